Background: an optimization exercise with open tools, aiming at small area, a short achievable clock period and few clock cycles per item. Do not read the settings as production practice. In this exercise RTL edits were held to simulation tests only and were not proved equivalent to the original. Runs are listed by start time; runs that overlapped did not see each other's results, and the first one shown may already differ from the original design. The series may have gaps, and a smaller design here may also do less where the tests do not look. Power is estimated from default activity; no workload was simulated.

==> design/flow/design.v <==
`default_nettype none
package mmcs_pkg;
  localparam int DEF_FRAME_DEPTH = 64;
  localparam int SAMPLE_W        = 32;
  localparam int PIXEL_W         = 8;
  localparam int NUM_W           = SAMPLE_W + PIXEL_W;
  localparam int STEP_W          = $clog2(PIXEL_W);
  localparam int Q_MID           = 128;
  localparam logic MODE_PLAIN  = 1'b0;
  localparam logic MODE_INVERT = 1'b1;
  typedef enum logic [2:0] {
    S_LOAD,
    S_READ,
    S_DIFF,
    S_SCALE,
    S_DIV,
    S_FMT,
    S_OUT
  } state_t;
  typedef struct packed {
    logic take;         
    logic emit_start;   
    logic rd;           
    logic sub;          
    logic scale;        
    logic step;         
    logic fmt;          
    logic beat_done;    
  } cmd_t;
  typedef struct packed {
    logic last_elem;    
    logic div_done;     
  } sts_t;
endpackage
`default_nettype wire
`default_nettype none
module mmcs_ram #(
  parameter int WIDTH = 32,
  parameter int DEPTH = 64,
  localparam int AW = (DEPTH > 1) ? $clog2(DEPTH) : 1
) (
  input  wire logic             clk,
  input  wire logic             we,
  input  wire logic [AW-1:0]    waddr,
  input  wire logic [WIDTH-1:0] wdata,
  input  wire logic             re,
  input  wire logic [AW-1:0]    raddr,
  output logic      [WIDTH-1:0] rdata
);
  logic [WIDTH-1:0] mem [DEPTH];
  always_ff @(posedge clk) begin
    if (we) begin
      mem[waddr] <= wdata;
    end
    if (re) begin
      rdata <= mem[raddr];
    end
  end
endmodule
`default_nettype wire
`default_nettype none
module mmcs_ctrl
(
  input  wire logic clk,
  input  wire logic rst_n,
  input  wire logic in_tvalid,
  input  wire logic in_tlast,
  output logic      in_tready,
  output logic      out_tvalid,
  input  wire logic out_tready,
  output mmcs_pkg::cmd_t cmd,
  input  wire mmcs_pkg::sts_t sts
);
  mmcs_pkg::state_t state_r, state_nxt;
  always_ff @(posedge clk) begin
    if (!rst_n) begin
      state_r <= mmcs_pkg::S_LOAD;
    end else begin
      state_r <= state_nxt;
    end
  end
  always_comb begin
    state_nxt = state_r;
    unique case (state_r)
      mmcs_pkg::S_LOAD:  if (in_tvalid && in_tlast) state_nxt = mmcs_pkg::S_READ;
      mmcs_pkg::S_READ:  state_nxt = mmcs_pkg::S_DIFF;
      mmcs_pkg::S_DIFF:  state_nxt = mmcs_pkg::S_SCALE;
      mmcs_pkg::S_SCALE: state_nxt = mmcs_pkg::S_DIV;
      mmcs_pkg::S_DIV:   if (sts.div_done) state_nxt = mmcs_pkg::S_FMT;
      mmcs_pkg::S_FMT:   state_nxt = mmcs_pkg::S_OUT;
      mmcs_pkg::S_OUT: begin
        if (out_tready) state_nxt = sts.last_elem ? mmcs_pkg::S_LOAD : mmcs_pkg::S_READ;
      end
      default: state_nxt = mmcs_pkg::S_LOAD;
    endcase
  end
  always_comb begin
    in_tready      = (state_r == mmcs_pkg::S_LOAD);
    out_tvalid     = (state_r == mmcs_pkg::S_OUT);
    cmd            = '0;
    cmd.take       = (state_r == mmcs_pkg::S_LOAD) && in_tvalid;
    cmd.emit_start = (state_r == mmcs_pkg::S_LOAD) && in_tvalid && in_tlast;
    cmd.rd         = (state_r == mmcs_pkg::S_READ);
    cmd.sub        = (state_r == mmcs_pkg::S_DIFF);
    cmd.scale      = (state_r == mmcs_pkg::S_SCALE);
    cmd.step       = (state_r == mmcs_pkg::S_DIV);
    cmd.fmt        = (state_r == mmcs_pkg::S_FMT);
    cmd.beat_done  = (state_r == mmcs_pkg::S_OUT) && out_tready;
  end
endmodule
`default_nettype wire
`default_nettype none
module mmcs_dp
#(
  parameter int FRAME_DEPTH = mmcs_pkg::DEF_FRAME_DEPTH
) (
  input  wire logic                       clk,
  input  wire logic                       rst_n,
  input  wire mmcs_pkg::cmd_t cmd,
  output mmcs_pkg::sts_t sts,
  input  wire logic signed [mmcs_pkg::SAMPLE_W-1:0] in_tdata,
  input  wire logic                       cfg_wr_en,
  input  wire logic                       cfg_wr_data,
  output logic             [mmcs_pkg::PIXEL_W-1:0]  out_tdata,
  output logic                            out_tlast
);
  localparam int AW = (FRAME_DEPTH > 1) ? $clog2(FRAME_DEPTH) : 1;
  localparam int CW = $clog2(FRAME_DEPTH + 1);
  logic [CW-1:0]        count_r, idx_r;
  logic                 mode_r;
  logic [mmcs_pkg::SAMPLE_W-1:0]  min_r, max_r, span_r, diff_r;
  logic [mmcs_pkg::SAMPLE_W-1:0]  rd_data;
  logic [mmcs_pkg::NUM_W-1:0]     rem_r, trial;
  logic [mmcs_pkg::PIXEL_W-1:0]   q_r;
  logic [mmcs_pkg::STEP_W-1:0]    k_r;
  logic                 store;
  logic                 q_bit;
  logic [mmcs_pkg::PIXEL_W:0]     t_val;
  logic                 t_inc;
  logic [mmcs_pkg::PIXEL_W-1:0]   pix;
  assign store = cmd.take && (count_r < CW'(FRAME_DEPTH));
  mmcs_ram #(
    .WIDTH (mmcs_pkg::SAMPLE_W),
    .DEPTH (FRAME_DEPTH)
  ) u_ram (
    .clk   (clk),
    .we    (store),
    .waddr (count_r[AW-1:0]),
    .wdata (in_tdata),
    .re    (cmd.rd),
    .raddr (idx_r[AW-1:0]),
    .rdata (rd_data)
  );
  always_ff @(posedge clk) begin
    if (!rst_n) begin
      count_r <= '0;
      idx_r   <= '0;
      mode_r  <= mmcs_pkg::MODE_PLAIN;
      k_r     <= '0;
    end else begin
      if (cfg_wr_en) mode_r <= cfg_wr_data;
      if (store) count_r <= count_r + CW'(1);
      if (cmd.emit_start) idx_r <= '0;
      if (cmd.beat_done) begin
        if (sts.last_elem) begin
          count_r <= '0;
        end else begin
          idx_r <= idx_r + CW'(1);
        end
      end
      if (cmd.scale) k_r <= mmcs_pkg::STEP_W'(mmcs_pkg::PIXEL_W - 1);
      else if (cmd.step) k_r <= k_r - mmcs_pkg::STEP_W'(1);
    end
  end
  always_ff @(posedge clk) begin
    if (store) begin
      if (count_r == '0) begin
        min_r <= in_tdata;
        max_r <= in_tdata;
      end else begin
        if ($signed(in_tdata) < $signed(min_r)) min_r <= in_tdata;
        if ($signed(in_tdata) > $signed(max_r)) max_r <= in_tdata;
      end
    end
  end
  assign trial = rem_r - (mmcs_pkg::NUM_W'(span_r) << k_r);
  assign q_bit = (rem_r >= (mmcs_pkg::NUM_W'(span_r) << k_r));
  always_ff @(posedge clk) begin
    if (cmd.rd) span_r <= max_r - min_r;
    if (cmd.sub) diff_r <= rd_data - min_r;
    if (cmd.scale) begin
      rem_r <= {diff_r, {mmcs_pkg::PIXEL_W{1'b0}}} - mmcs_pkg::NUM_W'(diff_r);
      q_r   <= '0;
    end else if (cmd.step) begin
      if (q_bit) rem_r <= trial;
      q_r <= {q_r[mmcs_pkg::PIXEL_W-2:0], q_bit};
    end
  end
  assign t_inc = !q_r[mmcs_pkg::PIXEL_W-1] && (rem_r != '0);
  assign t_val = {1'b0, q_r} - (mmcs_pkg::PIXEL_W+1)'(mmcs_pkg::Q_MID) + (mmcs_pkg::PIXEL_W+1)'(t_inc);
  always_comb begin
    if (span_r == '0) begin
      pix = '0;
    end else if (mode_r == mmcs_pkg::MODE_INVERT) begin
      pix = ~t_val[mmcs_pkg::PIXEL_W-1:0];
    end else begin
      pix = q_r;
    end
  end
  always_ff @(posedge clk) begin
    if (cmd.fmt) begin
      out_tdata <= pix;
      out_tlast <= sts.last_elem;
    end
  end
  assign sts.last_elem = ((idx_r + CW'(1)) == count_r);
  assign sts.div_done  = (k_r == '0);
endmodule
`default_nettype wire
`default_nettype none
module min_max_contrast_stretch
#(
  parameter int FRAME_DEPTH = mmcs_pkg::DEF_FRAME_DEPTH
) (
  input  wire logic                       clk,
  input  wire logic                       rst_n,
  input  wire logic                       in_tvalid,
  output logic                            in_tready,
  input  wire logic signed [mmcs_pkg::SAMPLE_W-1:0] in_tdata,    
  input  wire logic                       in_tlast,    
  output logic                            out_tvalid,
  input  wire logic                       out_tready,
  output logic             [mmcs_pkg::PIXEL_W-1:0]  out_tdata,   
  output logic                            out_tlast,   
  input  wire logic                       cfg_wr_en,
  input  wire logic                       cfg_wr_data  
);
  mmcs_pkg::cmd_t cmd;
  mmcs_pkg::sts_t sts;
  mmcs_ctrl u_ctrl (
    .clk        (clk),
    .rst_n      (rst_n),
    .in_tvalid  (in_tvalid),
    .in_tlast   (in_tlast),
    .in_tready  (in_tready),
    .out_tvalid (out_tvalid),
    .out_tready (out_tready),
    .cmd        (cmd),
    .sts        (sts)
  );
  mmcs_dp #(
    .FRAME_DEPTH (FRAME_DEPTH)
  ) u_dp (
    .clk         (clk),
    .rst_n       (rst_n),
    .cmd         (cmd),
    .sts         (sts),
    .in_tdata    (in_tdata),
    .cfg_wr_en   (cfg_wr_en),
    .cfg_wr_data (cfg_wr_data),
    .out_tdata   (out_tdata),
    .out_tlast   (out_tlast)
  );
endmodule
`default_nettype wire
==> design/flow/run.sh <==
#!/bin/bash
# synth_recipe.tcl (not shown) runs the flow's synth.tcl, then flattens the netlist and writes it again
# the make line also repeats each setting of config.mk as NAME=value (left out here)
make -C /OpenROAD-flow-scripts/flow DESIGN_CONFIG=/design/flow/config.mk WORK_HOME=/design/flow/orfs CLKGATE_MAP_FILE= SYNTH_SCRIPT=/design/flow/synth_recipe.tcl finish
==> design/flow/config.mk <==
export PLATFORM = sky130hd
export DESIGN_NAME = min_max_contrast_stretch
export DESIGN_NICKNAME = min_max_contrast_stretch
export VERILOG_FILES = /design/flow/design.v
export SDC_FILE = /design/flow/constraint.sdc
export NUM_CORES = 4
export LEC_CHECK = 0
export CAP_MARGIN = 20
export CORE_MARGIN = 2
export CORE_UTILIZATION = 40
export SLEW_MARGIN = 20
==> design/flow/constraint.sdc <==
create_clock -name core_clock -period 6.0 [get_ports {clk}]
set_input_delay 1.2000 -clock core_clock [delete_from_list [all_inputs] [get_ports {clk}]]
set_output_delay 1.2000 -clock core_clock [all_outputs]
set_load 0.01 [all_outputs]
==> summary.txt, run 1 <==
Outcome
  • Status: finished clean

Synth
  • Post-synth top area cell: edfxtp_1
  • Synth area leaders: edfxtp_1 70%, mux4_2 6.8%, mux2i_1 5.6%
  • Syn nets: 5,852
  • Syn. warnings: 3
  • EDFF count, synth: 2,257
  • Asr flop ratio synth: 0
  • Top_reg_cell synth: edfxtp_1
  • Unique masters post-synth: 84
  • Synth Cell Area: 96,200 um2
  • Seq cells post-synth: 2,286
  • Cells after Synth: 5,614
  • Sequential area share after synthesis: 0.711
  • Top-area cell type share of the netlist area: 0.705
  • Synthesized area per cell: 17.1 um2

Die
  • Row count: 180
  • Die Y: 494 um
  • Starting Density: 0.401
  • Area of the die: 244,000 um2
  • Core ar.: 240,000 um2
  • Die Wd: 494 um
  • IO Pins: 50

Routing
  • 1st-pass router iterations: 5
  • Routed Antenna Nets: 0
  • DR iter-0 viols: 6,190
  • Routed vias/inst: 5.87
  • Post-DR wirelength/cell: 29.7 um
  • Final WL: 273,000 um
  • Routed vias: 53,900
  • Post-route DRC: 0

STA
  • Worst-Margin Slew: 1.26 ns
  • Hold_ws: 0.552 ns
  • Final Skew: 0.0784 ns
  • Setup-failing EPs final: 0
  • Max Slew Vio Count: 0
  • Max_slew headroom: 0.155
  • Max Freq: 201 MHz
  • RSZ-0062 raised after global routing: false
  • Tcrit/Tclk final: 0.829
  • Final critical-path required period: 4.97 ns
  • TNS Setup: 0 ns
  • Final worst-path setup slack: 1.03 ns
  • Hold Vio Cnt, Final: 0

Clock tree
  • CTS H-tree lvls: 4
  • Worst skew pair latency: 0.89 ns
  • Total clock sinks: 2,286
  • CTS tree: done
  • Hold Buf Count CTS: 0
  • Root buffer cell: clkbuf_16
  • Clk buf depth: 3
  • # resized after CTS: 0
  • Total CTS buffers: 230
  • Worst-path clk slew: 0.06 ns
  • Number of post-CTS setup repair buffers: 0

Final layout
  • Final nets: 6,036
  • Share of layout cells above drive strength 1: 0.164
  • Synth-to-Final Area Change: 13.5%
  • Fin util: 0.455

Worst setup path
  • CP Data Arrival Time: 5.42 ns
  • Setup CP Type: register to register
  • Worst r2r path cells: 13
  • End of the critical path: u_dp.rem_r[1]$_DFFE_PP_
  • Worst Path Required: 6.45 ns
  • Cell breakdown of the critical path: mux4_2 -> mux2i_1 -> ha_1 -> nand2_4 -> or4_4 -> o221ai_4 -> a41oi_4 -> o21bai_2 -> a31oi_2 -> nor2_1 -> o41a_1 -> or2_1 -> buf_4
  • Worst-path fanout max: 43
  • Worst R2R Setup Slack: 1.03 ns
  • Crit-path slowest cell: dfxtp_2
  • Worst setup SP type: register
  • Crit end category: register
  • FF-to-FF Start: u_dp.k_r[1]$_SDFFE_PN0P_
  • Worst r2r dst: u_dp.rem_r[1]$_DFFE_PP_
  • Max incr delay on CP: 0.97 ns
  • Worst setup path startpoint: u_dp.k_r[1]$_SDFFE_PN0P_

Global route
  • Vias in the first global route: 52,400
  • Total grt overflow: 0
  • Tot GR Track Use: 0.220
  • Global-route wire length before repair: 386,000 um
  • Largest net degree at the start of global routing: 99
  • Initial antenna violation count: 27

Flow run
  • Max-Cap Viols: 0

Pwr
  • Switching power: 8810 uW
  • Maximum vdd drop: 401 uV
  • Power Internal: 27,300 uW
  • Switching part of the total: 0.244
  • Flop pwr share: 0.505
  • Pwr/cell area: 331 nW/um2
  • Leak Pwr: 0.0339 uW
  • Clock power share: 0.396
  • Logic pwr share: 0.100

Worst hold path
  • Hold WC Path Type: register to register

Place
  • Final HPWL DP: 172,000 um
  • IO Port Bufs: 49
  • GPL Wtd Cong: 0.913
  • Pre-CTS WS: 1.00 ns
==> metal layers <==
metal  vias up  routed length (um)  global-route usage
met4        14               10900              0.0860
li1      23300                   -                   -
met3       414               22000              0.0436
met2      2258              128000               0.346
met5         -                  95                   0
met1     28000              112000               0.301
==> logic make-up (layout without fill, tap and decap cells) <==
kind of cell,after synthesis,count (layout),synth area share
adders and majority gates,199,199,0.0261
and+or+nand+nor,662,662,0.0325
muxes,828,828,0.124
other,0,8,0
buffers and inverters,426,807,0.0182
AOI/OAI and AO/OA,1066,1066,0.0750
xor gates and xnor gates,147,147,0.0134
DFF,2286,2286,0.711
==> sequential cells by signal, indices dropped and copies added (netlist names) <==
name / count
u_dp.u_ram.mem: 2048
u_dp.rem_r: 40
u_dp.diff_r: 32
u_dp.max_r: 32
u_dp.min_r: 32
u_dp.span_r: 32
u_dp.u_ram.rdata: 32
u_dp.out_tdata: 8
u_dp.q_r: 8
u_dp.count_r: 7
u_dp.idx_r: 7
u_ctrl.state_r: 3
u_dp.k_r: 3
u_dp.mode_r: 1
u_dp.out_tlast: 1
==> critical path, delay by kind of cell (launching register included) <==
kind            cells  cell delay, ns
compound gates      5            1.15
fa+ha+maj           1            0.27
buf+inv             1            0.46
flops               1            0.97
mux                 2            0.87
simple gates        4            0.82
==> cell usage in the layout (no fill, tap or decap), drive strengths merged, types with 16 or more instances in the layout <==
| cell | Yosys | routed |
|---|---|---|
| xor2 | 47 | 47 |
| buf | 107 | 220 |
| clkdlybuf4s50 | 4 | 17 |
| o21bai | 16 | 16 |
| nand2 | 124 | 124 |
| a211oi | 48 | 48 |
| nand3 | 38 | 38 |
| dfxtp | 29 | 29 |
| ha | 196 | 196 |
| a21o | 73 | 73 |
| nor2b | 18 | 18 |
| nor2 | 244 | 244 |
| o22ai | 128 | 128 |
| nor4 | 24 | 24 |
| a21oi | 329 | 329 |
| clkinv | 0 | 113 |
| xnor2 | 100 | 100 |
| mux2i | 534 | 534 |
| nor3 | 95 | 95 |
| a31oi | 16 | 16 |
| nand4 | 34 | 34 |
| edfxtp | 2257 | 2257 |
| o21ai | 105 | 105 |
| o21a | 17 | 17 |
| o221ai | 246 | 246 |
| mux4 | 292 | 292 |
| bufinv | 0 | 21 |
| inv | 141 | 151 |
| clkbuf | 174 | 268 |
| clkinvlp | 0 | 17 |
| nand2b | 16 | 16 |
==> cell type report <==
type,instances,area (um2)
clock buffer,268,5940
antenna,8,20.0
clock inverter,161,1590
multi-input combinational,2902,26600
timing repair buffer,237,2100
fill,20500,131000
tap,3185,3990
sequential,2286,68400
inverter,141,539
==> Yosys cell counts (all sizes together) (95+ instances only) <==
library cell and count:
a21oi 329, o21ai 105, xnor2 100, buf 107, edfxtp 2257, o22ai 128, clkbuf 174, inv 141
nor3 95, mux2i 534, o221ai 246, nand2 124, ha 196, nor2 244, mux4 292
==> how the worst min path moves through the flow <==
stage,endpoint,cells after the start,slack [ns],from
floorplan,u_dp.q_r[0]$_SDFFE_PP0N_,1,0.48,u_dp.q_r[0]$_SDFFE_PP0N_
global placement,u_dp.q_r[7]$_SDFFE_PP0N_,2,0.53,u_dp.q_r[7]$_SDFFE_PP0N_
detailed placement,u_dp.q_r[5]$_SDFFE_PP0N_,1,0.54,u_dp.q_r[5]$_SDFFE_PP0N_
CTS,u_dp.q_r[5]$_SDFFE_PP0N_,1,0.55,u_dp.q_r[5]$_SDFFE_PP0N_
global route,u_dp.q_r[0]$_SDFFE_PP0N_,1,0.58,u_dp.q_r[0]$_SDFFE_PP0N_
finish,u_dp.q_r[7]$_SDFFE_PP0N_,2,0.55,u_dp.q_r[7]$_SDFFE_PP0N_
==> power groups by stage <==
stage | combinational [uW] | sequential (uW) | clock (uW)
finish | 3600 | 18200 | 14300
global route | 3910 | 18200 | 15100
CTS | 3530 | 18200 | 14500
detailed placement | 3510 | 18500 | 0
global placement | 3470 | 18500 | 0
floorplan | 2260 | 18400 | 0
==> through the flow <==
stage | power [uW] | cells | area (um2)
after floorplan | 20700 | 5614 | 96200
after global placement | 22000 | 8746 | 101000
after detailed placement | 22100 | 8750 | 102000
after CTS | 36200 | 9179 | 109000
after global routing | 37300 | 9183 | 109000
final | 36100 | 9188 | 109000
Testbench counts, summed over its fixed seeds: cycles 64,036, items 4,574.
==> run 2: changes to the inputs <==
==> design/flow/design.v (replaced) <==
`default_nettype none
package mmcs_pkg;
  localparam int DEF_FRAME_DEPTH = 64;
  localparam int SAMPLE_W        = 32;
  localparam int PIXEL_W         = 8;
  localparam int RING_N          = DEF_FRAME_DEPTH + 2;
  localparam int RING_TAP        = RING_N - 3;
  localparam int SLOT_W          = $clog2(RING_N);
  localparam int FRAMES          = 3;
  localparam int CREDITS         = 12;
endpackage
`default_nettype wire
`default_nettype none
module mmcs_ram #(
  parameter int WIDTH = 33,
  parameter int DEPTH = 66
) (
  input  wire logic                  clk,
  input  wire logic                  we,
  input  wire logic [WIDTH-1:0]      wdata,
  output logic [DEPTH-1:0][WIDTH-1:0] q
);
  always_ff @(posedge clk) begin
    q <= {q[DEPTH-2:0], (we ? wdata : q[DEPTH-1])};
  end
endmodule
`default_nettype wire
`default_nettype none
module mmcs_ctrl #(
  parameter int DEPTH = 66,
  parameter int TAP   = 63
) (
  input  wire logic clk,
  input  wire logic rst_n,
  input  wire logic we,         
  input  wire logic clr,        
  output logic      v_tap       
);
  logic [DEPTH-1:0] v;
  always_ff @(posedge clk) begin
    if (!rst_n) begin
      v <= '0;
    end else begin
      for (int i = 1; i < DEPTH; i++) v[i] <= v[i-1];
      v[0]     <= we | v[DEPTH-1];
      v[TAP+1] <= v[TAP] & ~clr;
    end
  end
  assign v_tap = v[TAP];
endmodule
`default_nettype wire
`default_nettype none
module mmcs_dp #(
  parameter int K = 7
) (
  input  wire logic [K+32:0] rin,
  input  wire logic [31:0]   s,
  output logic               qb,
  output logic [K+31:0]      rout
);
  logic [32:0] a;
  logic [33:0] t;
  assign a  = rin[K+32:K];
  assign t  = {1'b0, a} - {2'b0, s};
  assign qb = ~t[33];
  if (K > 0) begin : g_lo
    assign rout = {(qb ? t[31:0] : a[31:0]), rin[K-1:0]};
  end else begin : g_nolo
    assign rout = qb ? t[31:0] : a[31:0];
  end
endmodule
`default_nettype wire
`default_nettype none
module min_max_contrast_stretch
#(
  parameter int FRAME_DEPTH = mmcs_pkg::DEF_FRAME_DEPTH
) (
  input  wire logic                       clk,
  input  wire logic                       rst_n,
  input  wire logic                       in_tvalid,
  output logic                            in_tready,
  input  wire logic signed [mmcs_pkg::SAMPLE_W-1:0] in_tdata,    
  input  wire logic                       in_tlast,    
  output logic                            out_tvalid,
  input  wire logic                       out_tready,
  output logic             [mmcs_pkg::PIXEL_W-1:0]  out_tdata,   
  output logic                            out_tlast,   
  input  wire logic                       cfg_wr_en,
  input  wire logic                       cfg_wr_data  
);
  localparam int RN  = mmcs_pkg::RING_N;
  localparam int TAP = mmcs_pkg::RING_TAP;
  localparam int SW  = mmcs_pkg::SLOT_W;
  localparam int NF  = mmcs_pkg::FRAMES;
  localparam int NFW = $clog2(NF + 1);
  localparam int NC  = mmcs_pkg::CREDITS;
  localparam int NCW = $clog2(NC + 1);
  localparam int OQ  = NC - 1;              
  localparam int OQW = $clog2(OQ);
  logic mode_r;
  always_ff @(posedge clk) begin
    if (!rst_n)         mode_r <= 1'b0;
    else if (cfg_wr_en) mode_r <= cfg_wr_data;
  end
  logic        rdy_r;
  logic [6:0]  fcnt_r;                      
  logic [31:0] ix_r;
  logic        iv_r, ist_r, ifirst_r, ilast_r, itl_r;
  logic acc, st;
  assign in_tready = rdy_r;
  assign acc = in_tvalid & rdy_r;
  assign st  = (fcnt_r != 7'd64);
  logic [6:0] fcnt_nx;
  always_comb begin
    fcnt_nx = fcnt_r;
    if (acc) begin
      if (in_tlast)  fcnt_nx = 7'd0;
      else if (st)   fcnt_nx = fcnt_r + 7'd1;
    end
  end
  always_ff @(posedge clk) begin
    ix_r     <= in_tdata;
    ist_r    <= st;
    ifirst_r <= (fcnt_r == 7'd0);
    ilast_r  <= in_tlast;
    itl_r    <= st & (in_tlast | (fcnt_r == 7'd63));
    if (!rst_n) begin
      iv_r   <= 1'b0;
      fcnt_r <= 7'd0;
    end else begin
      iv_r   <= acc;
      fcnt_r <= fcnt_nx;
    end
  end
  logic wr, close_ev;
  assign wr       = iv_r & ist_r;
  assign close_ev = iv_r & ilast_r;
  logic [31:0] mn_r, mx_r, mn_n, mx_n;
  always_comb begin
    mn_n = mn_r;
    mx_n = mx_r;
    if (wr) begin
      if (ifirst_r || ($signed(ix_r) < $signed(mn_r))) mn_n = ix_r;
      if (ifirst_r || ($signed(ix_r) > $signed(mx_r))) mx_n = ix_r;
    end
  end
  always_ff @(posedge clk) begin
    mn_r <= mn_n;
    mx_r <= mx_n;
  end
  logic [RN-1:0][32:0] ring;
  mmcs_ram #(.WIDTH(33), .DEPTH(RN)) u_ring (
    .clk   (clk),
    .we    (wr),
    .wdata ({itl_r, ix_r}),
    .q     (ring)
  );
  logic launch, v_tap, t_tap;
  logic [31:0] x_tap;
  assign x_tap = ring[TAP][31:0];
  assign t_tap = ring[TAP][32];
  mmcs_ctrl #(.DEPTH(RN), .TAP(TAP)) u_valid (
    .clk   (clk),
    .rst_n (rst_n),
    .we    (wr),
    .clr   (launch),
    .v_tap (v_tap)
  );
  logic [SW-1:0] e_r;
  always_ff @(posedge clk) begin
    if (!rst_n)                      e_r <= '0;
    else if (e_r == SW'(RN - 1))     e_r <= '0;
    else                             e_r <= e_r + SW'(1);
  end
  logic [NF-1:0][31:0] fq_mn, fq_mx;
  logic [NFW-1:0]      fq_cnt;              
  logic [NFW-1:0]      nf_r;                
  logic [$clog2(NF)-1:0] fq_rp, fq_wp;
  logic [31:0]         mnH, mxH;
  logic                pop;
  assign mnH = fq_mn[fq_rp];
  assign mxH = fq_mx[fq_rp];
  assign pop = launch & t_tap;
  always_ff @(posedge clk) begin
    if (close_ev) begin
      fq_mn[fq_wp] <= mn_n;
      fq_mx[fq_wp] <= mx_n;
    end
  end
  logic acc_first;
  assign acc_first = acc & (fcnt_r == 7'd0);
  always_ff @(posedge clk) begin
    if (!rst_n) begin
      fq_cnt <= '0;
      nf_r   <= '0;
      fq_rp  <= '0;
      fq_wp  <= '0;
    end else begin
      fq_cnt <= fq_cnt + NFW'(close_ev) - NFW'(pop);
      nf_r   <= nf_r + NFW'(acc_first) - NFW'(pop);
      if (close_ev) fq_wp <= (fq_wp == ($clog2(NF))'(NF - 1)) ? '0 : fq_wp + 1'b1;
      if (pop)      fq_rp <= (fq_rp == ($clog2(NF))'(NF - 1)) ? '0 : fq_rp + 1'b1;
    end
  end
  logic          sync_r, sync_nx;
  logic [SW-1:0] hb_r;
  logic [NCW-1:0] ocnt_r;
  logic          here, at_hb, credit;
  assign at_hb  = (e_r == hb_r);
  assign here   = v_tap & (sync_r | at_hb);
  assign credit = (ocnt_r < NCW'(NC));
  assign launch = here & (fq_cnt != '0) & credit;
  always_comb begin
    if (sync_r) sync_nx = ~(v_tap & ~launch);
    else        sync_nx = at_hb & launch;
  end
  always_ff @(posedge clk) begin
    if (!rst_n) begin
      sync_r <= 1'b1;
    end else begin
      sync_r <= sync_nx;
    end
    if (sync_r && v_tap && !launch) hb_r <= e_r;
  end
  logic [SW-1:0] np1_r;                     
  logic          acc_store, cont_ok, free_z, rdy_nx;
  logic [NFW-1:0] nf_nx;
  assign acc_store = acc & st;
  assign free_z    = ~v_tap | launch;
  assign cont_ok   = acc_store | (e_r == np1_r);
  assign nf_nx     = nf_r + NFW'(acc_first) - NFW'(pop);
  always_comb begin
    if (fcnt_nx == 7'd64)     rdy_nx = 1'b1;
    else if (fcnt_nx == 7'd0) rdy_nx = free_z & (sync_nx | cont_ok) & (nf_nx < NFW'(NF));
    else                      rdy_nx = free_z & cont_ok;
  end
  always_ff @(posedge clk) begin
    if (!rst_n) rdy_r <= 1'b0;
    else        rdy_r <= rdy_nx;
    if (acc_store) np1_r <= e_r;
  end
  logic [31:0] d1, s1;
  logic        v1, l1, z1;
  always_ff @(posedge clk) begin
    d1 <= x_tap - mnH;
    s1 <= mxH - mnH;
    z1 <= (mxH == mnH);
    l1 <= t_tap;
  end
  logic [39:0] n2;
  logic [31:0] s2;
  logic        v2, l2, z2;
  always_ff @(posedge clk) begin
    n2 <= {d1, 8'd0} - {8'd0, d1};
    s2 <= s1;
    z2 <= z1;
    l2 <= l1;
  end
  logic [39:0] r7;   logic [38:0] r6;   logic [37:0] r5;   logic [36:0] r4;
  logic [35:0] r3;   logic [34:0] r2;   logic [33:0] r1;   logic [32:0] r0;
  logic [38:0] r7n;  logic [37:0] r6n;  logic [36:0] r5n;  logic [35:0] r4n;
  logic [34:0] r3n;  logic [33:0] r2n;  logic [32:0] r1n;
  logic [31:0] sd [7:0];
  logic [7:0]  vd, ld, zd;
  logic [7:0]  qd [7:0];
  logic [7:0]  qb;
  assign r7 = n2;
  mmcs_dp #(.K(7)) u_d7 (.rin(r7), .s(s2),    .qb(qb[7]), .rout(r7n));
  always_ff @(posedge clk) begin
    r6 <= r7n; sd[6] <= s2; zd[6] <= z2; ld[6] <= l2; qd[6] <= {7'd0, qb[7]};
  end
  mmcs_dp #(.K(6)) u_d6 (.rin(r6), .s(sd[6]), .qb(qb[6]), .rout(r6n));
  always_ff @(posedge clk) begin
    r5 <= r6n; sd[5] <= sd[6]; zd[5] <= zd[6]; ld[5] <= ld[6]; qd[5] <= {qd[6][6:0], qb[6]};
  end
  mmcs_dp #(.K(5)) u_d5 (.rin(r5), .s(sd[5]), .qb(qb[5]), .rout(r5n));
  always_ff @(posedge clk) begin
    r4 <= r5n; sd[4] <= sd[5]; zd[4] <= zd[5]; ld[4] <= ld[5]; qd[4] <= {qd[5][6:0], qb[5]};
  end
  mmcs_dp #(.K(4)) u_d4 (.rin(r4), .s(sd[4]), .qb(qb[4]), .rout(r4n));
  always_ff @(posedge clk) begin
    r3 <= r4n; sd[3] <= sd[4]; zd[3] <= zd[4]; ld[3] <= ld[4]; qd[3] <= {qd[4][6:0], qb[4]};
  end
  mmcs_dp #(.K(3)) u_d3 (.rin(r3), .s(sd[3]), .qb(qb[3]), .rout(r3n));
  always_ff @(posedge clk) begin
    r2 <= r3n; sd[2] <= sd[3]; zd[2] <= zd[3]; ld[2] <= ld[3]; qd[2] <= {qd[3][6:0], qb[3]};
  end
  mmcs_dp #(.K(2)) u_d2 (.rin(r2), .s(sd[2]), .qb(qb[2]), .rout(r2n));
  always_ff @(posedge clk) begin
    r1 <= r2n; sd[1] <= sd[2]; zd[1] <= zd[2]; ld[1] <= ld[2]; qd[1] <= {qd[2][6:0], qb[2]};
  end
  mmcs_dp #(.K(1)) u_d1 (.rin(r1), .s(sd[1]), .qb(qb[1]), .rout(r1n));
  always_ff @(posedge clk) begin
    r0 <= r1n; sd[0] <= sd[1]; zd[0] <= zd[1]; ld[0] <= ld[1]; qd[0] <= {qd[1][6:0], qb[1]};
  end
  logic        q0b, nz0;
  logic [7:0]  qf;
  logic        nzf, zf, lf;
  assign q0b = ({1'b0, r0} >= {2'b0, sd[0]});
  assign nz0 = q0b ? (r0 != {1'b0, sd[0]}) : (r0 != 33'd0);
  always_ff @(posedge clk) begin
    qf  <= {qd[0][6:0], q0b};
    nzf <= nz0;
    zf  <= zd[0];
    lf  <= ld[0];
  end
  logic vf;
  always_ff @(posedge clk) begin
    if (!rst_n) begin
      v1 <= 1'b0; v2 <= 1'b0; vd[6:0] <= '0; vf <= 1'b0;
    end else begin
      v1 <= launch;
      v2 <= v1;
      vd[6] <= v2;
      for (int i = 0; i < 6; i++) vd[i] <= vd[i+1];
      vf <= vd[0];
    end
  end
  logic [7:0] pix;
  always_comb begin
    if (zf)          pix = 8'h00;
    else if (mode_r) pix = ~((qf ^ 8'h80) + {7'd0, ~qf[7] & nzf});
    else             pix = qf;
  end
  logic       ov_r, ol_r;
  logic [7:0] od_r;
  logic [OQ-1:0][8:0] oq;
  logic [OQW-1:0] oq_rp, oq_wp;
  logic [OQW:0]   oq_cnt;
  logic xfer, take, direct, oq_pop, oq_push;
  assign out_tvalid = ov_r;
  assign out_tdata  = od_r;
  assign out_tlast  = ol_r;
  assign xfer    = ov_r & out_tready;
  assign take    = ~ov_r | out_tready;
  assign oq_pop  = take & (oq_cnt != '0);
  assign direct  = take & (oq_cnt == '0);
  assign oq_push = vf & ~direct;
  always_ff @(posedge clk) begin
    if (oq_pop) begin
      od_r <= oq[oq_rp][7:0];
      ol_r <= oq[oq_rp][8];
    end else if (direct) begin
      od_r <= pix;
      ol_r <= lf;
    end
    if (oq_push) oq[oq_wp] <= {lf, pix};
  end
  always_ff @(posedge clk) begin
    if (!rst_n) begin
      ov_r   <= 1'b0;
      oq_rp  <= '0;
      oq_wp  <= '0;
      oq_cnt <= '0;
      ocnt_r <= '0;
    end else begin
      if (take) ov_r <= (oq_cnt != '0) | vf;
      if (oq_pop)  oq_rp <= (oq_rp == OQW'(OQ - 1)) ? '0 : oq_rp + 1'b1;
      if (oq_push) oq_wp <= (oq_wp == OQW'(OQ - 1)) ? '0 : oq_wp + 1'b1;
      oq_cnt <= oq_cnt + (OQW+1)'(oq_push) - (OQW+1)'(oq_pop);
      ocnt_r <= ocnt_r + NCW'(launch) - NCW'(xfer);
    end
  end
endmodule
`default_nettype wire
==> run 2 against run 1 <==
Effect of this change:
- sequential share of layout area shrank 1.4 points
- total power rose by 55%
- final cell count rose by 28%
- critical path depth grew 2
- cell area grew 6.0%
- register-to-register slack improved by 0.06 ns
- die area grew 4.4%
- utilization is 0.68 points higher
- area after synthesis up 4.5%
- fmax grew 1.2%
- sequential cell count increased by 1093
- hold slack worse by 0.29 ns
- critical path type unchanged
- critical endpoint is now s1[30]$_DFF_P_
==> summary.txt, run 2 <==
Place
  • Final HPWL DP: 112,000 um (-35%)
  • Pre-CTS WS: 1.14 ns (+0.139 ns)
  • IO Port Bufs: 49 (unchanged)
  • GPL Wtd Cong: 0.877 (-4.0%)

Worst setup path
  • Worst-path fanout max: 39 (-9.3%)
  • Delay-heaviest family, CP: compound AO/OA/AOI/OAI gates
  • Worst r2r path cells: 15 (+2)
  • Worst Path Required: 6.79 ns (+0.34 ns)
  • Setup CP Type: register to register
  • CP Data Arrival Time: 5.71 ns (+0.29 ns)
  • Worst setup SP type: register
  • Crit end category: register
  • Max incr delay on CP: 0.72 ns (-0.25 ns)
  • Critical path depth in cells: 15 (+2)
  • Buf/Inv on CP: 1 (unchanged)
  • Cell breakdown of the critical path: buf_4 -> mux2i_1 -> nor2_1 -> a21oi_1 -> ha_1 -> and3_1 -> and3_1 -> nand4_1 -> nor2_1 -> a221o_1 -> o221a_2 -> a31o_2 -> or4b_1 -> a31oi_1 -> xnor2_1
  • Crit-path slowest cell: buf_4

Pwr
  • Switching power: 14,600 uW (+66%)
  • Power Internal: 41,200 uW (+51%)
  • Flop pwr share: 0.457 (-0.048)
  • Pwr/cell area: 483 nW/um2 (+46%)
  • Logic pwr share: 0.183 (+0.083)
  • Leak Pwr: 0.0484 uW (+43%)
  • Maximum vdd drop: 325 uV (-19%)
  • Switching part of the total: 0.262 (+0.0178)
  • Clock power share: 0.359 (-0.037)

Clock tree
  • Number of post-CTS setup repair buffers: 0 (unchanged)
  • CTS tree: done
  • Hold Buf Count CTS: 0 (unchanged)
  • Total clock sinks: 3,379 (+48%)
  • Total CTS buffers: 328 (+43%)
  • Root buffer cell: clkbuf_16
  • Worst-path clk slew: 0.06 ns (about the same)
  • # resized after CTS: 0 (unchanged)
  • CTS H-tree lvls: 5 (+1)
  • Clk buf depth: 4 (+1)
  • Worst skew pair latency: 0.95 ns (+0.06 ns)

Die
  • Die Wd: 505 um (+2.2%)
  • Die Y: 505 um (+2.2%)
  • Row count: 184 (+2.2%)
  • IO Pins: 50 (unchanged)
  • Starting Density: 0.401 (about the same)
  • Area of the die: 255,000 um2 (+4.4%)
  • Core ar.: 250,000 um2 (+4.4%)

Final layout
  • Synth-to-Final Area Change: 15.2%
  • Most common cell after layout, fill and taps aside: dfxtp_1
  • Share of layout cells above drive strength 1: 0.0942 (-0.0702)
  • Biggest register: u_ring.q
  • Most frequent cells in the layout: 3,062 x dfxtp_1, 716 x inv_1, 433 x ha_1, 343 x nand2_1, 343 x clkbuf_16
  • Biggest regs: u_ring.q x2178, sd x224, oq x99
  • Max FFs per register: 2,178 (+6.3%)
  • Area of the multi-input gates: 26,500 um2 (-0.67%)
  • Final nets: 8,651 (+43%)
  • # fillers: 22,400 (+9.1%)
  • Register area: 70,800 um2 (+3.5%)

Routing
  • 1st-pass router iterations: 6 (+1)
  • Routed vias: 54,500 (+1.1%)
  • Routed Antenna Nets: 0 (unchanged)
  • Post-DR wirelength/cell: 14.6 um (-51%)
  • Final WL: 172,000 um (-37%)
  • Routed vias/inst: 4.64 (-21%)
  • DR iter-0 viols: 3,044 (-51%)
  • Post-route DRC: 0 (unchanged)

STA
  • Tcrit/Tclk final: 0.819 (-0.00989)
  • Final Skew: 0.0898 ns (+0.0114 ns)
  • TNS Setup: 0 ns (unchanged)
  • Setup-failing EPs final: 0 (unchanged)
  • Final critical-path required period: 4.91 ns (-0.0593 ns)
  • Worst-Margin Slew: 1.12 ns (-0.137 ns)
  • Hold Vio Cnt, Final: 0 (unchanged)
  • RSZ-0062 raised after global routing: false
  • Max Freq: 203 MHz (+1.2%)
  • Max_slew headroom: 0.245 (+0.0892)
  • Final worst-path setup slack: 1.09 ns (+0.0593 ns)
  • Max Slew Vio Count: 0 (unchanged)

Global route
  • Global-route wire length before repair: 282,000 um (-27%)
  • Total grt overflow: 0 (unchanged)
  • Largest net degree at the start of global routing: 106 (+7.1%)
  • Initial antenna violation count: 13 (-52%)
  • Tot GR Track Use: 0.133 (-0.0862)
  • Vias in the first global route: 55,200 (+5.4%)

Synth
  • Post-synth top area cell: dfxtp_1
  • Top-area cell type share of the netlist area: 0.611 (-0.0941)
  • Commonest cells in the netlist: 3,065 x dfxtp_1, 717 x inv_1, 436 x ha_1
  • Synth Cell Area: 100,000 um2 (+4.5%)
  • Synth area leaders: dfxtp_1 61%, edfxtp_1 9.4%, ha_1 5.4%
  • Seq cells post-synth: 3,379 (+48%)
  • Syn. warnings: 7 (+4)
  • Cell with the most instances after synthesis: dfxtp_1
  • Top_reg_cell synth: dfxtp_1
  • Syn nets: 8,403 (+44%)
  • Sequential area share after synthesis: 0.704 (-0.00627)
  • EDFF count, synth: 314 (-86%)
  • Synthesized area per cell: 12.7 um2 (-26%)
  • Asr flop ratio synth: 0 (unchanged)
  • Cells after Synth: 7,917 (+41%)
  • Unique masters post-synth: 88 (+4.8%)

Flow run
  • Max-Cap Viols: 0 (unchanged)

Outcome
  • Status: finished clean

Worst hold path
  • Hold Path Depth: 0 (-2)
  • Hold WC Path Type: register to register
## run 2: worst paths after layout
check                               end  slack (ns)                  start
setup / recovery         s1[30]$_DFF_P_        1.09  fq_rp[0]$_SDFFE_PN0P_
hold / removal    u_ring.q[513]$_DFF_P_        0.27  u_ring.q[480]$_DFF_P_
setup reg to reg         s1[30]$_DFF_P_        1.09  fq_rp[0]$_SDFFE_PN0P_
hold reg to reg   u_ring.q[513]$_DFF_P_        0.27  u_ring.q[480]$_DFF_P_
## run 2: power by group through the flow
stage	clock (uW)	sequential [uW]	combinational, uW
floorplan	0	25700	8120
global placement	0	26000	9800
detailed placement	0	26000	10100
CTS	20700	25500	10200
global route	21600	25700	11600
finish	20100	25500	10200
## run 2: layer usage
| layer | track usage | wire, um | share of wire |
|---|---|---|---|
| met3 | 0.0270 | 8380 | 0.049 |
| met2 | 0.212 | 76500 | 0.44 |
| met1 | 0.179 | 81500 | 0.47 |
| met5 | 0 | 0 | 0 |
| met4 | 0.0528 | 5640 | 0.033 |
## run 2: kinds of logic after synthesis
family	after synthesis	share of synthesized area
AND/OR/NAND/NOR	1187	0.0567
multiplexers	270	0.0307
adder cells (fa/ha/maj)	447	0.0565
buffers and inverters	884	0.0336
AO/OA/AOI/OAI	1451	0.0922
XOR/XNOR	299	0.0261
flip-flops	3379	0.704
## run 2: area by class of cell
cell class / instances / share of cell area
clock buffers: 456 / 0.0834
well taps: 3348 / 0.0362
clock inverters: 113 / 0.00992
flip-flops and latches: 3379 / 0.612
multi-input cells: 3654 / 0.229
repair buffers: 84 / 0.00666
diodes: 5 / 0.000108
inverters: 718 / 0.0233
## run 2: per-stage QoR
step	hold WS (ns)	util	cell area [um2]	std cells	power, uW
2_1_floorplan	0.310	-	100000	7917	33800
3_3_place_gp	0.310	0.419	105000	11200	35800
3_5_place_dp	0.312	0.419	105000	11200	36100
4_1_cts	0.255	0.462	116000	11800	56400
5_1_grt	0.258	0.462	116000	11800	58900
6_report	0.266	0.462	116000	11800	55900
Testbench counts for the RTL of run 2, summed over its fixed seeds: cycles 5,886, items 4,574.
==> run 3: changes to the inputs <==
--- a/design/flow/design.v
+++ b/design/flow/design.v
@@ -52,2 +52,37 @@
 `default_nettype none
+module mmcs_add #(
+  parameter int W = 32
+) (
+  input  wire logic [W-1:0] a,
+  input  wire logic [W-1:0] b,
+  input  wire logic         cin,
+  output logic      [W-1:0] sum,
+  output logic              cout,
+  output logic      [W-1:0] prop       
+);
+  localparam int L = $clog2(W);
+  logic [W-1:0] g [L+1];
+  logic [W-1:0] p [L+1];
+  assign prop = a ^ b;
+  assign p[0] = prop;
+  assign g[0] = {a[W-1:1] & b[W-1:1], (a[0] & b[0]) | (prop[0] & cin)};
+  for (genvar l = 0; l < L; l++) begin : g_lvl
+    for (genvar i = 0; i < W; i++) begin : g_bit
+      if (((i >> l) & 1) == 1) begin : g_cmb
+        localparam int J = ((i >> l) << l) - 1;
+        assign g[l+1][i] = g[l][i] | (p[l][i] & g[l][J]);
+        assign p[l+1][i] = p[l][i] & p[l][J];
+      end else begin : g_pass
+        assign g[l+1][i] = g[l][i];
+        assign p[l+1][i] = p[l][i];
+      end
+    end
+  end
+  if (W > 1) begin : g_sum
+    assign sum = prop ^ {g[L][W-2:0], cin};
+  end else begin : g_sum1
+    assign sum = prop ^ cin;
+  end
+  assign cout = g[L][W-1];
+endmodule
 module mmcs_dp #(
@@ -56,11 +91,18 @@
   input  wire logic [K+32:0] rin,
-  input  wire logic [31:0]   s,
+  input  wire logic [31:0]   sn,      
   output logic               qb,
+  output logic               eq,      
   output logic [K+31:0]      rout
 );
-  logic [32:0] a;
-  logic [33:0] t;
-  assign a  = rin[K+32:K];
-  assign t  = {1'b0, a} - {2'b0, s};
-  assign qb = ~t[33];
+  logic [32:0] a, t, pr;
+  assign a = rin[K+32:K];
+  mmcs_add #(.W(33)) u_add (
+    .a    (a),
+    .b    ({1'b1, sn}),
+    .cin  (1'b1),
+    .sum  (t),
+    .cout (qb),
+    .prop (pr)
+  );
+  assign eq = &pr;
   if (K > 0) begin : g_lo
@@ -177,12 +219,20 @@
   logic [NFW-1:0]      nf_r;                
-  logic [$clog2(NF)-1:0] fq_rp, fq_wp;
+  logic [NF-1:0]       fq_rs, fq_ws;
   logic [31:0]         mnH, mxH;
   logic                pop;
-  assign mnH = fq_mn[fq_rp];
-  assign mxH = fq_mx[fq_rp];
+  always_comb begin
+    mnH = '0;
+    mxH = '0;
+    for (int i = 0; i < NF; i++) begin
+      mnH = mnH | (fq_mn[i] & {32{fq_rs[i]}});
+      mxH = mxH | (fq_mx[i] & {32{fq_rs[i]}});
+    end
+  end
   assign pop = launch & t_tap;
   always_ff @(posedge clk) begin
-    if (close_ev) begin
-      fq_mn[fq_wp] <= mn_n;
-      fq_mx[fq_wp] <= mx_n;
+    for (int i = 0; i < NF; i++) begin
+      if (close_ev && fq_ws[i]) begin
+        fq_mn[i] <= mn_n;
+        fq_mx[i] <= mx_n;
+      end
     end
@@ -195,4 +245,4 @@
       nf_r   <= '0;
-      fq_rp  <= '0;
-      fq_wp  <= '0;
+      fq_rs  <= NF'(1);
+      fq_ws  <= NF'(1);
     end else begin
@@ -200,4 +250,4 @@
       nf_r   <= nf_r + NFW'(acc_first) - NFW'(pop);
-      if (close_ev) fq_wp <= (fq_wp == ($clog2(NF))'(NF - 1)) ? '0 : fq_wp + 1'b1;
-      if (pop)      fq_rp <= (fq_rp == ($clog2(NF))'(NF - 1)) ? '0 : fq_rp + 1'b1;
+      if (close_ev) fq_ws <= {fq_ws[NF-2:0], fq_ws[NF-1]};
+      if (pop)      fq_rs <= {fq_rs[NF-2:0], fq_rs[NF-1]};
     end
@@ -241,18 +291,26 @@
   end
-  logic [31:0] d1, s1;
-  logic        v1, l1, z1;
+  logic [31:0] d1, sn1, d1_n, sn1_n;
+  logic        v1, l1;
+  mmcs_add #(.W(32)) u_sub_d (
+    .a (x_tap), .b (~mnH), .cin (1'b1), .sum (d1_n), .cout (), .prop ()
+  );
+  mmcs_add #(.W(32)) u_sub_s (
+    .a (mnH), .b (~mxH), .cin (1'b0), .sum (sn1_n), .cout (), .prop ()
+  );
   always_ff @(posedge clk) begin
-    d1 <= x_tap - mnH;
-    s1 <= mxH - mnH;
-    z1 <= (mxH == mnH);
-    l1 <= t_tap;
+    d1  <= d1_n;
+    sn1 <= sn1_n;
+    l1  <= t_tap;
   end
-  logic [39:0] n2;
-  logic [31:0] s2;
+  logic [39:0] n2, n2_n;
+  logic [31:0] sn2;
   logic        v2, l2, z2;
+  mmcs_add #(.W(40)) u_mul (
+    .a ({d1, 8'd0}), .b (~{8'd0, d1}), .cin (1'b1), .sum (n2_n), .cout (), .prop ()
+  );
   always_ff @(posedge clk) begin
-    n2 <= {d1, 8'd0} - {8'd0, d1};
-    s2 <= s1;
-    z2 <= z1;
-    l2 <= l1;
+    n2  <= n2_n;
+    sn2 <= sn1;
+    z2  <= &sn1;
+    l2  <= l1;
   end
@@ -261,3 +319,3 @@
   logic [38:0] r7n;  logic [37:0] r6n;  logic [36:0] r5n;  logic [35:0] r4n;
-  logic [34:0] r3n;  logic [33:0] r2n;  logic [32:0] r1n;
+  logic [34:0] r3n;  logic [33:0] r2n;  logic [32:0] r1n;  logic [31:0] r0n;
   logic [31:0] sd [7:0];
@@ -265,9 +323,9 @@
   logic [7:0]  qd [7:0];
-  logic [7:0]  qb;
+  logic [7:0]  qb, eqb;
   assign r7 = n2;
-  mmcs_dp #(.K(7)) u_d7 (.rin(r7), .s(s2),    .qb(qb[7]), .rout(r7n));
+  mmcs_dp #(.K(7)) u_d7 (.rin(r7), .sn(sn2),   .qb(qb[7]), .eq(eqb[7]), .rout(r7n));
   always_ff @(posedge clk) begin
-    r6 <= r7n; sd[6] <= s2; zd[6] <= z2; ld[6] <= l2; qd[6] <= {7'd0, qb[7]};
+    r6 <= r7n; sd[6] <= sn2; zd[6] <= z2; ld[6] <= l2; qd[6] <= {7'd0, qb[7]};
   end
-  mmcs_dp #(.K(6)) u_d6 (.rin(r6), .s(sd[6]), .qb(qb[6]), .rout(r6n));
+  mmcs_dp #(.K(6)) u_d6 (.rin(r6), .sn(sd[6]), .qb(qb[6]), .eq(eqb[6]), .rout(r6n));
   always_ff @(posedge clk) begin
@@ -275,3 +333,3 @@
   end
-  mmcs_dp #(.K(5)) u_d5 (.rin(r5), .s(sd[5]), .qb(qb[5]), .rout(r5n));
+  mmcs_dp #(.K(5)) u_d5 (.rin(r5), .sn(sd[5]), .qb(qb[5]), .eq(eqb[5]), .rout(r5n));
   always_ff @(posedge clk) begin
@@ -279,3 +337,3 @@
   end
-  mmcs_dp #(.K(4)) u_d4 (.rin(r4), .s(sd[4]), .qb(qb[4]), .rout(r4n));
+  mmcs_dp #(.K(4)) u_d4 (.rin(r4), .sn(sd[4]), .qb(qb[4]), .eq(eqb[4]), .rout(r4n));
   always_ff @(posedge clk) begin
@@ -283,3 +341,3 @@
   end
-  mmcs_dp #(.K(3)) u_d3 (.rin(r3), .s(sd[3]), .qb(qb[3]), .rout(r3n));
+  mmcs_dp #(.K(3)) u_d3 (.rin(r3), .sn(sd[3]), .qb(qb[3]), .eq(eqb[3]), .rout(r3n));
   always_ff @(posedge clk) begin
@@ -287,3 +345,3 @@
   end
-  mmcs_dp #(.K(2)) u_d2 (.rin(r2), .s(sd[2]), .qb(qb[2]), .rout(r2n));
+  mmcs_dp #(.K(2)) u_d2 (.rin(r2), .sn(sd[2]), .qb(qb[2]), .eq(eqb[2]), .rout(r2n));
   always_ff @(posedge clk) begin
@@ -291,3 +349,3 @@
   end
-  mmcs_dp #(.K(1)) u_d1 (.rin(r1), .s(sd[1]), .qb(qb[1]), .rout(r1n));
+  mmcs_dp #(.K(1)) u_d1 (.rin(r1), .sn(sd[1]), .qb(qb[1]), .eq(eqb[1]), .rout(r1n));
   always_ff @(posedge clk) begin
@@ -295,9 +353,9 @@
   end
-  logic        q0b, nz0;
+  logic        nz0;
   logic [7:0]  qf;
   logic        nzf, zf, lf;
-  assign q0b = ({1'b0, r0} >= {2'b0, sd[0]});
-  assign nz0 = q0b ? (r0 != {1'b0, sd[0]}) : (r0 != 33'd0);
+  mmcs_dp #(.K(0)) u_d0 (.rin(r0), .sn(sd[0]), .qb(qb[0]), .eq(eqb[0]), .rout(r0n));
+  assign nz0 = qb[0] ? ~eqb[0] : (r0 != 33'd0);
   always_ff @(posedge clk) begin
-    qf  <= {qd[0][6:0], q0b};
+    qf  <= {qd[0][6:0], qb[0]};
     nzf <= nz0;
@@ -327,5 +385,4 @@
   logic [OQ-1:0][8:0] oq;
-  logic [OQW-1:0] oq_rp, oq_wp;
-  logic [OQW:0]   oq_cnt;
-  logic xfer, take, direct, oq_pop, oq_push;
+  logic [OQW:0]   oq_rp, oq_wp;             
+  logic xfer, take, oq_empty, oq_rd, bypass;
   assign out_tvalid = ov_r;
@@ -333,16 +390,20 @@
   assign out_tlast  = ol_r;
-  assign xfer    = ov_r & out_tready;
-  assign take    = ~ov_r | out_tready;
-  assign oq_pop  = take & (oq_cnt != '0);
-  assign direct  = take & (oq_cnt == '0);
-  assign oq_push = vf & ~direct;
-  always_ff @(posedge clk) begin
-    if (oq_pop) begin
-      od_r <= oq[oq_rp][7:0];
-      ol_r <= oq[oq_rp][8];
-    end else if (direct) begin
-      od_r <= pix;
-      ol_r <= lf;
+  assign xfer     = ov_r & out_tready;
+  assign take     = ~ov_r | out_tready;
+  assign oq_empty = (oq_rp == oq_wp);
+  assign bypass   = oq_empty & vf;
+  assign oq_rd    = take & (~oq_empty | vf);
+  always_ff @(posedge clk) begin
+    if (take) begin
+      if (oq_empty) begin
+        od_r <= pix;
+        ol_r <= lf;
+      end else begin
+        od_r <= oq[oq_rp[OQW-1:0]][7:0];
+        ol_r <= oq[oq_rp[OQW-1:0]][8];
+      end
+    end
+    for (int i = 0; i < OQ; i++) begin
+      if (vf && (oq_wp[OQW-1:0] == OQW'(i))) oq[i] <= {lf, pix};
     end
-    if (oq_push) oq[oq_wp] <= {lf, pix};
   end
@@ -353,9 +414,7 @@
       oq_wp  <= '0;
-      oq_cnt <= '0;
       ocnt_r <= '0;
     end else begin
-      if (take) ov_r <= (oq_cnt != '0) | vf;
-      if (oq_pop)  oq_rp <= (oq_rp == OQW'(OQ - 1)) ? '0 : oq_rp + 1'b1;
-      if (oq_push) oq_wp <= (oq_wp == OQW'(OQ - 1)) ? '0 : oq_wp + 1'b1;
-      oq_cnt <= oq_cnt + (OQW+1)'(oq_push) - (OQW+1)'(oq_pop);
+      if (take) ov_r <= ~oq_empty | vf;
+      if (oq_rd) oq_rp <= (oq_rp[OQW-1:0] == OQW'(OQ - 1)) ? {~oq_rp[OQW], OQW'(0)} : oq_rp + 1'b1;
+      if (vf)    oq_wp <= (oq_wp[OQW-1:0] == OQW'(OQ - 1)) ? {~oq_wp[OQW], OQW'(0)} : oq_wp + 1'b1;
       ocnt_r <= ocnt_r + NCW'(launch) - NCW'(xfer);
--- a/design/flow/config.mk
+++ b/design/flow/config.mk
@@ -9,3 +9,7 @@
 export CORE_MARGIN = 2
-export CORE_UTILIZATION = 40
+export CORE_UTILIZATION = 60
+export CTS_CLUSTER_DIAMETER = 80
+export CTS_CLUSTER_SIZE = 30
+export PLACE_DENSITY = 0.7
+export SETUP_SLACK_MARGIN = 3.2
 export SLEW_MARGIN = 20
==> run 3 against run 2 <==
Effect of this change:
- sequential cell count is 2 lower
- utilization grew 24 points
- non-clock buffer count increased by 329
- via count fell by 17%
- register-to-register slack better by 1.6 ns
- cell area decreased by 6.7%
- final cell count is 24% lower
- hold slack improved by 0.053 ns
- largest cell class unchanged
- largest power group unchanged
==> summary.txt, run 3 <==
STA
  • Tcrit/Tclk final: 0.553 (-0.266)
  • Max Freq: 301 MHz (+48%)
  • RSZ-0062 raised after global routing: true
  • Max Slew Vio Count: 0 (unchanged)
  • Setup-failing EPs final: 0 (unchanged)
  • Final critical-path required period: 3.32 ns (-1.60 ns)
  • Final Skew: 0.0328 ns (-0.0569 ns)
  • Max_slew headroom: 0.286 (+0.0413)
  • Worst-Margin Slew: 1.06 ns (-0.0588 ns)
  • Final worst-path setup slack: 2.68 ns (+1.60 ns)
  • TNS Setup: 0 ns (unchanged)
  • Hold Vio Cnt, Final: 0 (unchanged)

Global route
  • Global-route wire length before repair: 239,000 um (-15%)
  • Vias in the first global route: 45,400 (-18%)
  • Largest net degree at the start of global routing: 84 (-21%)
  • Tot GR Track Use: 0.190 (+0.0561)
  • Initial antenna violation count: 6 (-7)
  • Total grt overflow: 0 (unchanged)

Clock tree
  • Total CTS buffers: 141 (-57%)
  • Worst-path clk slew: 0.10 ns (+0.04 ns)
  • Worst skew pair latency: 0.82 ns (-0.13 ns)
  • Root buffer cell: clkbuf_16
  • CTS H-tree lvls: 4 (-1)
  • Clk buf depth: 3 (-1)
  • CTS tree: done
  • Hold Buf Count CTS: 0 (unchanged)
  • Total clock sinks: 3,377 (-0.059%)

Synth
  • Asr flop ratio synth: 0 (unchanged)
  • Post-synth top area cell: dfxtp_1
  • Top-area cell type share of the netlist area: 0.658 (+0.0474)
  • Synth Cell Area: 93,200 um2 (-7.3%)
  • Cells after Synth: 6,398 (-19%)
  • Top_reg_cell synth: dfxtp_1
  • Cell with the most instances after synthesis: dfxtp_1
  • Seq cells post-synth: 3,377 (-0.059%)
  • Syn. warnings: 16 (+9)
  • Commonest cells in the netlist: 3,063 x dfxtp_1, 413 x ha_1, 323 x a21oi_1
  • Synthesized area per cell: 14.6 um2 (+15%)
  • Sequential area share after synthesis: 0.759 (+0.0547)
  • Syn nets: 6,898 (-18%)
  • Synth area leaders: dfxtp_1 66%, edfxtp_1 10%, ha_1 5.5%
  • EDFF count, synth: 314 (unchanged)
  • Unique masters post-synth: 95 (+8.0%)

Pwr
  • Maximum vdd drop: 358 uV (+10%)
  • Pwr/cell area: 475 nW/um2 (-1.6%)
  • Pwr Total: 51,300 uW (-8.2%)
  • Leak Pwr: 0.0441 uW (-8.8%)

Routing
  • 1st-pass router iterations: 7 (+1)
  • Post-DR wirelength/cell: 17.1 um (+17%)
  • Routed vias: 45,100 (-17%)
  • Post-route DRC: 0 (unchanged)
  • Routed vias/inst: 5.03 (+8.6%)
  • Final WL: 153,000 um (-11%)
  • DR iter-0 viols: 2,672 (-12%)
  • Routed Antenna Nets: 0 (unchanged)

Worst setup path
  • Worst-path fanout max: 7 (-82%)
  • CP Data Arrival Time: 4.04 ns (-1.67 ns)
  • Cell breakdown of the critical path: inv_2 -> ha_4 -> inv_2 -> fa_2 -> a211oi_4 -> o211ai_1 -> a211oi_2 -> nor3_2 -> a41o_1 -> a221oi_4 -> o211ai_4 -> buf_8 -> buf_12 -> buf_16 -> a21oi_1
  • Max incr delay on CP: 0.36 ns (-0.36 ns)
  • Crit end category: register
  • Setup CP Type: register to register
  • Delay-heaviest family, CP: compound AO/OA/AOI/OAI gates
  • Worst setup SP type: register
  • Crit-path slowest cell: dfxtp_2
  • Worst Path Required: 6.72 ns (-0.07 ns)
  • CP dominant cell by count: inv_2
  • Buf/Inv on CP: 5 (+4)

Die
  • Area of the die: 159,000 um2 (-38%)
  • IO Pins: 50 (unchanged)
  • Die Wd: 398 um (-21%)
  • Core ar.: 154,000 um2 (-38%)
  • Row count: 144 (-22%)
  • Die Y: 398 um (-21%)
  • Starting Density: 0.604 (+0.203)

Place
  • Pre-CTS WS: 2.10 ns (+0.958 ns)
  • GPL Wtd Cong: 0.821 (-6.3%)
  • IO Port Bufs: 49 (unchanged)
  • Final HPWL DP: 87,700 um (-22%)

Final layout
  • Most common cell after layout, fill and taps aside: dfxtp_1
  • Max FFs per register: 2,178 (unchanged)
  • Most frequent cells in the layout: 3,005 x dfxtp_1, 375 x ha_1, 314 x edfxtp_1, 228 x inv_1
  • Share of layout cells above drive strength 1: 0.193 (+0.0983)
  • Fin util: 0.700 (+0.238)
  • Biggest regs: u_ring.q x2178, sd x224, oq x99
  • Final nets: 7,355 (-15%)
  • Synth-to-Final Area Change: 15.9%
  • Biggest register: u_ring.q

Worst hold path
  • Hold WC Path Type: register to register

Flow run
  • Max-Cap Viols: 0 (unchanged)

Outcome
  • Status: finished clean
run 3: cell types whose count changed after synthesis, sizes merged, moves of 68 or more:
cell	change
inv	-454
nand2	-192
a22o	-68
mux2i	-105
o22ai	-208
o21ai	-177
run 3: cell type report:
| class | instances | area [um2] |
|---|---|---|
| Multi-Input combinational cell | 2658 | 24300 |
| Sequential cell | 3377 | 70900 |
| Timing Repair Buffer | 413 | 4970 |
| Fill cell | 10200 | 46200 |
| Inverter | 264 | 1010 |
| Antenna cell | 1 | 2.50 |
| Clock buffer | 165 | 3760 |
| Clock inverter | 40 | 597 |
| Tap cell | 2044 | 2560 |
run 3: repair_timing:
item / 4_1_cts / 5_1_grt
endpoints found under the setup margin: 572 / 550
setup buffers: 218 / 70
resized for setup: 623 / 400
endpoints found under the hold margin: 0 / 0
cloned: 49 / 5
pin swaps: 206 / 178
run 3: per-layer routing:
metal,up-vias,wire [um],GRT usage
li1,22600,-,-
met2,734,73000,0.316
met1,21500,69300,0.250
met4,2,5540,0.0761
met3,302,5160,0.0281
met5,-,10,0
run 3: cells by family after synthesis:
group,Yosys count,share of synthesized area
AO/OA/AOI/OAI,885,0.0632
XOR/XNOR,271,0.0255
adder cells (fa/ha/maj),461,0.0658
buffers and inverters,373,0.0164
flip-flops,3377,0.759
multiplexers,185,0.0254
AND/OR/NAND/NOR,846,0.0447
run 3: power by group:
| part | internal, uW | switching [uW] |
|---|---|---|
| logic | 7140 | 6740 |
| registers | 24800 | 1180 |
| clock network | 4730 | 6680 |
| total | 36700 | 14600 |
run 3: through the flow:
stage	hold slack [ns]	instance area, um2	cells
after floorplan	0.310	93400	6398
after global placement	0.310	96200	8414
after detailed placement	0.312	96200	8414
after CTS	0.321	106000	8886
after global routing	0.321	108000	8962
final	0.319	108000	8962
run 3: path summary, 6_finish.rpt:
kind | start | endpoint | slack [ns] | depth (start not counted)
worst max register to register | sd[4][0]$_DFF_P_ | r3[21]$_DFF_P_ | 2.68 | 15
worst max-delay path | sd[4][0]$_DFF_P_ | r3[21]$_DFF_P_ | 2.68 | 15
worst min register to register | u_ring.q[728]$_DFF_P_ | u_ring.q[761]$_DFF_P_ | 0.32 | 0
worst min-delay path | u_ring.q[728]$_DFF_P_ | u_ring.q[761]$_DFF_P_ | 0.32 | 0
Testbench counts for the RTL of run 3, summed over its fixed seeds: cycles 5,886, items 4,574.
==> run 4: changes to the inputs <==
--- a/design/flow/config.mk
+++ b/design/flow/config.mk
@@ -13,3 +13,2 @@
 export PLACE_DENSITY = 0.7
-export SETUP_SLACK_MARGIN = 3.2
 export SLEW_MARGIN = 20
==> run 4 against run 3 <==
Effect of this change:
- area after synthesis unchanged
- sequential cell count unchanged
- total power fell by 11%
- non-clock buffer count decreased by 327
- combinational power is 37% lower
- fmax fell by 19%
- clock skew fell by 0.0064 ns
- die area unchanged
- cell area decreased by 7.1%
- highest routed layer is now met4
==> summary.txt, run 4 <==
Routing
  • Routed Antenna Nets: 0 (unchanged)
  • Final WL: 134,000 um (-13%)
  • Post-DR wirelength/cell: 15.5 um (-9.2%)
  • Routed vias/inst: 4.94 (-1.9%)
  • Post-route DRC: 0 (unchanged)
  • Routed vias: 42,600 (-5.6%)
  • 1st-pass router iterations: 6 (-1)
  • DR iter-0 viols: 2,621 (-1.9%)

Final layout
  • Max FFs per register: 2,178 (unchanged)
  • # fillers: 11,100 (+9.6%)
  • Most common cell after layout, fill and taps aside: dfxtp_1
  • Synth-to-Final Area Change: 7.72%
  • Share of layout cells above drive strength 1: 0.0620 (-0.131)
  • Biggest regs: u_ring.q x2178, sd x224, oq x99
  • Most frequent cells in the layout: 3,060 x dfxtp_1, 413 x ha_1, 322 x a21oi_1, 314 x edfxtp_1, 292 x nor2_1
  • Final nets: 7,018 (-4.6%)
  • Register area: 70,800 um2 (-0.14%)
  • Biggest register: u_ring.q
  • Area of the multi-input gates: 21,000 um2 (-14%)

Clock tree
  • Total CTS buffers: 141 (unchanged)
  • Total clock sinks: 3,377 (unchanged)
  • Clk buf depth: 3 (unchanged)
  • Number of post-CTS setup repair buffers: 0 (-100%)
  • Hold Buf Count CTS: 0 (unchanged)
  • Worst skew pair latency: 0.80 ns (-0.02 ns)
  • CTS H-tree lvls: 4 (unchanged)
  • Worst-path clk slew: 0.10 ns (about the same)
  • # resized after CTS: 0 (-100%)
  • Root buffer cell: clkbuf_16
  • CTS tree: done

Worst setup path
  • Worst setup path startpoint: fq_rs[0]$_SDFFE_PN1P_
  • Worst-path fanout max: 25 (+18)
  • CP Data Arrival Time: 4.80 ns (+0.76 ns)
  • Cell breakdown of the critical path: a222oi_1 -> inv_1 -> ha_1 -> fa_1 -> a211oi_1 -> o21bai_1 -> o21ai_0 -> o211ai_1 -> a31oi_1 -> o21ai_1 -> a21o_1 -> a21oi_1 -> xnor2_1
  • Delay-heaviest family, CP: compound AO/OA/AOI/OAI gates
  • Worst setup SP type: register
  • Setup CP Type: register to register
  • Buf/Inv on CP: 1 (-4)
  • FF-to-FF Start: fq_rs[0]$_SDFFE_PN1P_
  • Worst R2R Setup Slack: 1.93 ns (-0.75 ns)
  • Worst Path Required: 6.72 ns (about the same)
  • Crit-path slowest cell: a31oi_1
  • Crit end category: register
  • Max incr delay on CP: 0.55 ns (+0.19 ns)

STA
  • TNS Setup: 0 ns (unchanged)
  • Final Skew: 0.0264 ns (-0.00643 ns)
  • Max Slew Vio Count: 0 (unchanged)
  • Setup-failing EPs final: 0 (unchanged)
  • Tcrit/Tclk final: 0.679 (+0.126)
  • Final worst-path setup slack: 1.93 ns (-0.754 ns)
  • Final critical-path required period: 4.07 ns (+0.754 ns)
  • RSZ-0062 raised after global routing: false
  • Max Freq: 246 MHz (-19%)
  • Max_slew headroom: 0.354 (+0.0681)
  • Hold Vio Cnt, Final: 0 (unchanged)
  • Worst-Margin Slew: 0.965 ns (-0.0986 ns)

Synth
  • EDFF count, synth: 314 (unchanged)
  • Simple-gate area share of the yosys netlist: 0.0447 (unchanged)
  • Commonest cells in the netlist: 3,063 x dfxtp_1, 413 x ha_1, 323 x a21oi_1
  • Asr flop ratio synth: 0 (unchanged)
  • Top-area cell type share of the netlist area: 0.658 (unchanged)
  • Fraction of synthesized area in multiplexers: 0.0254 (unchanged)
  • Cell with the most instances after synthesis: dfxtp_1
  • Syn. warnings: 16 (unchanged)
  • Unique masters post-synth: 95 (unchanged)
  • Adder-cell area share of the yosys netlist: 0.0658 (unchanged)
  • Top_reg_cell synth: dfxtp_1
  • XOR/XNOR Fraction of Synth Area: 0.0255 (unchanged)
  • Synth Cell Area: 93,200 um2 (unchanged)
  • Cells after Synth: 6,398 (unchanged)
  • Sequential area share after synthesis: 0.759 (unchanged)
  • Synth area leaders: dfxtp_1 66%, edfxtp_1 10%, ha_1 5.5%
  • Synthesized area per cell: 14.6 um2 (unchanged)
  • Syn nets: 6,898 (unchanged)
  • Compound-Gate Fraction of Synth Area: 0.0632 (unchanged)
  • Post-synth top area cell: dfxtp_1
  • Main combinational cell family by area after synthesis: adder cells
  • Seq cells post-synth: 3,377 (unchanged)

Global route
  • Initial antenna violation count: 10 (+4)
  • Total grt overflow: 0 (unchanged)
  • Vias in the first global route: 42,400 (-6.5%)
  • Tot GR Track Use: 0.170 (-0.0195)
  • Global-route wire length before repair: 218,000 um (-8.9%)
  • Largest net degree at the start of global routing: 53 (-37%)

Die
  • Die Y: 398 um (unchanged)
  • Row count: 144 (unchanged)
  • Die Wd: 398 um (unchanged)
  • Core ar.: 154,000 um2 (unchanged)
  • Area of the die: 159,000 um2 (unchanged)
  • Starting Density: 0.604 (unchanged)
  • IO Pins: 50 (unchanged)

Outcome
  • Status: finished clean

Place
  • IO Port Bufs: 49 (unchanged)
  • Pre-CTS WS: 1.99 ns (-0.108 ns)
  • Final HPWL DP: 87,900 um (+0.23%)
  • GPL Wtd Cong: 0.850 (+3.5%)

Worst hold path
  • Hold WC Path Type: register to register
  • HP Start: u_ring.q[592]$_DFF_P_

Pwr
  • Maximum vdd drop: 307 uV (-14%)
  • Pwr/cell area: 456 nW/um2 (-3.9%)
  • Leak Pwr: 0.0409 uW (-7.2%)

Flow run
  • Max-Cap Viols: 0 (unchanged)
run 4: cell counts after synthesis:
No cell type changed its count.
run 4: area by class of cell:
cell class / instances / area share
clock inverter: 42 / 0.00649
antenna: 1 / 0.0000249
inverter: 264 / 0.00987
timing repair buffer: 86 / 0.00773
clock buffer: 164 / 0.0369
tap: 2044 / 0.0255
sequential: 3377 / 0.705
multi-input combinational: 2648 / 0.209
run 4: final timing paths:
check / to / cells after the start
worst min register to register: u_ring.q[625]$_DFF_P_ / 0
worst max register to register: sn1[31]$_DFF_P_ / 13
worst max-delay path: sn1[31]$_DFF_P_ / 13
worst min-delay path: u_ring.q[625]$_DFF_P_ / 0
run 4: through the flow:
| stage | util | hold slack, ns | cell area, um2 | total power [uW] | instances |
|---|---|---|---|---|---|
| 2_1_floorplan | - | 0.310 | 93200 | 33000 | 6398 |
| 3_3_place_gp | 0.623 | 0.310 | 96000 | 34600 | 8419 |
| 3_5_place_dp | 0.623 | 0.312 | 96000 | 35000 | 8419 |
| 4_1_cts | 0.651 | 0.324 | 100000 | 46200 | 8625 |
| 5_1_grt | 0.651 | 0.328 | 100000 | 48400 | 8625 |
| 6_report | 0.651 | 0.316 | 100000 | 45800 | 8626 |
run 4: cell families after synthesis:
group                    Yosys count
AND/OR/NAND/NOR                  846
buffers and inverters            373
flip-flops                      3377
multiplexers                     185
adder cells (fa/ha/maj)          461
AO/OA/AOI/OAI                    885
XOR/XNOR                         271
run 4: power by group:
| group | switching, uW | internal (uW) | total [uW] |
|---|---|---|---|
| Combinational | 4710 | 4010 | 8710 |
| Sequential | 954 | 24800 | 25800 |
| Clock | 6600 | 4730 | 11300 |
| Total | 12300 | 33600 | 45800 |
run 4: worst reg2reg max path: stages, from the launching register on:
cell and delay (ns):
dfxtp_2 0.48, a222oi_1 0.39, inv_1 0.12, ha_1 0.22
fa_1 0.43, a211oi_1 0.24, o21bai_1 0.15, o21ai_0 0.42
o211ai_1 0.35, a31oi_1 0.55, o21ai_1 0.16, a21o_1 0.21
a21oi_1 0.17, xnor2_1 0.13
run 4: routing by layer:
layer,up-vias,wire length [um],GRT usage
li1,21900,-,-
met1,19900,66400,0.241
met2,605,59500,0.270
met3,204,4430,0.0260
met4,0,3420,0.0548
met5,-,0,0
==> run 5: changes to the inputs <==
--- a/design/flow/config.mk
+++ b/design/flow/config.mk
@@ -13,2 +13,3 @@
 export PLACE_DENSITY = 0.7
+export SETUP_SLACK_MARGIN = 2.8
 export SLEW_MARGIN = 20
==> run 5 against run 4 <==
Effect of this change:
- first-iteration DRC count decreased by 4.7%
- combinational power increased by 19%
- non-clock buffer count increased by 129
- clock skew increased by 0.014 ns
- total power increased by 3.7%
- worst setup slack improved by 0.78 ns
- sequential cell count unchanged
- sequential share of layout area decreased by 1.8 points
- critical path depth unchanged
- largest power group unchanged
==> summary.txt, run 5 <==
Synth
  • Post-synth top area cell: dfxtp_1
  • Asr flop ratio synth: 0 (unchanged)
  • Top-area cell type share of the netlist area: 0.658 (unchanged)
  • Synthesized area per cell: 14.6 um2 (unchanged)
  • Commonest cells in the netlist: 3,063 x dfxtp_1, 413 x ha_1, 323 x a21oi_1
  • Syn nets: 6,898 (unchanged)
  • Sequential area share after synthesis: 0.759 (unchanged)
  • Seq cells post-synth: 3,377 (unchanged)
  • Unique masters post-synth: 95 (unchanged)
  • Synth area leaders: dfxtp_1 66%, edfxtp_1 10%, ha_1 5.5%
  • EDFF count, synth: 314 (unchanged)
  • Syn. warnings: 16 (unchanged)
  • Cells after Synth: 6,398 (unchanged)
  • Cell with the most instances after synthesis: dfxtp_1
  • Top_reg_cell synth: dfxtp_1
  • Synth Cell Area: 93,200 um2 (unchanged)

Clock tree
  • Total CTS buffers: 140 (-0.71%)
  • Total clock sinks: 3,377 (unchanged)
  • Root buffer cell: clkbuf_16
  • Hold Buf Count CTS: 0 (unchanged)
  • CTS tree: done
  • Clk buf depth: 3 (unchanged)
  • Worst-path clk slew: 0.10 ns (about the same)
  • CTS H-tree lvls: 4 (unchanged)
  • Worst skew pair latency: 0.82 ns (+0.02 ns)

Final layout
  • Most frequent cells in the layout: 3,026 x dfxtp_1, 399 x ha_1, 314 x edfxtp_1, 303 x a21oi_1, 270 x nor2_1
  • # fillers: 10,800 (-2.7%)
  • Most common cell after layout, fill and taps aside: dfxtp_1
  • Max FFs per register: 2,178 (unchanged)
  • Final nets: 7,159 (+2.0%)
  • Share of layout cells above drive strength 1: 0.107 (+0.0449)
  • Biggest register: u_ring.q
  • Final instance area: 103,000 um2 (+2.7%)
  • Fin cells: 8,760 (+1.6%)
  • Synth-to-Final Area Change: 10.7%
  • Biggest regs: u_ring.q x2178, sd x224, oq x99

Place
  • IO Port Bufs: 49 (unchanged)
  • Pre-CTS WS: 2.00 ns (+0.0100 ns)
  • DP Area: 96,000 um2 (about the same)
  • Placed cells: 8,414 (-0.059%)
  • Final HPWL DP: 87,200 um (-0.80%)
  • GPL Wtd Cong: 0.829 (-2.5%)

Global route
  • Initial antenna violation count: 6 (-4)
  • Global-route wire length before repair: 227,000 um (+3.9%)
  • Largest net degree at the start of global routing: 53 (unchanged)
  • Total grt overflow: 0 (unchanged)
  • Vias in the first global route: 43,700 (+2.9%)
  • Tot GR Track Use: 0.178 (+0.00755)

STA
  • Max_slew headroom: 0.0713 (-0.283)
  • RSZ-0062 raised after global routing: true
  • Max Slew Vio Count: 0 (unchanged)
  • Tcrit/Tclk final: 0.549 (-0.130)
  • Final Skew: 0.0403 ns (+0.0139 ns)
  • Worst-Margin Slew: 1.38 ns (+0.413 ns)
  • Setup-failing EPs final: 0 (unchanged)
  • Hold Vio Cnt, Final: 0 (unchanged)
  • Final critical-path required period: 3.30 ns (-0.777 ns)
  • Final worst-path setup slack: 2.70 ns (+0.777 ns)
  • Max Freq: 303 MHz (+24%)
  • TNS Setup: 0 ns (unchanged)

Routing
  • Top layer in use: met4
  • Routed Antenna Nets: 0 (unchanged)
  • Wl on met1: 66,800 um (+0.69%)
  • Final WL: 142,000 um (+6.4%)
  • Routed vias: 43,700 (+2.5%)
  • Post-route DRC: 0 (unchanged)
  • Routed vias/inst: 4.98 (+0.93%)
  • Post-DR wirelength/cell: 16.2 um (+4.8%)
  • Met3 wire len: 4420 um (-0.11%)
  • DR iter-0 viols: 2,498 (-4.7%)
  • 1st-pass router iterations: 6 (unchanged)
  • Met2 wire length: 66,100 um (+11%)

Die
  • Die Y: 398 um (unchanged)
  • Starting Density: 0.604 (unchanged)
  • Core ar.: 154,000 um2 (unchanged)
  • Row count: 144 (unchanged)
  • Die Wd: 398 um (unchanged)
  • Area of the die: 159,000 um2 (unchanged)
  • IO Pins: 50 (unchanged)

Worst setup path
  • Worst Path Required: 6.54 ns (-0.18 ns)
  • Worst setup SP type: register
  • CP Data Arrival Time: 3.83 ns (-0.97 ns)
  • Worst R2R Setup Slack: 2.70 ns (+0.78 ns)
  • Max incr delay on CP: 0.40 ns (-0.15 ns)
  • Cell breakdown of the critical path: inv_2 -> ha_4 -> a21o_1 -> a21o_1 -> a21o_1 -> a21o_1 -> a2111oi_4 -> xor2_1 -> nor2_2 -> a311oi_4 -> buf_6 -> buf_12 -> mux2_4
  • Crit-path slowest cell: a2111oi_4
  • Worst-path fanout max: 5 (-80%)
  • Setup CP Type: register to register
  • CP dominant cell by count: a21o_1
  • Crit end category: register

Pwr
  • Pwr/cell area: 461 nW/um2 (+0.96%)
  • Leak Pwr: 0.0421 uW (+2.8%)
  • Pwr Total: 47,500 uW (+3.7%)
  • Maximum vdd drop: 300 uV (-2.2%)

Worst hold path
  • Hold WC Path Type: register to register

Outcome
  • Status: finished clean

Flow run
  • Max-Cap Viols: 0 (unchanged)
-- run 5: timing repair --
| item | 4_1_cts | 5_1_grt |
|---|---|---|
| cloned | 19 | 9 |
| setup endpoints to repair | 514 | 438 |
| resized for setup | 169 | 154 |
| setup buffers | 58 | 61 |
| pin swaps | 48 | 81 |
| endpoints found under the hold margin | 0 | 0 |
-- run 5: layer usage --
| metal | track usage | up-vias |
|---|---|---|
| li1 | - | 22200 |
| met1 | 0.241 | 20600 |
| met2 | 0.289 | 663 |
| met3 | 0.0256 | 256 |
| met4 | 0.0701 | 0 |
| met5 | 0 | - |
-- run 5: per-stage QoR --
| stage | utilization | hold slack (ns) |
|---|---|---|
| after global placement | 0.623 | 0.310 |
| final | 0.669 | 0.319 |
| after detailed placement | 0.623 | 0.312 |
| after CTS | 0.660 | 0.314 |
| after floorplan | - | 0.310 |
| after global routing | 0.669 | 0.317 |
-- run 5: path summary, 6_finish.rpt --
kind / startpoint / end / cells past startpoint
worst min-delay path: u_ring.q[705]$_DFF_P_ / u_ring.q[738]$_DFF_P_ / 0
worst min register to register: u_ring.q[705]$_DFF_P_ / u_ring.q[738]$_DFF_P_ / 0
worst max register to register: mx_r[9]$_DFF_P_ / fq_mx[61]$_DFFE_PP_ / 13
worst max-delay path: mx_r[9]$_DFF_P_ / fq_mx[61]$_DFFE_PP_ / 13
-- run 5: cell families (layout without fill, tap and decap cells) --
| group | after synthesis | in the layout | share of synthesized area |
|---|---|---|---|
| other cells | 0 | 1 | 0 |
| mux | 185 | 185 | 0.0254 |
| compound gates | 885 | 898 | 0.0632 |
| simple gates | 846 | 846 | 0.0447 |
| xor+xnor | 271 | 271 | 0.0255 |
| flops | 3377 | 3377 | 0.759 |
| fa+ha+maj | 461 | 461 | 0.0658 |
| buf+inv | 373 | 677 | 0.0164 |
-- run 5: power breakdown --
part | switching [uW] | leakage [uW] | internal, uW | total (uW)
clock network | 6660 | 0.00208 | 4620 | 11300
logic | 5400 | 0.0121 | 5000 | 10400
registers | 1030 | 0.0279 | 24800 | 25800
total | 13100 | 0.0421 | 34400 | 47500
-- run 5: critical path: cells and delay by family, from the launching register on --
family | cells | cell delay [ns]
xor+xnor | 1 | 0.22
simple gates | 1 | 0.09
mux | 1 | 0.32
flops | 1 | 0.35
compound gates | 6 | 1.40
fa+ha+maj | 1 | 0.23
buf+inv | 3 | 0.42
-- run 5: cell type report --
cell class / count / area, um2 / area share
Inverter: 264 / 996 / 0.00966
Clock buffer: 159 / 3630 / 0.0352
Multi-Input combinational cell: 2661 / 22100 / 0.215
Antenna cell: 1 / 2.50 / 0.0000243
Timing Repair Buffer: 215 / 2360 / 0.0229
Sequential cell: 3377 / 70800 / 0.687
Tap cell: 2044 / 2560 / 0.0248
Clock inverter: 39 / 648 / 0.00628
==> run 6: changes to the inputs <==
--- a/design/flow/design.v
+++ b/design/flow/design.v
@@ -9,3 +9,3 @@
   localparam int FRAMES          = 3;
-  localparam int CREDITS         = 12;
+  localparam int CREDITS         = 11;
 endpackage
@@ -87,2 +87,29 @@
 endmodule
+module mmcs_lt #(
+  parameter int W = 32
+) (
+  input  wire logic [W-1:0] a,
+  input  wire logic [W-1:0] b,
+  output logic              lt        
+);
+  localparam int L = $clog2(W);
+  logic [W-1:0] ua, ub;
+  logic [W-1:0] l [L+1];
+  logic [W-1:0] e [L+1];
+  assign ua   = {~a[W-1], a[W-2:0]};
+  assign ub   = {~b[W-1], b[W-2:0]};
+  assign l[0] = ~ua & ub;
+  assign e[0] = ~(ua ^ ub);
+  for (genvar k = 0; k < L; k++) begin : g_lvl
+    for (genvar i = 0; i < (W >> (k + 1)); i++) begin : g_node
+      assign l[k+1][i] = l[k][2*i+1] | (e[k][2*i+1] & l[k][2*i]);
+      assign e[k+1][i] = e[k][2*i+1] & e[k][2*i];
+    end
+    for (genvar i = (W >> (k + 1)); i < W; i++) begin : g_zero
+      assign l[k+1][i] = 1'b0;
+      assign e[k+1][i] = 1'b0;
+    end
+  end
+  assign lt = l[L][0];
+endmodule
 module mmcs_dp #(
@@ -180,2 +207,5 @@
   logic [31:0] mn_r, mx_r, mn_n, mx_n;
+  logic        lt_mn, lt_mx;
+  mmcs_lt #(.W(32)) u_lt_mn (.a(ix_r), .b(mn_r), .lt(lt_mn));
+  mmcs_lt #(.W(32)) u_lt_mx (.a(mx_r), .b(ix_r), .lt(lt_mx));
   always_comb begin
@@ -184,4 +214,4 @@
     if (wr) begin
-      if (ifirst_r || ($signed(ix_r) < $signed(mn_r))) mn_n = ix_r;
-      if (ifirst_r || ($signed(ix_r) > $signed(mx_r))) mx_n = ix_r;
+      if (ifirst_r || lt_mn) mn_n = ix_r;
+      if (ifirst_r || lt_mx) mx_n = ix_r;
     end
@@ -257,6 +287,6 @@
   logic [NCW-1:0] ocnt_r;
-  logic          here, at_hb, credit;
+  logic          here, at_hb, credit, xfer;
   assign at_hb  = (e_r == hb_r);
   assign here   = v_tap & (sync_r | at_hb);
-  assign credit = (ocnt_r < NCW'(NC));
+  assign credit = (ocnt_r < NCW'(NC)) | xfer;
   assign launch = here & (fq_cnt != '0) & credit;
@@ -386,3 +416,3 @@
   logic [OQW:0]   oq_rp, oq_wp;             
-  logic xfer, take, oq_empty, oq_rd, bypass;
+  logic take, oq_empty, oq_rd, bypass;
   assign out_tvalid = ov_r;
==> design/flow/flow/run.sh (new file) <==
#!/bin/bash
# Layout flow: the standard ORFS flow (standard.sh) with two synthesis
# changes, both in the combinational mapping only (registers are untouched):
#  - ABC maps with a delay target (flow/abc_speed.script) instead of the
#    area-recovering &nf script;
#  - no full/half-adder cell extraction (ADDER_MAP_FILE empty), so ABC sees
#    the adders' logic.
# Everything else (floorplan, power grid, placement, CTS, routing, finish)
# is the standard flow. Each tool's output is in orfs/logs; make's own
# output is in standard.log.
set -euo pipefail
here=$(pwd)
rm -rf "$here/scripts_mod"
mkdir -p "$here/scripts_mod"
cp -r "$FLOW_HOME/scripts/." "$here/scripts_mod/"
cp "$here/flow/abc_speed.script" "$here/scripts_mod/abc_speed.script"
export SCRIPTS_DIR="$here/scripts_mod"
bash standard.sh SCRIPTS_DIR="$here/scripts_mod" ADDER_MAP_FILE= finish > "$here/standard.log" 2>&1
==> design/flow/flow/abc_speed.script (new file) <==
strash
dch
map -D 1200
buffer
upsize -D 1200
dnsize -D 1200
==> design/flow/standard.sh (new file) <==
#!/bin/bash
# synth_recipe.tcl (not shown) runs the flow's synth.tcl, then flattens the netlist and writes it again
# the make line also repeats each setting of config.mk as NAME=value (left out here)
make -C /OpenROAD-flow-scripts/flow DESIGN_CONFIG=/design/flow/config.mk WORK_HOME=/design/flow/orfs CLKGATE_MAP_FILE= SYNTH_SCRIPT=/design/flow/synth_recipe.tcl "${@:-finish}"
--- a/design/flow/config.mk
+++ b/design/flow/config.mk
@@ -13,3 +13,3 @@
 export PLACE_DENSITY = 0.7
-export SETUP_SLACK_MARGIN = 2.8
+export SETUP_SLACK_MARGIN = 3.2
 export SLEW_MARGIN = 20
removed: design/flow/run.sh
==> run 6 against run 5 <==
Effect of this change:
- synthesized cell count rose by 40%
- cell area rose by 2.6%
- total power fell by 3.0%
- clock skew fell by 0.0042 ns
- sequential share of layout area fell by 2.0 points
- register-to-register slack improved by 0.51 ns
- routed wire length rose by 22%
- critical path depth fell by 2
- combinational power fell by 13%
- clock power barely moved
- still clean on timing, DRC and antenna
- area after synthesis rose by 4.0%
==> summary.txt, run 6 <==
Worst setup path
  • Worst setup SP type: register
  • CP Data Arrival Time: 3.35 ns (-0.48 ns)
  • Worst r2r dst: fq_mx[86]$_DFFE_PP_
  • Worst Path Required: 6.56 ns (+0.02 ns)
  • End of the critical path: fq_mx[86]$_DFFE_PP_
  • Worst r2r path cells: 11 (-2)
  • Setup CP Type: register to register
  • Max incr delay on CP: 0.47 ns (+0.07 ns)
  • Crit-path slowest cell: dfxtp_1
  • Worst-path fanout max: 11 (+6)
  • Delay-heaviest family, CP: simple AND/OR/NAND/NOR gates
  • Worst R2R Setup Slack: 3.22 ns (+0.51 ns)
  • Buf/Inv on CP: 2 (-1)
  • Worst setup path startpoint: ix_r[18]$_DFF_P_
  • Cell breakdown of the critical path: inv_1 -> nand2_1 -> nand4_1 -> nor4_1 -> nand4_1 -> a21oi_2 -> nor2_4 -> buf_4 -> nor2_4 -> nand2_1 -> o21ai_0
  • FF-to-FF Start: ix_r[18]$_DFF_P_
  • Crit end category: register
  • Critical path depth in cells: 11 (-2)

Pwr
  • Maximum vdd drop: 299 uV (-0.17%)
  • Power Internal: 32,500 uW (-5.6%)
  • Logic pwr share: 0.197 (-0.022)
  • Pwr/cell area: 435 nW/um2 (-5.5%)
  • Clock power share: 0.250 (+0.013)
  • Leak Pwr: 0.0442 uW (+5.2%)
  • Switching power: 13,600 uW (+3.7%)
  • Flop pwr share: 0.553 (+0.009)
  • Switching part of the total: 0.295 (+0.0192)
  • Pwr Total: 46,100 uW (-3.0%)

Clock tree
  • Root buffer cell: clkbuf_16
  • Total clock sinks: 3,368 (-0.27%)
  • CTS tree: done
  • CTS H-tree lvls: 4 (unchanged)
  • Worst skew pair latency: 0.83 ns (about the same)
  • Hold Buf Count CTS: 0 (unchanged)
  • Worst-path clk slew: 0.11 ns (about the same)
  • Clk buf depth: 3 (unchanged)
  • Total CTS buffers: 142 (+1.4%)

Global route
  • Met3 Use GR: 0.0297 (+0.00406)
  • Vias in the first global route: 54,300 (+24%)
  • Global-route wire length before repair: 275,000 um (+21%)
  • Met2 Resource Use GR: 0.336 (+0.0468)
  • Tot GR Track Use: 0.206 (+0.0285)
  • Total grt overflow: 0 (unchanged)
  • Global route hottest layer: met2
  • Met1 usage: 0.282 (+0.0410)
  • Initial antenna violation count: 7 (+1)
  • Largest net degree at the start of global routing: 84 (+58%)

STA
  • Max Freq: 359 MHz (+18%)
  • Final worst-path setup slack: 3.22 ns (+0.511 ns)
  • Max Slew Vio Count: 0 (unchanged)
  • Worst-Margin Slew: 1.07 ns (-0.305 ns)
  • Hold Vio Cnt, Final: 0 (unchanged)
  • Max_slew headroom: 0.282 (+0.211)
  • Setup-failing EPs final: 0 (unchanged)
  • Tcrit/Tclk final: 0.464 (-0.0851)
  • RSZ-0062 raised after global routing: true
  • Final critical-path required period: 2.78 ns (-0.511 ns)
  • TNS Setup: 0 ns (unchanged)
  • Final Skew: 0.0361 ns (-0.00415 ns)

Synth
  • Post-synth top area cell: dfxtp_1
  • Cells after Synth: 8,980 (+40%)
  • Top-area cell type share of the netlist area: 0.633 (-0.0252)
  • Seq cells post-synth: 3,368 (-0.27%)
  • Unique masters post-synth: 77 (-19%)
  • Synth area leaders: dfxtp_1 63%, edfxtp_1 9.5%, nand2_1 4.5%
  • Synth Cell Area: 96,900 um2 (+4.0%)
  • Cell with the most instances after synthesis: dfxtp_1
  • Asr flop ratio synth: 0 (unchanged)
  • Sequential area share after synthesis: 0.727 (-0.0319)
  • Top_reg_cell synth: dfxtp_1
  • Synthesized area per cell: 10.8 um2 (-26%)
  • Syn nets: 9,019 (+31%)
  • EDFF count, synth: 305 (-2.9%)
  • Commonest cells in the netlist: 3,063 x dfxtp_1, 1,162 x nand2_1, 1,119 x nor2_1
  • Syn. warnings: 19 (+3)

Die
  • Die Wd: 406 um (+2.0%)
  • Core ar.: 161,000 um2 (+4.1%)
  • Area of the die: 165,000 um2 (+3.9%)
  • IO Pins: 50 (unchanged)
  • Row count: 147 (+2.1%)
  • Starting Density: 0.604 (-0.000748)
  • Die Y: 406 um (+2.0%)

Final layout
  • Share of layout cells above drive strength 1: 0.0540 (-0.0529)
  • Final nets: 9,190 (+28%)
  • Biggest register: u_ring.q
  • Most common cell after layout, fill and taps aside: dfxtp_1
  • Max FFs per register: 2,178 (unchanged)
  • Most frequent cells in the layout: 3,058 x dfxtp_1, 1,159 x nand2_1, 1,106 x nor2_1, 927 x inv_1, 504 x o21ai_0
  • Biggest regs: u_ring.q x2178, sd x224
  • Synth-to-Final Area Change: 9.21%

Place
  • Final HPWL DP: 110,000 um (+26%)
  • Pre-CTS WS: 2.36 ns (+0.355 ns)
  • GPL Wtd Cong: 0.880 (+6.1%)
  • IO Port Bufs: 49 (unchanged)

Routing
  • Post-route DRC: 0 (unchanged)
  • Routed vias: 57,600 (+32%)
  • Routed vias/inst: 5.06 (+1.5%)
  • Final WL: 174,000 um (+22%)
  • Routed Antenna Nets: 0 (unchanged)
  • 1st-pass router iterations: 8 (+2)
  • DR iter-0 viols: 4,208 (+68%)
  • Post-DR wirelength/cell: 15.3 um (-6.0%)

Worst hold path
  • Hold WC Path Type: register to register
  • HP Start: u_ring.q[1190]$_DFF_P_

Outcome
  • Status: finished clean

Flow run
  • Max-Cap Viols: 0 (unchanged)
## run 6: cell types whose count changed after synthesis, moves of 325 or more
cell,change
ha_1,-413
o21ai_0,+467
nand3_1,+325
nor2_1,+827
inv_1,+669
nand2_1,+1010
## run 6: cell families after synthesis
family          share of synthesized area
compound gates                     0.0847
xor+xnor                           0.0156
buf+inv                            0.0435
flops                               0.727
simple gates                        0.129
## run 6: power by group through the flow
| stage | Sequential (uW) | Combinational, uW | Clock (uW) |
|---|---|---|---|
| finish | 25500 | 9070 | 11500 |
| global route | 25700 | 10300 | 12600 |
| CTS | 25500 | 8530 | 11800 |
| detailed placement | 26000 | 8240 | 0 |
| global placement | 26000 | 7950 | 0 |
| floorplan | 25700 | 6600 | 0 |
## run 6: worst min path at each step
stage                                        end  cells after the start
final                     u_ring.q[1223]$_DFF_P_                      0
after global placement    u_ring.q[1721]$_DFF_P_                      0
after global routing       u_ring.q[667]$_DFF_P_                      0
after CTS                 u_ring.q[1223]$_DFF_P_                      0
after detailed placement  u_ring.q[1016]$_DFF_P_                      0
after floorplan                    ld[0]$_DFF_P_                      0
## run 6: cell type report
cell class | instances | area [um2]
Antenna cell | 1 | 2.50
Clock buffer | 163 | 3660
Clock inverter | 47 | 793
Fill cell | 12100 | 54700
Inverter | 937 | 3520
Multi-Input combinational cell | 4564 | 23200
Sequential cell | 3368 | 70500
Tap cell | 2160 | 2700
Timing Repair Buffer | 138 | 1480
## run 6: repair_timing
| item | 4_1_cts | 5_1_grt |
|---|---|---|
| cloned | 13 | 14 |
| setup buffers | 17 | 48 |
| pin swaps | 9 | 27 |
| setup endpoints to repair | 513 | 503 |
| resized for setup | 64 | 122 |
## run 6: metal layers
| layer | vias up | wire, um | part of all wire |
|---|---|---|---|
| met5 | - | 13 | 0.000075 |
| met4 | 2 | 5660 | 0.033 |
| met3 | 366 | 9660 | 0.056 |
| met2 | 1526 | 78500 | 0.45 |
| met1 | 26300 | 79900 | 0.46 |
| li1 | 29400 | - | - |
## run 6: per-stage QoR
step	hold WS [ns]	util	instance area, um2	instances
detailed placement	0.312	0.621	99700	11100
finish	0.315	0.659	106000	11400
global route	0.318	0.659	106000	11400
global placement	0.310	0.620	99600	11100
floorplan	0.310	-	96900	8980
CTS	0.321	0.653	105000	11300
Testbench counts for the RTL of run 6, summed over its fixed seeds: cycles 5,886, items 4,574.
==> run 7: changes to the inputs <==
--- a/design/flow/design.v
+++ b/design/flow/design.v
@@ -5,4 +5,4 @@
   localparam int PIXEL_W         = 8;
-  localparam int RING_N          = DEF_FRAME_DEPTH + 2;
-  localparam int RING_TAP        = RING_N - 3;
+  localparam int RING_N          = DEF_FRAME_DEPTH + 1;
+  localparam int RING_TAP        = RING_N - 2;
   localparam int SLOT_W          = $clog2(RING_N);
@@ -175,8 +175,10 @@
   logic [6:0]  fcnt_r;                      
-  logic [31:0] ix_r;
-  logic        iv_r, ist_r, ifirst_r, ilast_r, itl_r;
-  logic acc, st;
+  logic        acc, st, first, wr, close_ev, tl;
   assign in_tready = rdy_r;
-  assign acc = in_tvalid & rdy_r;
-  assign st  = (fcnt_r != 7'd64);
+  assign acc      = in_tvalid & rdy_r;
+  assign st       = (fcnt_r != 7'd64);
+  assign first    = (fcnt_r == 7'd0);
+  assign wr       = acc & st;
+  assign close_ev = acc & in_tlast;
+  assign tl       = in_tlast | (fcnt_r == 7'd63);
   logic [6:0] fcnt_nx;
@@ -190,33 +192,14 @@
   always_ff @(posedge clk) begin
-    ix_r     <= in_tdata;
-    ist_r    <= st;
-    ifirst_r <= (fcnt_r == 7'd0);
-    ilast_r  <= in_tlast;
-    itl_r    <= st & (in_tlast | (fcnt_r == 7'd63));
-    if (!rst_n) begin
-      iv_r   <= 1'b0;
-      fcnt_r <= 7'd0;
-    end else begin
-      iv_r   <= acc;
-      fcnt_r <= fcnt_nx;
-    end
-  end
-  logic wr, close_ev;
-  assign wr       = iv_r & ist_r;
-  assign close_ev = iv_r & ilast_r;
-  logic [31:0] mn_r, mx_r, mn_n, mx_n;
-  logic        lt_mn, lt_mx;
-  mmcs_lt #(.W(32)) u_lt_mn (.a(ix_r), .b(mn_r), .lt(lt_mn));
-  mmcs_lt #(.W(32)) u_lt_mx (.a(mx_r), .b(ix_r), .lt(lt_mx));
-  always_comb begin
-    mn_n = mn_r;
-    mx_n = mx_r;
-    if (wr) begin
-      if (ifirst_r || lt_mn) mn_n = ix_r;
-      if (ifirst_r || lt_mx) mx_n = ix_r;
-    end
+    if (!rst_n) fcnt_r <= 7'd0;
+    else        fcnt_r <= fcnt_nx;
   end
+  logic [31:0] mn_r, mx_r;
+  logic        lt_mn, lt_mx, up_mn, up_mx;
+  mmcs_lt #(.W(32)) u_lt_mn (.a(in_tdata), .b(mn_r), .lt(lt_mn));
+  mmcs_lt #(.W(32)) u_lt_mx (.a(mx_r), .b(in_tdata), .lt(lt_mx));
+  assign up_mn = wr & (first | lt_mn);
+  assign up_mx = wr & (first | lt_mx);
   always_ff @(posedge clk) begin
-    mn_r <= mn_n;
-    mx_r <= mx_n;
+    if (up_mn) mn_r <= in_tdata;
+    if (up_mx) mx_r <= in_tdata;
   end
@@ -226,3 +209,3 @@
     .we    (wr),
-    .wdata ({itl_r, ix_r}),
+    .wdata ({tl, in_tdata}),
     .q     (ring)
@@ -263,6 +246,4 @@
     for (int i = 0; i < NF; i++) begin
-      if (close_ev && fq_ws[i]) begin
-        fq_mn[i] <= mn_n;
-        fq_mx[i] <= mx_n;
-      end
+      if (up_mn && fq_ws[i]) fq_mn[i] <= in_tdata;
+      if (up_mx && fq_ws[i]) fq_mx[i] <= in_tdata;
     end
==> run 7 against run 6 <==
Effect of this change:
- still clean on timing, DRC and antenna
- count of clock-buffer cells in the layout is 7 higher
- largest power group unchanged
- largest cell class unchanged
- total power is 3.3% higher
- via count is 3.3% lower
==> summary.txt, run 7 <==
Synth
  • XOR/XNOR Fraction of Synth Area: 0.0163 (+0.000686)
  • Unique masters post-synth: 85 (+10%)
  • Cells after Synth: 8,676 (-3.4%)
  • Sequential area share after synthesis: 0.730 (+0.00264)
  • Synthesized area per cell: 11.0 um2 (+2.0%)
  • Top_reg_cell synth: dfxtp_1
  • Fraction of synthesized area in multiplexers: 0 (unchanged)
  • Seq cells post-synth: 3,298 (-2.1%)
  • Adder-cell area share of the yosys netlist: 0.000118 (+0.000118)
  • EDFF count, synth: 369 (+21%)
  • Compound-Gate Fraction of Synth Area: 0.0849 (+0.000239)
  • Main combinational cell family by area after synthesis: simple AND/OR/NAND/NOR gates
  • Top-area cell type share of the netlist area: 0.614 (-0.0189)
  • Synth area leaders: dfxtp_1 61%, edfxtp_1 12%, nand2_1 4.2%
  • Simple-gate area share of the yosys netlist: 0.124 (-0.00454)
  • Post-synth top area cell: dfxtp_1
  • Syn nets: 8,715 (-3.4%)
  • Asr flop ratio synth: 0 (unchanged)
  • Syn. warnings: 19 (unchanged)
  • Commonest cells in the netlist: 2,929 x dfxtp_1, 1,075 x nand2_1, 1,072 x nor2_1
  • Synth Cell Area: 95,500 um2 (-1.4%)
  • Cell with the most instances after synthesis: dfxtp_1

Pwr
  • Maximum vdd drop: 324 uV (+8.1%)
  • Leak Pwr: 0.0438 uW (-1.1%)
  • Pwr/cell area: 455 nW/um2 (+4.4%)
  • Pwr Total: 47,600 uW (+3.3%)

Clock tree
  • Worst-path clk slew: 0.10 ns (about the same)
  • Clk buf depth: 3 (unchanged)
  • Total clock sinks: 3,298 (-2.1%)
  • Worst skew pair latency: 0.81 ns (-0.02 ns)
  • Root buffer cell: clkbuf_16
  • CTS tree: done
  • CTS H-tree lvls: 4 (unchanged)
  • Total CTS buffers: 140 (-1.4%)

Die
  • Starting Density: 0.604 (about the same)
  • Core ar.: 158,000 um2 (-1.5%)
  • Row count: 146 (-0.68%)
  • Area of the die: 162,000 um2 (-1.4%)
  • Die Wd: 403 um (-0.71%)
  • IO Pins: 50 (unchanged)
  • Die Y: 403 um (-0.71%)

Routing
  • Post-route DRC: 0 (unchanged)
  • Final WL: 164,000 um (-5.5%)
  • 1st-pass router iterations: 6 (-2)
  • Routed Antenna Nets: 0 (unchanged)
  • Post-DR wirelength/cell: 14.9 um (-2.4%)
  • Routed vias/inst: 5.05 (-0.14%)
  • DR iter-0 viols: 3,784 (-10%)
  • Routed vias: 55,700 (-3.3%)

STA
  • Hold Vio Cnt, Final: 0 (unchanged)
  • Worst-Margin Slew: 1.10 ns (+0.0256 ns)
  • Setup-failing EPs final: 0 (unchanged)
  • Tcrit/Tclk final: 0.465 (+0.000487)
  • Max Freq: 359 MHz (-0.10%)
  • Final Skew: 0.0485 ns (+0.0124 ns)
  • Max Slew Vio Count: 0 (unchanged)
  • Final critical-path required period: 2.79 ns (+0.00292 ns)
  • TNS Setup: 0 ns (unchanged)
  • RSZ-0062 raised after global routing: true
  • Max_slew headroom: 0.265 (-0.0171)
  • Final worst-path setup slack: 3.21 ns (-0.00292 ns)

Place
  • IO Port Bufs: 49 (unchanged)
  • Pre-CTS WS: 1.15 ns (-1.20 ns)
  • Placed cells: 10,700 (-3.3%)
  • GPL Wtd Cong: 0.870 (-1.1%)
  • Final HPWL DP: 107,000 um (-2.5%)

Worst setup path
  • Worst-path fanout max: 10 (-1)
  • Max incr delay on CP: 0.38 ns (-0.09 ns)
  • Setup CP Type: input port to register
  • CP Data Arrival Time: 3.29 ns (-0.06 ns)
  • Cell breakdown of the critical path: buf_6 -> inv_12 -> nand2_4 -> nand2_2 -> a2111oi_4 -> nand2_2 -> nor3b_4 -> o311ai_4 -> a311oi_4 -> buf_6 -> buf_12
  • Crit end category: register
  • Worst Path Required: 6.50 ns (-0.06 ns)
  • Worst setup SP type: input port
  • Crit-path slowest cell: a311oi_4

Final layout
  • Biggest regs: u_ring.q x2145, sd x224
  • Share of layout cells above drive strength 1: 0.0687 (+0.0147)
  • Final nets: 8,904 (-3.1%)
  • Max FFs per register: 2,145 (-1.5%)
  • Synth-to-Final Area Change: 9.61%
  • Most common cell after layout, fill and taps aside: dfxtp_1
  • Most frequent cells in the layout: 2,925 x dfxtp_1, 1,065 x nand2_1, 1,058 x nor2_1, 899 x inv_1, 508 x o21ai_0
  • Biggest register: u_ring.q
  • Fin cells: 11,000 (-3.2%)

Global route
  • Total grt overflow: 0 (unchanged)
  • Vias in the first global route: 52,100 (-4.0%)
  • Largest net degree at the start of global routing: 68 (-19%)
  • Global-route wire length before repair: 261,000 um (-5.2%)
  • Initial antenna violation count: 11 (+4)
  • Tot GR Track Use: 0.196 (-0.00974)

Outcome
  • Status: finished clean

Flow run
  • Max-Cap Viols: 0 (unchanged)

Worst hold path
  • Hold WC Path Type: register to register
==> run 7: area by class of cell <==
cell class	instances	area [um2]
flip-flops and latches	3298	69700
fillers	11700	53500
multi-input cells	4341	22600
clock buffers	170	3700
inverters	931	3530
well taps	2072	2590
repair buffers	152	1700
clock inverters	46	802
diodes	3	7.51
repair inverters	1	5.00
==> run 7: worst max-delay path, delay by kind of cell <==
kind                   cells  cell delay, ns
buffers and inverters      4            0.51
AO/OA/AOI/OAI              3            0.97
AND/OR/NAND/NOR            4            0.59
==> run 7: kinds of logic (layout without fill, tap and decap cells) <==
| group | after synthesis | in the layout |
|---|---|---|
| AO/OA/AOI/OAI | 1358 | 1360 |
| XOR/XNOR | 178 | 178 |
| adder cells (fa/ha/maj) | 1 | 1 |
| buffers and inverters | 1055 | 1300 |
| flip-flops | 3298 | 3298 |
| other | 0 | 3 |
| AND/OR/NAND/NOR | 2786 | 2802 |
==> run 7: final timing paths <==
kind | from | to | slack [ns] | cells past startpoint
worst min-delay path | u_ring.q[854]$_DFF_P_ | u_ring.q[887]$_DFF_P_ | 0.32 | 0
worst min register to register | u_ring.q[854]$_DFF_P_ | u_ring.q[887]$_DFF_P_ | 0.32 | 0
worst max-delay path | in_tdata[30] | fq_mn[2]$_DFFE_PP_ | 3.21 | 11
worst max register to register | fq_rs[2]$_SDFFE_PN0P_ | sn1[20]$_DFF_P_ | 3.32 | 13
==> run 7: power breakdown <==
| part | switching [uW] | total (uW) | internal (uW) |
|---|---|---|---|
| Combinational | 6780 | 10600 | 3830 |
| Clock | 6580 | 11400 | 4770 |
| Sequential | 1130 | 25600 | 24500 |
| Total | 14500 | 47600 | 33100 |
==> run 7: routing by layer <==
layer | up-vias | share of wire | GRT usage
met5 | - | 0 | 0
met2 | 1362 | 0.45 | 0.319
li1 | 28500 | - | -
met3 | 332 | 0.047 | 0.0276
met1 | 25500 | 0.47 | 0.274
met4 | 0 | 0.030 | 0.0624
==> run 7: timing repair <==
action,4_1_cts,5_1_grt
setup buffers,21,30
pin swaps,20,48
resized for setup,195,168
cloned,8,22
hold buffers,0,0
endpoints found under the setup margin,442,508
==> run 7: per-stage QoR <==
stage          area, um2  hold WS (ns)  utilization
6_report          105000         0.319        0.662
5_1_grt           105000         0.320        0.662
4_1_cts           104000         0.309        0.655
3_5_place_dp       98500         0.312        0.623
3_3_place_gp       98500         0.310        0.622
2_1_floorplan      95800         0.310            -
Testbench counts for the RTL of run 7, summed over its fixed seeds: cycles 5,864, items 4,574.
==> run 8: changes to the inputs <==
--- a/design/flow/config.mk
+++ b/design/flow/config.mk
@@ -13,3 +13,3 @@
 export PLACE_DENSITY = 0.7
-export SETUP_SLACK_MARGIN = 3.2
+export SETUP_SLACK_MARGIN = 3.35
 export SLEW_MARGIN = 20
==> run 8 against run 7 <==
Effect of this change:
- first-iteration DRC count increased by 5.2%
- sequential power hardly changed
- non-clock buffer count rose by 55
- fmax down 0.15%
- clock skew hardly changed
- largest cell class unchanged
- highest routed layer unchanged
==> summary.txt, run 8 <==
Outcome
  • Status: finished clean

Final layout
  • Biggest regs: u_ring.q x2145, sd x224
  • Most frequent cells in the layout: 2,924 x dfxtp_1, 1,057 x nand2_1, 1,034 x nor2_1, 903 x inv_1, 498 x o21ai_0
  • Biggest register: u_ring.q
  • Final nets: 8,962 (+0.65%)
  • Synth-to-Final Area Change: 10.9%
  • Most common cell after layout, fill and taps aside: dfxtp_1
  • Max FFs per register: 2,145 (unchanged)
  • Share of layout cells above drive strength 1: 0.0832 (+0.0146)
  • Fin cells: 11,100 (+0.51%)

STA
  • TNS Setup: 0 ns (unchanged)
  • Tcrit/Tclk final: 0.465 (+0.000698)
  • Final Skew: 0.0483 ns (-0.000201 ns)
  • RSZ-0062 raised after global routing: true
  • Max_slew headroom: 0.294 (+0.0288)
  • Final worst-path setup slack: 3.21 ns (-0.00419 ns)
  • Setup-failing EPs final: 0 (unchanged)
  • Final critical-path required period: 2.79 ns (+0.00419 ns)
  • Max Slew Vio Count: 0 (unchanged)
  • Hold_ws: 0.317 ns (-0.00175 ns)
  • Hold Vio Cnt, Final: 0 (unchanged)
  • Max Freq: 358 MHz (-0.15%)
  • Worst-Margin Slew: 1.06 ns (-0.0431 ns)

Synth
  • Compound-Gate Fraction of Synth Area: 0.0849 (unchanged)
  • Cells after Synth: 8,676 (unchanged)
  • Unique masters post-synth: 85 (unchanged)
  • Top_reg_cell synth: dfxtp_1
  • Synth area leaders: dfxtp_1 61%, edfxtp_1 12%, nand2_1 4.2%
  • Main combinational cell family by area after synthesis: simple AND/OR/NAND/NOR gates
  • Asr flop ratio synth: 0 (unchanged)
  • Synthesized area per cell: 11.0 um2 (unchanged)
  • Simple-gate area share of the yosys netlist: 0.124 (unchanged)
  • Syn. warnings: 19 (unchanged)
  • Cell with the most instances after synthesis: dfxtp_1
  • Syn nets: 8,715 (unchanged)
  • Fraction of synthesized area in multiplexers: 0 (unchanged)
  • Post-synth top area cell: dfxtp_1
  • EDFF count, synth: 369 (unchanged)
  • Commonest cells in the netlist: 2,929 x dfxtp_1, 1,075 x nand2_1, 1,072 x nor2_1
  • Sequential area share after synthesis: 0.730 (unchanged)
  • Adder-cell area share of the yosys netlist: 0.000118 (unchanged)
  • Seq cells post-synth: 3,298 (unchanged)
  • Top-area cell type share of the netlist area: 0.614 (unchanged)
  • XOR/XNOR Fraction of Synth Area: 0.0163 (unchanged)
  • Synth Cell Area: 95,500 um2 (unchanged)

Die
  • IO Pins: 50 (unchanged)
  • Die Wd: 403 um (unchanged)
  • Starting Density: 0.604 (unchanged)
  • Die Y: 403 um (unchanged)
  • Area of the die: 162,000 um2 (unchanged)
  • Core ar.: 158,000 um2 (unchanged)
  • Row count: 146 (unchanged)

Worst setup path
  • Worst setup SP type: input port
  • Worst r2r path cells: 9 (-4)
  • Setup CP Type: input port to register
  • Worst Path Required: 6.50 ns (about the same)
  • Worst R2R Setup Slack: 3.29 ns (-0.03 ns)
  • Crit end category: register
  • Worst r2r dst: fq_mx[1]$_DFFE_PP_
  • FF-to-FF Start: mx_r[7]$_DFFE_PP_
  • Worst-path fanout max: 9 (-1)
  • CP Data Arrival Time: 3.29 ns (about the same)

Clock tree
  • Hold Buf Count CTS: 0 (unchanged)
  • Total clock sinks: 3,298 (unchanged)
  • Clk buf depth: 3 (unchanged)
  • CTS tree: done
  • Worst skew pair latency: 0.81 ns (about the same)
  • CTS H-tree lvls: 4 (unchanged)
  • Root buffer cell: clkbuf_16
  • Total CTS buffers: 140 (unchanged)
  • Worst-path clk slew: 0.10 ns (about the same)

Global route
  • Initial antenna violation count: 11 (unchanged)
  • Tot GR Track Use: 0.199 (+0.00249)
  • Global-route wire length before repair: 264,000 um (+1.1%)
  • Total grt overflow: 0 (unchanged)
  • Largest net degree at the start of global routing: 66 (-2.9%)
  • Vias in the first global route: 52,500 (+0.79%)

Routing
  • Final WL: 169,000 um (+3.1%)
  • 1st-pass router iterations: 8 (+2)
  • Routed vias/inst: 5.09 (+0.64%)
  • Routed Antenna Nets: 0 (unchanged)
  • Post-DR wirelength/cell: 15.3 um (+2.6%)
  • DR iter-0 viols: 3,980 (+5.2%)
  • Routed vias: 56,300 (+1.1%)
  • Post-route DRC: 0 (unchanged)

Place
  • Pre-CTS WS: 1.15 ns (unchanged)
  • Placed cells: 10,700 (unchanged)
  • Final HPWL DP: 107,000 um (unchanged)
  • IO Port Bufs: 49 (unchanged)
  • GPL Wtd Cong: 0.870 (unchanged)

Worst hold path
  • Hold WC Path Type: register to register
  • Hold Path Depth: 0 (unchanged)
  • Hold Crit Endpoint: u_ring.q[887]$_DFF_P_
  • HP Start: u_ring.q[854]$_DFF_P_

Pwr
  • Pwr Total: 48,100 uW (+1.2%)
  • Maximum vdd drop: 324 uV (+0.14%)
  • Leak Pwr: 0.0442 uW (+1.1%)
  • Pwr/cell area: 454 nW/um2 (about the same)

Flow run
  • Max-Cap Viols: 0 (unchanged)
[run 8: cell counts after synthesis]
No cell type changed its count.
[run 8: layout make-up]
class / count / area (um2)
Antenna cell: 1 / 2.50
Clock buffer: 170 / 3700
Clock inverter: 46 / 802
Fill cell: 11600 / 52300
Inverter: 931 / 3540
Multi-Input combinational cell: 4344 / 23100
Sequential cell: 3298 / 69700
Tap cell: 2072 / 2590
Timing Repair Buffer: 207 / 2470
Timing Repair inverter: 1 / 5.00
[run 8: worst max path at each step]
stage / start / end / slack, ns
detailed placement: in_tdata[13] / fq_mn[60]$_DFFE_PP_ / 1.15
global route: in_tdata[15] / fq_mn[60]$_DFFE_PP_ / 3.17
floorplan: in_tdata[30] / fq_mn[0]$_DFFE_PP_ / 2.28
finish: in_tdata[12] / fq_mx[1]$_DFFE_PP_ / 3.21
CTS: in_tdata[15] / fq_mn[79]$_DFFE_PP_ / 3.28
global placement: in_tdata[15] / fq_mn[62]$_DFFE_PP_ / 1.19
[run 8: critical path, cell delays in order]
cell      delay (ns)
buf_2           0.20
inv_1           0.14
nand2_1         0.09
o21ai_1         0.12
nor3_2          0.24
nand3_2         0.14
a21oi_4         0.22
o311ai_4        0.19
a311oi_4        0.38
buf_6           0.23
buf_12          0.15
[run 8: cell families after synthesis]
group           count (synthesis)
fa+ha+maj                       1
simple gates                 2786
buf+inv                      1055
compound gates               1358
flops                        3298
xor+xnor                      178
[run 8: power by group]
| group | internal [uW] | switching, uW |
|---|---|---|
| Combinational | 4090 | 7040 |
| Sequential | 24500 | 1140 |
| Clock | 4770 | 6600 |
[run 8: metrics by stage]
stage	util	instance area, um2
4_1_cts	0.659	104000
3_5_place_dp	0.623	98500
2_1_floorplan	-	95800
3_3_place_gp	0.622	98500
6_report	0.670	106000
5_1_grt	0.670	106000
[run 8: layer usage]
| layer | wire [um] | share of wire | track usage | vias to the layer above |
|---|---|---|---|---|
| li1 | - | - | - | 28600 |
| met1 | 78300 | 0.46 | 0.276 | 25900 |
| met2 | 77400 | 0.46 | 0.325 | 1477 |
| met3 | 8220 | 0.049 | 0.0271 | 361 |
| met4 | 5260 | 0.031 | 0.0639 | 0 |
| met5 | 0 | 0 | 0 | - |
[run 8: timing repair]
action                     4_1_cts  5_1_grt
setup endpoints to repair      566      568
pin swaps                       40       57
hold endpoints to repair         0        0
setup buffers                   43       48
cloned                          16       32
resized for setup              362      186
==> run 9: changes to the inputs <==
--- a/design/flow/design.v
+++ b/design/flow/design.v
@@ -195,3 +195,3 @@
   end
-  logic [31:0] mn_r, mx_r;
+  logic [31:0] mn_r, mx_r, mn_n, mx_n;
   logic        lt_mn, lt_mx, up_mn, up_mx;
@@ -201,2 +201,4 @@
   assign up_mx = wr & (first | lt_mx);
+  assign mn_n  = up_mn ? in_tdata : mn_r;
+  assign mx_n  = up_mx ? in_tdata : mx_r;
   always_ff @(posedge clk) begin
@@ -229,8 +231,9 @@
   end
-  logic [NF-1:0][31:0] fq_mn, fq_mx;
+  localparam int NQ = NF - 1;
+  logic [NQ-1:0][31:0] fq_mn, fq_mx;
   logic [NFW-1:0]      fq_cnt;              
   logic [NFW-1:0]      nf_r;                
-  logic [NF-1:0]       fq_rs, fq_ws;
+  logic [NQ-1:0]       fq_rs, fq_ws;
   logic [31:0]         mnH, mxH;
-  logic                pop;
+  logic                pop, room, push, pend_r;
   always_comb begin
@@ -238,3 +241,3 @@
     mxH = '0;
-    for (int i = 0; i < NF; i++) begin
+    for (int i = 0; i < NQ; i++) begin
       mnH = mnH | (fq_mn[i] & {32{fq_rs[i]}});
@@ -243,7 +246,11 @@
   end
-  assign pop = launch & t_tap;
+  assign pop  = launch & t_tap;
+  assign room = (fq_cnt != NFW'(NQ)) | pop;
+  assign push = (close_ev | pend_r) & room;
   always_ff @(posedge clk) begin
-    for (int i = 0; i < NF; i++) begin
-      if (up_mn && fq_ws[i]) fq_mn[i] <= in_tdata;
-      if (up_mx && fq_ws[i]) fq_mx[i] <= in_tdata;
+    for (int i = 0; i < NQ; i++) begin
+      if (push && fq_ws[i]) begin
+        fq_mn[i] <= mn_n;
+        fq_mx[i] <= mx_n;
+      end
     end
@@ -256,9 +263,11 @@
       nf_r   <= '0;
-      fq_rs  <= NF'(1);
-      fq_ws  <= NF'(1);
+      fq_rs  <= NQ'(1);
+      fq_ws  <= NQ'(1);
+      pend_r <= 1'b0;
     end else begin
-      fq_cnt <= fq_cnt + NFW'(close_ev) - NFW'(pop);
+      fq_cnt <= fq_cnt + NFW'(push) - NFW'(pop);
       nf_r   <= nf_r + NFW'(acc_first) - NFW'(pop);
-      if (close_ev) fq_ws <= {fq_ws[NF-2:0], fq_ws[NF-1]};
-      if (pop)      fq_rs <= {fq_rs[NF-2:0], fq_rs[NF-1]};
+      if (push) fq_ws <= {fq_ws[NQ-2:0], fq_ws[NQ-1]};
+      if (pop)  fq_rs <= {fq_rs[NQ-2:0], fq_rs[NQ-1]};
+      pend_r <= (close_ev | pend_r) & ~room;
     end
--- a/design/flow/config.mk
+++ b/design/flow/config.mk
@@ -13,3 +13,3 @@
 export PLACE_DENSITY = 0.7
-export SETUP_SLACK_MARGIN = 3.35
+export SETUP_SLACK_MARGIN = 3.2
 export SLEW_MARGIN = 20
==> run 9 against run 8 <==
Effect of this change:
- hold slack lost 0.0038 ns
- largest cell class unchanged
- non-clock buffer count shrank 43
- worst setup slack gained 0.0013 ns
- routed wire length shrank 4.3%
- sequential power is essentially flat
- sequential share of layout area shrank 0.20 points
- total power shrank 2.2%
- critical path depth is the same
- combinational power shrank 5%
- first-iteration DRC count shrank 17%
==> summary.txt, run 9 <==
Synth
  • Top_reg_cell synth: dfxtp_1
  • Synth Cell Area: 93,100 um2 (-2.5%)
  • Synthesized area per cell: 10.8 um2 (-1.7%)
  • Post-synth top area cell: dfxtp_1
  • EDFF count, synth: 241 (-35%)
  • Asr flop ratio synth: 0 (unchanged)
  • Commonest cells in the netlist: 2,992 x dfxtp_1, 1,188 x nor2_1, 912 x inv_1
  • Cells after Synth: 8,607 (-0.80%)
  • Syn. warnings: 19 (unchanged)
  • Cell with the most instances after synthesis: dfxtp_1
  • Syn nets: 8,646 (-0.79%)
  • Synth area leaders: dfxtp_1 64%, edfxtp_1 7.8%, nor2_1 4.8%
  • Top-area cell type share of the netlist area: 0.643 (+0.0293)
  • Unique masters post-synth: 84 (-1.2%)
  • Seq cells post-synth: 3,233 (-2.0%)
  • Sequential area share after synthesis: 0.721 (-0.00902)

STA
  • Final critical-path required period: 2.79 ns (-0.00133 ns)
  • Setup-failing EPs final: 0 (unchanged)
  • Final worst-path setup slack: 3.21 ns (+0.00133 ns)
  • RSZ-0062 raised after global routing: true
  • Max Slew Vio Count: 0 (unchanged)
  • Final Skew: 0.0404 ns (-0.00793 ns)
  • Worst-Margin Slew: 1.05 ns (-0.00133 ns)
  • Max Freq: 358 MHz (about the same)
  • Max_slew headroom: 0.288 (-0.00571)
  • TNS Setup: 0 ns (unchanged)
  • Tcrit/Tclk final: 0.465 (about the same)
  • Hold Vio Cnt, Final: 0 (unchanged)

Worst hold path
  • Hold Path Depth: 0 (unchanged)
  • HP Start: u_ring.q[1977]$_DFF_P_
  • Hold Crit Endpoint: u_ring.q[2010]$_DFF_P_
  • Hold WC Path Type: register to register

Die
  • Row count: 144 (-1.4%)
  • IO Pins: 50 (unchanged)
  • Die Y: 398 um (-1.2%)
  • Area of the die: 158,000 um2 (-2.5%)
  • Starting Density: 0.605 (+0.000765)
  • Core ar.: 154,000 um2 (-2.6%)
  • Die Wd: 398 um (-1.2%)

Pwr
  • Flop pwr share: 0.542 (+0.009)
  • Pwr Total: 47,100 uW (-2.2%)
  • Maximum vdd drop: 336 uV (+3.8%)
  • Pwr/cell area: 460 nW/um2 (+1.3%)
  • Switching power: 14,300 uW (-3.2%)
  • Logic pwr share: 0.222 (-0.009)
  • Clock power share: 0.236 (about the same)
  • Leak Pwr: 0.0432 uW (-2.4%)
  • Switching part of the total: 0.304 (-0.00329)
  • Power Internal: 32,800 uW (-1.7%)

Place
  • GPL Wtd Cong: 0.884 (+1.5%)
  • Pre-CTS WS: 1.72 ns (+0.565 ns)
  • Final HPWL DP: 105,000 um (-2.1%)
  • IO Port Bufs: 49 (unchanged)
  • Placed cells: 10,600 (-1.1%)

Outcome
  • Status: finished clean

Worst setup path
  • Worst r2r dst: r1[16]$_DFF_P_
  • Worst-path fanout max: 16 (+7)
  • Crit end category: register
  • Worst r2r path cells: 13 (+4)
  • Worst Path Required: 6.57 ns (+0.07 ns)
  • FF-to-FF Start: r2[11]$_DFF_P_
  • Setup CP Type: input port to register
  • CP Data Arrival Time: 3.36 ns (+0.07 ns)
  • Worst R2R Setup Slack: 3.31 ns (+0.02 ns)
  • Worst setup SP type: input port

Global route
  • Initial antenna violation count: 23 (+12)
  • Vias in the first global route: 51,500 (-1.9%)
  • Tot GR Track Use: 0.199 (about the same)
  • Total grt overflow: 0 (unchanged)
  • Largest net degree at the start of global routing: 74 (+12%)
  • Global-route wire length before repair: 258,000 um (-2.3%)

Final layout
  • Final nets: 8,818 (-1.6%)
  • Most frequent cells in the layout: 2,988 x dfxtp_1, 1,160 x nor2_1, 904 x inv_1, 896 x nand2_1, 457 x o21ai_0
  • Synth-to-Final Area Change: 9.87%
  • Biggest register: u_ring.q
  • Max FFs per register: 2,145 (unchanged)
  • Fin cells: 10,900 (-1.6%)
  • Most common cell after layout, fill and taps aside: dfxtp_1
  • Share of layout cells above drive strength 1: 0.0750 (-0.00828)
  • Biggest regs: u_ring.q x2145, sd x224, oq x90
  • # fillers: 11,600 (-0.10%)

Routing
  • Routed Antenna Nets: 0 (unchanged)
  • Routed vias: 54,800 (-2.7%)
  • Post-DR wirelength/cell: 14.9 um (-2.8%)
  • Final WL: 162,000 um (-4.3%)
  • DR iter-0 viols: 3,304 (-17%)
  • Routed vias/inst: 5.03 (-1.1%)
  • Post-route DRC: 0 (unchanged)
  • 1st-pass router iterations: 7 (-1)

Clock tree
  • Clk buf depth: 3 (unchanged)
  • CTS H-tree lvls: 4 (unchanged)
  • Worst skew pair latency: 0.83 ns (+0.02 ns)
  • Worst-path clk slew: 0.10 ns (about the same)
  • Root buffer cell: clkbuf_16
  • Total clock sinks: 3,233 (-2.0%)
  • CTS tree: done
  • Total CTS buffers: 136 (-2.9%)

Flow run
  • Max-Cap Viols: 0 (unchanged)
==> run 9: changes by cell type after synthesis, sizes merged, moves of 12 or more <==
cell	delta
nand2	-171
o21ai	-12
nor2	+118
edfxtp	-128
clkbuf	+21
dfxtp	+63
nand3b	-14
a21oi	+23
nand3	-21
o211ai	+42
xor2	-14
a22o	+21
a22oi	+37
==> run 9: routing by layer <==
metal	vias up	part of all wire	global-route usage
met5	-	0.00067	0
met4	18	0.032	0.0678
met3	336	0.043	0.0302
met2	1112	0.45	0.321
met1	25100	0.47	0.275
li1	28200	-	-
==> run 9: cells by family after synthesis <==
family | Yosys count | synth area share
buf+inv | 1063 | 0.0457
compound gates | 1459 | 0.0968
flops | 3233 | 0.721
xor+xnor | 164 | 0.0155
simple gates | 2688 | 0.121
==> run 9: worst max path at each step <==
stage | slack, ns | cells after the start | to | from
floorplan | 2.64 | 7 | fq_mn[0]$_DFFE_PP_ | out_tready
global placement | 1.79 | 13 | fq_mx[1]$_DFFE_PP_ | in_tdata[31]
detailed placement | 1.72 | 13 | fq_mx[34]$_DFFE_PP_ | in_tdata[31]
CTS | 3.18 | 13 | fq_mx[5]$_DFFE_PP_ | in_tdata[10]
global route | 3.11 | 9 | oq_rp[4]$_SDFFE_PN0P_ | oq_rp[1]$_SDFFE_PN0P_
finish | 3.21 | 11 | fq_mx[38]$_DFFE_PP_ | in_tdata[8]
==> run 9: worst max-delay path: stages <==
cell and delay (ns):
clkdlybuf4s50_1 0.54, inv_1 0.12, o31ai_1 0.26, nand2_1 0.09, a31oi_1 0.25, a311oi_2 0.10
a21oi_1 0.18, o21a_2 0.19, buf_12 0.13, buf_12 0.16, o21ai_1 0.10
==> run 9: cell type report <==
cell class                      count  area, um2  area share
Timing Repair inverter              1       5.00   0.0000489
Clock buffer                      160       3600      0.0352
Clock inverter                     42        752     0.00735
Tap cell                         2044       2560      0.0250
Inverter                          921       3480      0.0340
Timing Repair Buffer              164       1790      0.0175
Multi-Input combinational cell   4322      23000       0.225
Antenna cell                        6       15.0    0.000147
Sequential cell                  3233      67100       0.656
==> run 9: what timing repair did <==
item	in CTS	in global routing
setup endpoints to repair	460	575
pin swaps	14	36
hold buffers	0	0
gates resized for setup	100	137
gates cloned	6	12
setup buffers	20	53
==> run 9: power groups by stage <==
stage          logic (uW)  clock network [uW]  registers [uW]
3_3_place_gp         9350                   0           26000
4_1_cts              9930               11400           25500
3_5_place_dp         9730                   0           26000
5_1_grt             11900               12200           25800
6_report            10500               11100           25500
2_1_floorplan        7810                   0           25600
==> run 9: per-stage QoR <==
stage	hold WS, ns	area [um2]	util
after CTS	0.310	101000	0.656
after global placement	0.309	96100	0.624
after detailed placement	0.312	96200	0.624
after floorplan	0.310	93600	-
final	0.313	102000	0.664
after global routing	0.319	102000	0.664
Testbench counts for the RTL of run 9, summed over its fixed seeds: cycles 5,864, items 4,574.

==> afterwards: timing with drivers on the ports <==
The results above use ideal ports. As a check the final layouts listed here were re-extracted and re-timed, cells and wires unchanged.
Step 1 (the two cells are an assumption about what drives the block):
set clk [get_ports {clk}]
set_driving_cell -lib_cell sky130_fd_sc_hd__clkbuf_16 $clk
set_driving_cell -lib_cell sky130_fd_sc_hd__buf_2 [delete_from_list [all_inputs] $clk]
Step 2 moves the port delays by t, midway between the first and last clock arrival at a register: inputs arrive t later, outputs are due t later. That takes back most of the time a late clock gives input paths.
Three values: ideal, step 1, step 2; two values: the first two.
| run | shift t [ns] | slack for setup (ns) | latest minus earliest clock arrival (ns) | worst register clock-pin slew, ns | worst data-port slew with drivers (ns) |
|---|---|---|---|---|---|
| run 1 | 0.947 | 1.026 / 1.026 / 1.026 | 0.097 / 0.098 | 0.07 / 0.07 | 0.33 |
| run 2 | 0.981 | 1.086 / 1.086 / 1.086 | 0.111 / 0.111 | 0.07 / 0.07 | 0.04 |
| run 3 | 0.886 | 2.681 / 2.681 / 2.592 | 0.033 / 0.034 | 0.11 / 0.11 | 0.15 |
| run 4 | 0.874 | 1.927 / 1.927 / 1.927 | 0.040 / 0.040 | 0.11 / 0.11 | 0.10 |
| run 5 | 0.878 | 2.704 / 2.704 / 2.521 | 0.044 / 0.044 | 0.11 / 0.11 | 0.12 |
| run 6 | 0.891 | 3.215 / 3.215 / 2.585 | 0.042 / 0.042 | 0.12 / 0.12 | 0.07 |
| run 7 | 0.866 | 3.212 / 3.197 / 2.331 | 0.056 / 0.056 | 0.11 / 0.11 | 0.15 |
| run 8 | 0.869 | 3.208 / 3.238 / 2.369 | 0.056 / 0.055 | 0.11 / 0.11 | 0.12 |
| run 9 | 0.891 | 3.209 / 3.185 / 2.294 | 0.041 / 0.041 | 0.11 / 0.11 | 0.14 |
After both steps setup and hold are still met in every run listed. The setup slack of run 9, which loses most, moves by -0.024 ns with the drivers and by -0.915 ns with both steps.
